From an optimization exercise on the open Yosys and OpenROAD flow, aimed at a short achievable clock period and few clock cycles; shortcuts taken in it are not production practice. RTL that was checked went through simulation tests only; none was proved equivalent to the original. Order is by start time. A run may have started before the one above it ended, and the first run may already hold edits. Some runs may be left out. An edit can pass the tests and still lose a function that they never use. No functional check of the RTL was part of run 2.

===== flow/run.sh =====
#!/bin/bash
# synth_recipe.tcl (not shown) runs the flow's synth.tcl, then flattens the netlist and writes it again
# the make line also repeats each setting of config.mk as NAME=value (left out here)
make -C /OpenROAD-flow-scripts/flow DESIGN_CONFIG=/design/flow/config.mk WORK_HOME=/design/flow/orfs CLKGATE_MAP_FILE= SYNTH_SCRIPT=/design/flow/synth_recipe.tcl finish

===== flow/config.mk =====
export PLATFORM = sky130hd
export DESIGN_NAME = rv_core
export DESIGN_NICKNAME = rv_core
export VERILOG_FILES = /design/flow/design.v
export SDC_FILE = /design/flow/constraint.sdc
export NUM_CORES = 4
export LEC_CHECK = 0
export CAP_MARGIN = 20
export CORE_MARGIN = 2
export CORE_UTILIZATION = 25
export PLACE_DENSITY = 0.4
export SLEW_MARGIN = 20

===== flow/constraint.sdc =====
create_clock -name core_clock -period 6.3 [get_ports {clk}]
set_input_delay 1.2600 -clock core_clock [delete_from_list [all_inputs] [get_ports {clk}]]
set_output_delay 1.2600 -clock core_clock [all_outputs]
set_load 0.01 [all_outputs]

===== flow/design.v =====
package isa_pkg;
    typedef struct packed {
        logic [6:0] funct7;
        logic [4:0] rs2;
        logic [4:0] rs1;
        logic [2:0] funct3;
        logic [4:0] rd;
        logic [6:0] opcode;
    } r_fmt_t;
    typedef struct packed {
        logic [11:0] imm12;
        logic [4:0]  rs1;
        logic [2:0]  funct3;
        logic [4:0]  rd;
        logic [6:0]  opcode;
    } i_fmt_t;
    typedef union packed {
        r_fmt_t r;
        i_fmt_t i;
    } instr_t;
    localparam logic [6:0] OPC_OP     = 7'b0110011;
    localparam logic [6:0] OPC_OP_IMM = 7'b0010011;
    localparam logic [6:0] OPC_LUI    = 7'b0110111;
    localparam logic [6:0] OPC_AUIPC  = 7'b0010111;
    localparam logic [6:0] OPC_JAL    = 7'b1101111;
    localparam logic [6:0] OPC_JALR   = 7'b1100111;
    localparam logic [6:0] OPC_BRANCH = 7'b1100011;
    localparam logic [2:0] F3_ADD  = 3'b000;   
    localparam logic [2:0] F3_SLL  = 3'b001;
    localparam logic [2:0] F3_SLT  = 3'b010;
    localparam logic [2:0] F3_SLTU = 3'b011;
    localparam logic [2:0] F3_XOR  = 3'b100;
    localparam logic [2:0] F3_SR   = 3'b101;   
    localparam logic [2:0] F3_OR   = 3'b110;
    localparam logic [2:0] F3_AND  = 3'b111;
    localparam logic [2:0] F3_BEQ  = 3'b000;
    localparam logic [2:0] F3_BNE  = 3'b001;
    localparam logic [2:0] F3_BLT  = 3'b100;
    localparam logic [2:0] F3_BGE  = 3'b101;
    localparam logic [2:0] F3_BLTU = 3'b110;
    localparam logic [2:0] F3_BGEU = 3'b111;
    localparam instr_t INSTR_BUBBLE = '0;   
endpackage
package core_pkg;
    localparam int XLEN   = 32;
    localparam int REG_AW = 5;
    localparam logic [XLEN-1:0] RESET_PC = '0;
    localparam logic [3:0] ALU_ADD  = 4'b0000;
    localparam logic [3:0] ALU_SLL  = 4'b0001;
    localparam logic [3:0] ALU_SLT  = 4'b0010;
    localparam logic [3:0] ALU_SLTU = 4'b0011;
    localparam logic [3:0] ALU_XOR  = 4'b0100;
    localparam logic [3:0] ALU_SRL  = 4'b0101;
    localparam logic [3:0] ALU_OR   = 4'b0110;
    localparam logic [3:0] ALU_AND  = 4'b0111;
    localparam logic [3:0] ALU_SUB  = 4'b1000;
    localparam logic [3:0] ALU_SRA  = 4'b1001;
    localparam logic [3:0] ALU_BEQ  = 4'b1010;   
    localparam logic [3:0] ALU_BNE  = 4'b1011;
    localparam logic [3:0] ALU_BLT  = 4'b1100;
    localparam logic [3:0] ALU_BGE  = 4'b1101;
    localparam logic [3:0] ALU_BLTU = 4'b1110;
    localparam logic [3:0] ALU_BGEU = 4'b1111;
    localparam logic [2:0] RES_ALU   = 3'd0;
    localparam logic [2:0] RES_LUI   = 3'd1;
    localparam logic [2:0] RES_AUIPC = 3'd2;
    localparam logic [2:0] RES_LINK  = 3'd3;   
    localparam logic [2:0] RES_NONE  = 3'd4;
endpackage
import core_pkg::*;
module regfile (
    input  logic                       clk,
    input  logic                       rst,
    input  logic [core_pkg::REG_AW-1:0] rs1_addr,
    input  logic [core_pkg::REG_AW-1:0] rs2_addr,
    output logic [core_pkg::XLEN-1:0]   rs1_data,
    output logic [core_pkg::XLEN-1:0]   rs2_data,
    input  logic                       wen,
    input  logic [core_pkg::REG_AW-1:0] rd,
    input  logic [core_pkg::XLEN-1:0]   wdata
);
    logic [XLEN-1:0] regs [2**REG_AW];
    always_ff @(posedge clk or posedge rst) begin
        if (rst) begin
            for (int i = 0; i < 2**REG_AW; i++) begin
                regs[i] <= '0;
            end
        end else if (wen) begin
            regs[rd] <= wdata;   
        end
    end
    assign rs1_data = (wen && rd == rs1_addr) ? wdata : regs[rs1_addr];
    assign rs2_data = (wen && rd == rs2_addr) ? wdata : regs[rs2_addr];
endmodule
import core_pkg::*;
import isa_pkg::*;
module fetch_unit (
    input  logic                     clk,
    input  logic                     rst,
    input  logic                     redirect,
    input  logic [core_pkg::XLEN-1:0] redirect_pc,
    output logic [core_pkg::XLEN-1:0] imem_addr,
    input  isa_pkg::instr_t          imem_data,
    output logic                     id_valid,
    output isa_pkg::instr_t          id_instr,
    output logic [core_pkg::XLEN-1:0] id_pc
);
    logic [XLEN-1:0] pc;
    logic [XLEN-1:0] pc_next;
    assign pc_next   = redirect ? redirect_pc : pc + XLEN'(4);
    assign imem_addr = pc;
    always_ff @(posedge clk or posedge rst) begin
        if (rst) begin
            pc       <= RESET_PC;
            id_valid <= 1'b0;
        end else begin
            pc       <= pc_next;
            id_valid <= !redirect && imem_data != INSTR_BUBBLE;   
        end
    end
    always_ff @(posedge clk) begin
        id_instr <= redirect ? INSTR_BUBBLE : imem_data;   
        id_pc    <= pc;
    end
endmodule
import core_pkg::*;
import isa_pkg::*;
module decode_unit (
    input  logic                       clk,
    input  logic                       rst,
    input  logic                       flush,
    input  logic                       id_valid,
    input  isa_pkg::instr_t            id_instr,
    input  logic [core_pkg::XLEN-1:0]   id_pc,
    output logic [core_pkg::REG_AW-1:0] rs1_addr,
    output logic [core_pkg::REG_AW-1:0] rs2_addr,
    input  logic [core_pkg::XLEN-1:0]   rs1_data,
    input  logic [core_pkg::XLEN-1:0]   rs2_data,
    output logic                       ex_valid,
    output logic [core_pkg::XLEN-1:0]   ex_pc,
    output logic [3:0]                 ex_alu_op,
    output logic [2:0]                 ex_res_class,
    output logic                       ex_use_imm,
    output logic [core_pkg::XLEN-1:0]   ex_imm,
    output logic [core_pkg::REG_AW-1:0] ex_rs1,
    output logic [core_pkg::REG_AW-1:0] ex_rs2,
    output logic [core_pkg::XLEN-1:0]   ex_rs1_data,
    output logic [core_pkg::XLEN-1:0]   ex_rs2_data,
    output logic [core_pkg::REG_AW-1:0] ex_rd,
    output logic                       ex_wen
);
    logic [XLEN-1:0] imm_i;
    logic [XLEN-1:0] imm_b;
    logic [XLEN-1:0] imm_u;
    logic [XLEN-1:0] imm_j;
    logic [XLEN-1:0] imm;
    logic [3:0]      alu_op;
    logic [2:0]      res_class;
    logic            use_imm;
    logic            wen;
    logic            alt;
    function automatic logic [3:0] arith_op(input logic [2:0] f3, input logic sub_sra);
        case (f3)
            F3_ADD:  arith_op = sub_sra ? ALU_SUB : ALU_ADD;
            F3_SLL:  arith_op = ALU_SLL;
            F3_SLT:  arith_op = ALU_SLT;
            F3_SLTU: arith_op = ALU_SLTU;
            F3_XOR:  arith_op = ALU_XOR;
            F3_SR:   arith_op = sub_sra ? ALU_SRA : ALU_SRL;
            F3_OR:   arith_op = ALU_OR;
            default: arith_op = ALU_AND;
        endcase
    endfunction
    function automatic logic [3:0] branch_op(input logic [2:0] f3);
        case (f3)
            F3_BEQ:  branch_op = ALU_BEQ;
            F3_BNE:  branch_op = ALU_BNE;
            F3_BLT:  branch_op = ALU_BLT;
            F3_BGE:  branch_op = ALU_BGE;
            F3_BLTU: branch_op = ALU_BLTU;
            F3_BGEU: branch_op = ALU_BGEU;
            default: branch_op = ALU_ADD;   
        endcase
    endfunction
    assign rs1_addr = id_instr.r.rs1;
    assign rs2_addr = id_instr.r.rs2;
    assign alt      = id_instr.r.funct7[5];
    assign imm_i = {{20{id_instr.i.imm12[11]}}, id_instr.i.imm12};
    assign imm_b = {{20{id_instr.r.funct7[6]}}, id_instr.r.rd[0], id_instr.r.funct7[5:0],
                    id_instr.r.rd[4:1], 1'b0};
    assign imm_u = {id_instr.i.imm12, id_instr.i.rs1, id_instr.i.funct3, 12'b0};
    assign imm_j = {{12{id_instr.i.imm12[11]}}, id_instr.i.rs1, id_instr.i.funct3,
                    id_instr.i.imm12[0], id_instr.i.imm12[10:1], 1'b0};
    always_comb begin
        alu_op    = ALU_ADD;
        res_class = RES_NONE;
        use_imm   = 1'b0;
        imm       = imm_i;
        wen       = 1'b0;
        case (id_instr.r.opcode)
            OPC_OP: begin
                alu_op    = arith_op(id_instr.r.funct3, alt);
                res_class = RES_ALU;
                wen       = 1'b1;
            end
            OPC_OP_IMM: begin
                alu_op    = arith_op(id_instr.r.funct3, alt && id_instr.r.funct3 == F3_SR);
                res_class = RES_ALU;
                use_imm   = 1'b1;
                wen       = 1'b1;
            end
            OPC_LUI, OPC_AUIPC: begin
                res_class = (id_instr.r.opcode == OPC_LUI) ? RES_LUI : RES_AUIPC;
                imm       = imm_u;
                wen       = 1'b1;
            end
            OPC_JAL: begin
                res_class = RES_LINK;
                imm       = imm_j;
                wen       = 1'b1;
            end
            OPC_JALR: begin
                res_class = RES_LINK;
                use_imm   = 1'b1;   
                wen       = 1'b1;
            end
            OPC_BRANCH: begin
                alu_op = branch_op(id_instr.r.funct3);
                imm    = imm_b;
            end
            default: ;
        endcase
    end
    always_ff @(posedge clk or posedge rst) begin
        if (rst) begin
            ex_valid <= 1'b0;
            ex_wen   <= 1'b0;
        end else begin
            ex_valid <= id_valid && !flush;
            ex_wen   <= id_valid && !flush && wen && id_instr.r.rd != '0;
        end
    end
    always_ff @(posedge clk) begin
        ex_pc        <= id_pc;
        ex_alu_op    <= alu_op;
        ex_res_class <= res_class;
        ex_use_imm   <= use_imm;
        ex_imm       <= imm;
        ex_rs1       <= rs1_addr;
        ex_rs2       <= rs2_addr;
        ex_rs1_data  <= rs1_data;
        ex_rs2_data  <= rs2_data;
        ex_rd        <= id_instr.r.rd;
    end
endmodule
import core_pkg::*;
module execute_unit (
    input  logic                       clk,
    input  logic                       rst,
    input  logic                       ex_valid,
    input  logic [core_pkg::XLEN-1:0]   ex_pc,
    input  logic [3:0]                 ex_alu_op,
    input  logic [2:0]                 ex_res_class,
    input  logic                       ex_use_imm,
    input  logic [core_pkg::XLEN-1:0]   ex_imm,
    input  logic [core_pkg::REG_AW-1:0] ex_rs1,
    input  logic [core_pkg::REG_AW-1:0] ex_rs2,
    input  logic [core_pkg::XLEN-1:0]   ex_rs1_data,
    input  logic [core_pkg::XLEN-1:0]   ex_rs2_data,
    input  logic [core_pkg::REG_AW-1:0] ex_rd,
    input  logic                       ex_wen,
    output logic                       redirect,
    output logic [core_pkg::XLEN-1:0]   redirect_pc,
    output logic                       wb_valid,
    output logic [core_pkg::XLEN-1:0]   wb_pc,
    output logic                       wb_wen,
    output logic [core_pkg::REG_AW-1:0] wb_rd,
    output logic [core_pkg::XLEN-1:0]   wb_value
);
    logic [XLEN-1:0] rs1_val;
    logic [XLEN-1:0] rs2_val;
    logic [XLEN-1:0] op_b;
    logic [XLEN-1:0] alu_result;
    logic [XLEN-1:0] pc_imm;
    logic [XLEN-1:0] result;
    logic            cond;
    logic            is_link;
    assign rs1_val = (wb_wen && wb_rd == ex_rs1) ? wb_value : ex_rs1_data;
    assign rs2_val = (wb_wen && wb_rd == ex_rs2) ? wb_value : ex_rs2_data;
    assign op_b    = ex_use_imm ? ex_imm : rs2_val;
    always_comb begin
        alu_result = '0;
        cond       = 1'b0;
        case (ex_alu_op)
            ALU_ADD:  alu_result = rs1_val + op_b;
            ALU_SUB:  alu_result = rs1_val - op_b;
            ALU_SLL:  alu_result = rs1_val << op_b[4:0];
            ALU_SLT:  alu_result = XLEN'($signed(rs1_val) < $signed(op_b));
            ALU_SLTU: alu_result = XLEN'(rs1_val < op_b);
            ALU_XOR:  alu_result = rs1_val ^ op_b;
            ALU_SRL:  alu_result = rs1_val >> op_b[4:0];
            ALU_SRA:  alu_result = $signed(rs1_val) >>> op_b[4:0];
            ALU_OR:   alu_result = rs1_val | op_b;
            ALU_AND:  alu_result = rs1_val & op_b;
            ALU_BEQ:  cond = rs1_val == op_b;
            ALU_BNE:  cond = rs1_val != op_b;
            ALU_BLT:  cond = $signed(rs1_val) < $signed(op_b);
            ALU_BGE:  cond = $signed(rs1_val) >= $signed(op_b);
            ALU_BLTU: cond = rs1_val < op_b;
            ALU_BGEU: cond = rs1_val >= op_b;
        endcase
    end
    assign is_link = ex_res_class == RES_LINK;
    assign pc_imm  = ex_pc + ex_imm;   
    assign redirect    = ex_valid && (cond || is_link);
    assign redirect_pc = (is_link && ex_use_imm) ? {alu_result[XLEN-1:1], 1'b0} : pc_imm;
    always_comb begin
        case (ex_res_class)
            RES_ALU:   result = alu_result;
            RES_LUI:   result = ex_imm;
            RES_AUIPC: result = pc_imm;
            RES_LINK:  result = ex_pc + XLEN'(4);
            default:   result = '0;   
        endcase
    end
    always_ff @(posedge clk or posedge rst) begin
        if (rst) begin
            wb_valid <= 1'b0;
            wb_wen   <= 1'b0;
        end else begin
            wb_valid <= ex_valid;
            wb_wen   <= ex_wen;   
        end
    end
    always_ff @(posedge clk) begin
        wb_pc    <= ex_pc;
        wb_rd    <= ex_rd;
        wb_value <= result;
    end
endmodule
import core_pkg::*;
import isa_pkg::*;
module rv_core (
    input  logic                       clk,
    input  logic                       rst,
    output logic [core_pkg::XLEN-1:0]   imem_addr,
    input  logic [31:0]                 imem_data,
    output logic                       retire_valid,
    output logic [core_pkg::XLEN-1:0]   retire_pc,
    output logic                       retire_wen,
    output logic [core_pkg::REG_AW-1:0] retire_rd,
    output logic [core_pkg::XLEN-1:0]   retire_value
);
    logic              redirect;
    logic [XLEN-1:0]   redirect_pc;
    logic              id_valid;
    isa_pkg::instr_t            id_instr;
    logic [XLEN-1:0]   id_pc;
    logic [REG_AW-1:0] rs1_addr;
    logic [REG_AW-1:0] rs2_addr;
    logic [XLEN-1:0]   rs1_data;
    logic [XLEN-1:0]   rs2_data;
    logic              ex_valid;
    logic [XLEN-1:0]   ex_pc;
    logic [3:0]        ex_alu_op;
    logic [2:0]        ex_res_class;
    logic              ex_use_imm;
    logic [XLEN-1:0]   ex_imm;
    logic [REG_AW-1:0] ex_rs1;
    logic [REG_AW-1:0] ex_rs2;
    logic [XLEN-1:0]   ex_rs1_data;
    logic [XLEN-1:0]   ex_rs2_data;
    logic [REG_AW-1:0] ex_rd;
    logic              ex_wen;
    fetch_unit u_fetch (
        .clk         (clk),
        .rst         (rst),
        .redirect    (redirect),
        .redirect_pc (redirect_pc),
        .imem_addr   (imem_addr),
        .imem_data   (imem_data),
        .id_valid    (id_valid),
        .id_instr    (id_instr),
        .id_pc       (id_pc)
    );
    decode_unit u_decode (
        .clk          (clk),
        .rst          (rst),
        .flush        (redirect),
        .id_valid     (id_valid),
        .id_instr     (id_instr),
        .id_pc        (id_pc),
        .rs1_addr     (rs1_addr),
        .rs2_addr     (rs2_addr),
        .rs1_data     (rs1_data),
        .rs2_data     (rs2_data),
        .ex_valid     (ex_valid),
        .ex_pc        (ex_pc),
        .ex_alu_op    (ex_alu_op),
        .ex_res_class (ex_res_class),
        .ex_use_imm   (ex_use_imm),
        .ex_imm       (ex_imm),
        .ex_rs1       (ex_rs1),
        .ex_rs2       (ex_rs2),
        .ex_rs1_data  (ex_rs1_data),
        .ex_rs2_data  (ex_rs2_data),
        .ex_rd        (ex_rd),
        .ex_wen       (ex_wen)
    );
    regfile u_regfile (
        .clk      (clk),
        .rst      (rst),
        .rs1_addr (rs1_addr),
        .rs2_addr (rs2_addr),
        .rs1_data (rs1_data),
        .rs2_data (rs2_data),
        .wen      (retire_wen),
        .rd       (retire_rd),
        .wdata    (retire_value)
    );
    execute_unit u_execute (
        .clk          (clk),
        .rst          (rst),
        .ex_valid     (ex_valid),
        .ex_pc        (ex_pc),
        .ex_alu_op    (ex_alu_op),
        .ex_res_class (ex_res_class),
        .ex_use_imm   (ex_use_imm),
        .ex_imm       (ex_imm),
        .ex_rs1       (ex_rs1),
        .ex_rs2       (ex_rs2),
        .ex_rs1_data  (ex_rs1_data),
        .ex_rs2_data  (ex_rs2_data),
        .ex_rd        (ex_rd),
        .ex_wen       (ex_wen),
        .redirect     (redirect),
        .redirect_pc  (redirect_pc),
        .wb_valid     (retire_valid),
        .wb_pc        (retire_pc),
        .wb_wen       (retire_wen),
        .wb_rd        (retire_rd),
        .wb_value     (retire_value)
    );
endmodule

==> results.sh, run 1 <==
export IMPL_areaGrowthSynthToFinish_pct=18.18
export IMPL_setup_tns_ns=0
export IMPL_slew_viol_final=0
export IMPL_met1_usage_pct=39.55
export IMPL_multi_input_area_um2=38100
export IMPL_post_route_period_util_pct=95.19
export IMPL_relSlewSlack_pct=12.76
export IMPL_drc=0
export IMPL_clock_latency_ns=0.89
export IMPL_use_met3_pct=7.466
export IMPL_synth_cells=6802
export IMPL_synth_async_reset_ratio_pct=78.88
export IMPL_clock_sinks=1345
export IMPL_fp_dieH_um=542.2
export IMPL_vias_per_cell=6.278
export IMPL_dieWidth_um=542.2
export IMPL_root_buffer="clkbuf_16"
export IMPL_grt_ovfl_total=0
export IMPL_core_area_um2=288100
export IMPL_grt_setup_unrepaired="no"
export IMPL_ios=137
export IMPL_rows=197
export IMPL_yosysUniqueCellTypes=93
export IMPL_cts_buffers=165
export IMPL_required_ns=7.06
export IMPL_tightest_slew_ns=1.306
export IMPL_wirelength_mm=452.1
export IMPL_port_buffers=136
export IMPL_r2r_cells=19
export IMPL_drt_initial_drc_count=10310
export IMPL_ys_ff_latch=1345
export IMPL_stdcell_area_um2=85590
export IMPL_min_period_ns=5.997
export IMPL_h_tree_depth=4
export IMPL_whs_path_depth=0
export IMPL_synth_area_um2=72430
export IMPL_ys_seq_area_share_pct=44.51
export IMPL_ant_nets=0
export IMPL_hold_buffers=0
export IMPL_start_util_pct=25.14
export IMPL_wl_per_cell_um=42.01
export IMPL_final_net_count=7015
export IMPL_avgSynthCellArea_um2=10.65
export IMPL_grt_antenna_before_repair=27
export IMPL_synth_edf_count=0
export IMPL_drive_above_1_share_pct=26.77
export IMPL_cpPeakStageDelay_ns=0.58
export IMPL_fmax_ghz=0.1668
export IMPL_cts_resized=0
export IMPL_post_cts_buffers=0
export IMPL_setup_viol=0
export IMPL_crit_fanout=34
export IMPL_grt_pass1_vias=64420
export IMPL_clk_pin_slew_ns=0.06
export IMPL_cp_start_kind="register"
export IMPL_holdCritPathClass="register to register"
export IMPL_end_kind="register"
export IMPL_clock_skew_ns=0.1358
export IMPL_gp_congestion=0.9733
export IMPL_cap_viol_max_count=0
export IMPL_yosysWarningCount=5
export IMPL_placed_area_um2=80100
export IMPL_grt_max_degree=170
export IMPL_vias=67570
export IMPL_critPathArrivalTime_ns=6.76
export IMPL_path_cells="xnor2_1 -> and2_1 -> and2_2 -> mux2i_1 -> o21ai_0 -> ha_1 -> nor4_1 -> buf_4 -> o21ai_0 -> a21oi_1 -> o21ai_0 -> buf_4 -> or2_2 -> a31oi_1 -> nor2_1 -> mux2_2 -> nor2_2 -> buf_4 -> and3_1"
export IMPL_grt_pass1_wl_mm=599.7
export IMPL_slowest_stage="and2_2"
export IMPL_fin_cells=10760
export IMPL_busiest_layer="met2"
export IMPL_synthFlopType="dfrtp_1"
export IMPL_hold_viol=0
export IMPL_dp_cells=10460
export IMPL_cts_tree="built"
export IMPL_fill_cells=29560
export IMPL_dr_pass1_iters=7
export IMPL_cts_max_path_buffers=4
export IMPL_status="no timing/DRC/antenna violations"
export IMPL_grt_use_total_pct=29.70
export IMPL_grt_met2_usage_pct=43.85
export IMPL_die_area_um2=294000
export IMPL_place_hpwl_mm=296.3
export IMPL_path_class="register to register"
export IMPL_regArea_um2=32250
-- cell usage in the layout, fill, tap and decap left out, drive strengths merged, types with 27 or more instances in the layout --
cell type	synthesis	final
buf	166	381
o32ai	69	69
and2	65	65
nor3	83	83
inv	113	119
nand2b	33	33
nand4	149	149
o211ai	126	126
clkbuf	475	239
o21ai	242	242
dfxtp	284	284
dfrtp	1061	1061
ha	133	133
nand3	202	202
a21o	51	51
clkdlybuf4s50	0	136
a22o	325	325
a221oi	359	359
xnor2	90	90
clkinv	1	28
a211oi	56	56
nor2	220	220
mux2	1049	1049
nand2	316	316
and3	36	36
xor2	50	50
mux2i	72	72
a31oi	29	29
a21boi	33	33
a21oi	222	222
a22oi	337	337
nor4	27	27
-- layout make-up --
cell class | count | area share (%)
Timing Repair Buffer | 517 | 5.356
Tap cell | 3781 | 5.527
Inverter | 114 | 0.5043
Multi-Input combinational cell | 4702 | 44.52
Clock inverter | 50 | 0.7368
Antenna cell | 15 | 0.04385
Sequential cell | 1345 | 37.68
Clock buffer | 239 | 5.632
-- cells by family (layout without fill, tap and decap cells) --
family	Yosys count	in the layout	share of synthesized area, %
flops	1345	1345	44.51
other cells	0	15	0
xor+xnor	140	140	1.703
mux	1121	1121	17.33
simple gates	1236	1236	8.525
buf+inv	755	920	4.023
fa+ha+maj	136	136	2.381
compound gates	2069	2069	21.53
-- critical path, delay by kind of cell (launching register included) --
| family | cells | cell delay (ns) |
|---|---|---|
| compound gates | 5 | 1.40 |
| xor+xnor | 1 | 0.40 |
| fa+ha+maj | 1 | 0.35 |
| buf+inv | 3 | 0.78 |
| flops | 1 | 0.34 |
| mux | 2 | 0.45 |
| simple gates | 7 | 2.24 |
-- final timing paths --
| check | slack (ns) | from | end |
|---|---|---|---|
| max | 0.30 | u_execute.wb_rd[1] | u_decode.ex_wen |
| min | 0.32 | u_fetch.id_pc[11] | u_decode.ex_pc[11] |
| max reg2reg | 0.30 | u_execute.wb_rd[1] | u_decode.ex_wen |
| min reg2reg | 0.32 | u_fetch.id_pc[11] | u_decode.ex_pc[11] |
| max in group asynchronous | 3.61 | rst | u_regfile.regs[2][10] |
| min in group asynchronous | 1.64 | rst | u_regfile.regs[21][24] |
-- cells in the mapped netlist, types with 33 or more instances --
cell,instances,share of area [%]
dfxtp_1,284,7.8
xnor2_1,90,1.1
dfrtp_1,1061,37
ha_1,133,2.3
a21oi_1,222,1.5
nor2_1,218,1.1
buf_2,39,0.27
a21o_1,51,0.53
nand3_1,202,1.4
buf_1,121,0.63
nor3_1,83,0.57
nand2_1,316,1.6
inv_1,111,0.58
mux2_2,1048,16
clkbuf_1,474,2.5
o211ai_1,119,1.2
a211oi_1,56,0.58
mux2i_1,70,0.97
and3_1,36,0.31
a22oi_1,337,3.5
xor2_1,49,0.59
o21ai_0,239,1.7
and2_1,65,0.56
nand4_1,149,1.3
o32ai_1,69,0.83
a22o_1,325,3.9
a221oi_1,358,4.3
nand2b_1,33,0.29
-- per-stage QoR --
| step | util, % | hold slack (ns) | worst slack (ns) |
|---|---|---|---|
| after floorplan | - | 0.3096 | -9.591 |
| after global placement | 27.76 | 0.3100 | 0.4841 |
| after detailed placement | 27.80 | 0.3121 | 0.4269 |
| after CTS | 29.69 | 0.3248 | 0.4564 |
| after global routing | 29.70 | 0.3264 | 0.04576 |
| final | 29.70 | 0.3206 | 0.3030 |
-- state kept, by name (all words and copies together), names as in the netlist, 32 cells and up --
register              count
u_decode.ex_imm          32
u_decode.ex_pc           32
u_decode.ex_rs1_data     32
u_decode.ex_rs2_data     32
u_execute.wb_pc          32
u_execute.wb_value       32
u_fetch.id_instr         32
u_fetch.id_pc            32
u_fetch.pc               32
u_regfile.regs         1024
-- per-layer routing --
| metal | wire length [µm] | up-vias |
|---|---|---|
| li1 | - | 26320 |
| met1 | 187300 | 35280 |
| met2 | 190800 | 4775 |
| met3 | 45040 | 1181 |
| met4 | 28880 | 10 |
| met5 | 53 | - |
Testbench counts, summed over its fixed seeds: cycles 37,456.
Power of run 1 is not shown: the default activity estimate is doubtful for this run.
==> inputs of run 2 (changes only) <==
==> flow/design.v (replaced) <==
package isa_pkg;
    typedef struct packed {
        logic [6:0] funct7;
        logic [4:0] rs2;
        logic [4:0] rs1;
        logic [2:0] funct3;
        logic [4:0] rd;
        logic [6:0] opcode;
    } r_fmt_t;
    typedef struct packed {
        logic [11:0] imm12;
        logic [4:0]  rs1;
        logic [2:0]  funct3;
        logic [4:0]  rd;
        logic [6:0]  opcode;
    } i_fmt_t;
    typedef union packed {
        r_fmt_t r;
        i_fmt_t i;
    } instr_t;
    localparam logic [6:0] OPC_OP     = 7'b0110011;
    localparam logic [6:0] OPC_OP_IMM = 7'b0010011;
    localparam logic [6:0] OPC_LUI    = 7'b0110111;
    localparam logic [6:0] OPC_AUIPC  = 7'b0010111;
    localparam logic [6:0] OPC_JAL    = 7'b1101111;
    localparam logic [6:0] OPC_JALR   = 7'b1100111;
    localparam logic [6:0] OPC_BRANCH = 7'b1100011;
    localparam logic [2:0] F3_ADD  = 3'b000;   
    localparam logic [2:0] F3_SLL  = 3'b001;
    localparam logic [2:0] F3_SLT  = 3'b010;
    localparam logic [2:0] F3_SLTU = 3'b011;
    localparam logic [2:0] F3_XOR  = 3'b100;
    localparam logic [2:0] F3_SR   = 3'b101;   
    localparam logic [2:0] F3_OR   = 3'b110;
    localparam logic [2:0] F3_AND  = 3'b111;
    localparam logic [2:0] F3_BEQ  = 3'b000;
    localparam logic [2:0] F3_BNE  = 3'b001;
    localparam logic [2:0] F3_BLT  = 3'b100;
    localparam logic [2:0] F3_BGE  = 3'b101;
    localparam logic [2:0] F3_BLTU = 3'b110;
    localparam logic [2:0] F3_BGEU = 3'b111;
    localparam instr_t INSTR_BUBBLE = '0;   
endpackage
package core_pkg;
    localparam int XLEN   = 32;
    localparam int REG_AW = 5;
    localparam logic [XLEN-1:0] RESET_PC = '0;
    localparam logic [3:0] ALU_ADD  = 4'b0000;
    localparam logic [3:0] ALU_SLL  = 4'b0001;
    localparam logic [3:0] ALU_SLT  = 4'b0010;
    localparam logic [3:0] ALU_SLTU = 4'b0011;
    localparam logic [3:0] ALU_XOR  = 4'b0100;
    localparam logic [3:0] ALU_SRL  = 4'b0101;
    localparam logic [3:0] ALU_OR   = 4'b0110;
    localparam logic [3:0] ALU_AND  = 4'b0111;
    localparam logic [3:0] ALU_SUB  = 4'b1000;
    localparam logic [3:0] ALU_SRA  = 4'b1001;
    localparam logic [3:0] ALU_BEQ  = 4'b1010;   
    localparam logic [3:0] ALU_BNE  = 4'b1011;
    localparam logic [3:0] ALU_BLT  = 4'b1100;
    localparam logic [3:0] ALU_BGE  = 4'b1101;
    localparam logic [3:0] ALU_BLTU = 4'b1110;
    localparam logic [3:0] ALU_BGEU = 4'b1111;
    localparam logic [2:0] RES_ALU   = 3'd0;
    localparam logic [2:0] RES_LUI   = 3'd1;
    localparam logic [2:0] RES_AUIPC = 3'd2;
    localparam logic [2:0] RES_LINK  = 3'd3;   
    localparam logic [2:0] RES_NONE  = 3'd4;
endpackage
module regfile (
    input  logic        clk,
    input  logic        rst,
    input  logic [4:0]  rs1_addr,
    input  logic [4:0]  rs2_addr,
    output logic [31:0] rs1_data,
    output logic [31:0] rs2_data,
    input  logic        wen,
    input  logic [4:0]  rd,
    input  logic [31:0] wdata
);
    logic [31:0] regs [1:31];
    logic [31:1] written;
    always_ff @(posedge clk or posedge rst) begin
        if (rst) begin
            written <= '0;
        end else if (wen) begin
            for (int i = 1; i < 32; i++) if (rd == 5'(i)) written[i] <= 1'b1;
        end
    end
    always_ff @(posedge clk) begin
        if (wen) begin
            for (int i = 1; i < 32; i++) if (rd == 5'(i)) regs[i] <= wdata;
        end
    end
    always_comb begin
        rs1_data = '0;
        rs2_data = '0;
        for (int i = 1; i < 32; i++) begin
            rs1_data = rs1_data | ({32{rs1_addr == 5'(i) && written[i]}} & regs[i]);
            rs2_data = rs2_data | ({32{rs2_addr == 5'(i) && written[i]}} & regs[i]);
        end
        if (wen && rd == rs1_addr) rs1_data = wdata;
        if (wen && rd == rs2_addr) rs2_data = wdata;
    end
endmodule
module fetch_unit_unused;
endmodule
module decode_unit_unused;
endmodule
module ks_add (
    input  logic [31:0] a,
    input  logic [31:0] b,
    input  logic        cin,
    output logic [31:0] sum,
    output logic        cout
);
    logic [31:0] p0;
    logic [31:0] g [6];
    logic [31:0] p [6];
    logic [32:0] c;
    always_comb begin
        p0   = a ^ b;
        g[0] = a & b;
        p[0] = p0;
        for (int l = 0; l < 5; l++) begin
            for (int i = 0; i < 32; i++) begin
                if (i >= (1 << l)) begin
                    g[l+1][i] = g[l][i] | (p[l][i] & g[l][i - (1 << l)]);
                    p[l+1][i] = p[l][i] & p[l][i - (1 << l)];
                end else begin
                    g[l+1][i] = g[l][i];
                    p[l+1][i] = p[l][i];
                end
            end
        end
        c[0] = cin;
        for (int i = 0; i < 32; i++) c[i+1] = g[5][i] | (p[5][i] & cin);
        sum  = p0 ^ c[31:0];
        cout = c[32];
    end
endmodule
module rv_core (
    input  logic        clk,
    input  logic        rst,
    output logic [31:0] imem_addr,
    input  logic [31:0] imem_data,
    output logic        retire_valid,
    output logic [31:0] retire_pc,
    output logic        retire_wen,
    output logic [4:0]  retire_rd,
    output logic [31:0] retire_value
);
    localparam int NB = 8;    
    localparam int NBW = 3;   
    localparam int TW = 10;   
    localparam int RD = 4;    
    localparam logic [6:0] OPC_OP     = 7'b0110011;
    localparam logic [6:0] OPC_OP_IMM = 7'b0010011;
    localparam logic [6:0] OPC_LUI    = 7'b0110111;
    localparam logic [6:0] OPC_AUIPC  = 7'b0010111;
    localparam logic [6:0] OPC_JAL    = 7'b1101111;
    localparam logic [6:0] OPC_JALR   = 7'b1100111;
    localparam logic [6:0] OPC_BRANCH = 7'b1100011;
    logic        mis_d;         
    logic [31:0] d_redir;
    logic        d_call_push;
    logic        d_ret_pop;
    logic        mis_w;         
    logic [31:0] w_redir;
    logic [NB-1:0]   btb_v;
    logic [TW-1:0]   btb_tag  [NB];
    logic [TW-1:0]   btb_tagm1[NB];   
    logic [31:0]     btb_tgt  [NB];
    logic [1:0]      btb_ctr  [NB];
    logic [NB-1:0]   btb_cond;
    logic [NB-1:0]   btb_call;
    logic [NB-1:0]   btb_ret;
    logic [NBW-1:0] btb_rr;
    logic [31:0]     ras_s [RD];    
    logic [31:0]     ras_a [RD];    
    logic [31:0]     ras_a_next [RD];
    logic [RD-1:0]   rsv_s;         
    logic [RD-1:0]   rsv_a;
    logic [RD-1:0]   rsv_a_next;
    logic [31:0]   pc;
    logic [31:0]   pc_o;        
    logic [31:0]   pc4;
    logic [31:0]   pc_next;
    logic [NB-1:0] f_hit;
    logic [NB-1:0] f_tk;
    logic          f_pt;
    logic          f_ret;
    logic [31:0]   f_ptgt;
    logic [31:0]   f_imm_b;
    logic [31:0]   f_imm_j;
    assign imem_addr = pc_o;
    assign pc4       = pc + 32'd4;
    always_comb begin
        f_ptgt = '0;
        f_ret  = 1'b0;
        for (int i = 0; i < NB; i++) begin
            f_hit[i] = hit_q[i];
            f_tk[i]  = f_hit[i] && (!btb_cond[i] || btb_ctr[i][1]);
            f_ptgt   = f_ptgt | ({32{f_tk[i] && !(btb_ret[i] && rsv_s[0])}} & btb_tgt[i]);
            f_ret    = f_ret | (f_tk[i] && btb_ret[i]);
        end
        f_ptgt = f_ptgt | ({32{f_ret && rsv_s[0]}} & ras_s[0]);
    end
    assign f_pt = |f_tk;
    function automatic logic [NB-1:0] hits(input logic [31:0] addr);
        for (int j = 0; j < NB; j++) hits[j] = btb_v[j] && btb_tag[j] == addr[TW+1:2];
    endfunction
    logic [NB-1:0] hit_q;
    logic [NB-1:0] hit_next;
    logic [NB-1:0] hit_nz [2];
    logic [NB-1:0] h_pc4, h_ras, h_f, h_d, h_w;
    logic [NB-1:0] btb_wmask;   
    always_comb begin
        for (int j = 0; j < NB; j++) h_pc4[j] = btb_v[j] && btb_tagm1[j] == pc[TW+1:2];
        h_ras = hits(ras_s[0]);
        h_f   = {NB{f_ret && rsv_s[0]}} & h_ras;
        for (int i = 0; i < NB; i++) begin
            if (f_tk[i] && !(btb_ret[i] && rsv_s[0])) h_f = h_f | hits(btb_tgt[i]);
        end
        h_d = d_fzb ? hits(d_pc4) : d_q_jal ? hits(d_tgt_j) : d_q_br ? hits(d_tgt_b) : h_ras;
        h_w = w_is_jalr ? hits(w_jtgt) : w_take ? hits(w_tgt) : hits(w_pc4);
        for (int z = 0; z < 2; z++) begin
            if (mis_w)         hit_nz[z] = h_w;
            else if (mis_dz[z]) hit_nz[z] = (d_fzb && d_z1_tk == z[0]) ? hits(d_tgt_b) : h_d;
            else if (f_pt)     hit_nz[z] = h_f;
            else               hit_nz[z] = h_pc4;
        end
        hit_next = d_z ? hit_nz[1] : hit_nz[0];
    end
    always_ff @(posedge clk or posedge rst) begin
        if (rst) hit_q <= '0;
        else     hit_q <= hit_next & ~btb_wmask;
    end
    logic [31:0] pc_nz [2];
    always_comb begin
        for (int z = 0; z < 2; z++) begin
            if (mis_w)          pc_nz[z] = w_redir;
            else if (mis_dz[z]) pc_nz[z] = (d_fzb && d_z1_tk == z[0]) ? d_tgt_b : d_redir;
            else if (f_pt)      pc_nz[z] = f_ptgt;
            else                pc_nz[z] = pc4;
        end
        pc_next = d_z ? pc_nz[1] : pc_nz[0];
    end
    assign f_imm_b = {{20{imem_data[31]}}, imem_data[7], imem_data[30:25], imem_data[11:8],
                      1'b0};
    assign f_imm_j = {{12{imem_data[31]}}, imem_data[19:12], imem_data[20], imem_data[30:21],
                      1'b0};
    logic [31:0] f_tgt_b, f_tgt_j, f_auipc;
    logic        f_co_b, f_co_j, f_co_u;
    ks_add u_add_b (.a(pc), .b(f_imm_b), .cin(1'b0), .sum(f_tgt_b), .cout(f_co_b));
    ks_add u_add_j (.a(pc), .b(f_imm_j), .cin(1'b0), .sum(f_tgt_j), .cout(f_co_j));
    ks_add u_add_u (.a(pc), .b({imem_data[31:12], 12'b0}), .cin(1'b0), .sum(f_auipc),
                    .cout(f_co_u));
    logic        d_valid;
    logic [31:0] d_instr;
    logic [31:0] d_pc;
    logic [31:0] d_pc4;
    logic [31:0] d_tgt_b;
    logic [31:0] d_tgt_j;
    logic [31:0] d_auipc;
    logic        d_pt;
    logic [31:0] d_ptgt;
    always_ff @(posedge clk or posedge rst) begin
        if (rst) begin
            pc      <= '0;
            d_valid <= 1'b0;
        end else begin
            pc      <= {pc_next[31:1], 1'b0};
            d_valid <= !mis_w && !(d_z ? mis_dz[1] : mis_dz[0]) &&
                       imem_data != 32'h0;   
        end
    end
    logic f_is_jal, f_is_jalr, f_is_br, f_link_rd, f_link_rs1;
    logic d_q_jal, d_q_br, d_q_back, d_q_ret, d_q_call, d_q_fzb;
    logic d_is_addi;
    logic [11:0] d_negimm;   
    assign f_is_jal   = imem_data[6:0] == OPC_JAL;
    assign f_is_jalr  = imem_data[6:0] == OPC_JALR;
    assign f_is_br    = imem_data[6:0] == OPC_BRANCH;
    assign f_link_rd  = imem_data[11:7] == 5'd1 || imem_data[11:7] == 5'd5;
    assign f_link_rs1 = imem_data[19:15] == 5'd1 || imem_data[19:15] == 5'd5;
    always_ff @(posedge clk) begin
        d_negimm <= 12'(-$signed(imem_data[31:20]));
        d_q_jal  <= f_is_jal;
        d_q_br   <= f_is_br;
        d_q_back <= f_is_br && imem_data[31];
        d_q_ret  <= f_is_jalr && f_link_rs1 && !f_link_rd;
        d_q_call <= (f_is_jal || f_is_jalr) && f_link_rd;
        d_q_fzb  <= f_is_br && imem_data[14:13] == 2'b00 && imem_data[24:20] == 5'd0 &&
                    d_is_addi && d_rd != 5'd0 && d_rd == imem_data[19:15];
    end
    always_ff @(posedge clk) begin
        pc_o    <= rst ? 32'h0 : {pc_next[31:1], 1'b0};
        d_instr <= imem_data;
        d_pc    <= pc;
        d_pc4   <= pc4;
        d_tgt_b <= f_tgt_b;
        d_tgt_j <= f_tgt_j;
        d_auipc <= f_auipc;
        d_pt    <= f_pt;
        d_ptgt  <= f_ptgt;
    end
    logic d_push;
    logic d_pop;
    logic ras_restore;
    always_ff @(posedge clk) begin
        if (ras_restore) begin
            for (int i = 0; i < RD; i++) ras_s[i] <= ras_a[i];
        end else if (d_pop && d_push) begin
            ras_s[0] <= d_pc4;
        end else if (d_pop) begin
            for (int i = 0; i < RD - 1; i++) ras_s[i] <= ras_s[i+1];
        end else if (d_push) begin
            ras_s[0] <= d_pc4;
            for (int i = 1; i < RD; i++) ras_s[i] <= ras_s[i-1];
        end
    end
    always_ff @(posedge clk or posedge rst) begin
        if (rst) begin
            rsv_s <= '0;
        end else if (ras_restore) begin
            rsv_s <= rsv_a;
        end else if (d_pop && d_push) begin
            rsv_s[0] <= 1'b1;
        end else if (d_pop) begin
            rsv_s <= {1'b0, rsv_s[RD-1:1]};
        end else if (d_push) begin
            rsv_s <= {rsv_s[RD-2:0], 1'b1};
        end
    end
    always_ff @(posedge clk or posedge rst) begin
        if (rst) ras_restore <= 1'b0;
        else     ras_restore <= mis_w;
    end
    logic [6:0]  d_opc;
    logic [2:0]  d_f3;
    logic [4:0]  d_rd;
    logic [4:0]  d_rs1;
    logic [4:0]  d_rs2;
    logic        d_is_op, d_is_opi, d_is_lui, d_is_auipc, d_is_jal, d_is_jalr, d_is_br;
    logic        d_alu;
    logic        d_use_imm;
    logic        d_wen;
    logic        d_link_rd, d_link_rs1;
    logic [31:0] imm_i, imm_u;
    logic [31:0] d_const;
    logic [31:0] rs1_data, rs2_data;
    logic        e_valid;
    logic        e_wen;
    logic [4:0]  e_rd;
    logic [31:0] result;
    logic        w_valid;
    logic        w_wen;
    logic [4:0]  w_rd;
    logic [31:0] w_value;
    logic [31:0] w_pc;
    assign d_opc = d_instr[6:0];
    assign d_f3  = d_instr[14:12];
    assign d_rd  = d_instr[11:7];
    assign d_rs1 = d_instr[19:15];
    assign d_rs2 = d_instr[24:20];
    assign d_is_op    = d_opc == OPC_OP;
    assign d_is_opi   = d_opc == OPC_OP_IMM;
    assign d_is_lui   = d_opc == OPC_LUI;
    assign d_is_auipc = d_opc == OPC_AUIPC;
    assign d_is_jal   = d_opc == OPC_JAL;
    assign d_is_jalr  = d_opc == OPC_JALR;
    assign d_is_br    = d_opc == OPC_BRANCH;
    assign d_alu      = d_is_op || d_is_opi;
    assign d_use_imm  = d_is_opi || d_is_jalr;
    assign d_wen      = (d_alu || d_is_lui || d_is_auipc || d_is_jal || d_is_jalr) &&
                        d_rd != 5'd0;
    assign d_link_rd  = d_rd == 5'd1 || d_rd == 5'd5;
    assign d_link_rs1 = d_rs1 == 5'd1 || d_rs1 == 5'd5;
    assign imm_i = {{20{d_instr[31]}}, d_instr[31:20]};
    assign imm_u = {d_instr[31:12], 12'b0};
    assign d_const = d_is_lui ? imm_u : d_is_auipc ? d_auipc : d_pc4;
    assign d_ret_pop   = d_q_ret;
    assign d_call_push = d_q_call;
    assign d_is_addi   = d_is_opi && d_f3 == 3'b000;
    logic d_fzb;      
    logic d_fzb_tk;
    logic d_tgt_ok;
    logic [11:0] e_negimm;
    assign d_fzb    = d_q_fzb && e_wen;
    logic d_z;        
    logic d_z1_tk;    
    logic [1:0] mis_dz;
    assign d_z      = e_a[11:0] == e_negimm;
    assign d_z1_tk  = !d_f3[0];
    assign d_fzb_tk = d_f3[0] ^ d_z;
    assign d_tgt_ok = d_ptgt[31:1] == d_tgt_b[31:1];
    assign mis_d    = d_valid && !d_fzb && !d_pt &&
                      (d_q_jal || d_q_back || (d_ret_pop && rsv_s[0]));
    always_comb begin
        for (int z = 0; z < 2; z++) begin
            mis_dz[z] = mis_d || (d_valid && d_fzb &&
                                  (d_z1_tk == z[0] ? !(d_pt && d_tgt_ok) : d_pt));
        end
    end
    assign d_push   = d_valid && d_call_push && (d_pt || d_q_jal);
    assign d_pop    = d_valid && d_ret_pop && (d_pt || rsv_s[0]);
    assign d_redir  = d_fzb ? d_pc4 : d_q_jal ? d_tgt_j : d_q_br ? d_tgt_b : ras_s[0];
    logic fwd_a, fwd_b, fwd_a_late, fwd_b_late;
    logic d_sub;
    logic [31:0] other;
    assign d_sub     = (d_is_op && d_f3 == 3'b000 && d_instr[30]) || d_is_br ||
                       (d_alu && d_f3[2:1] == 2'b01);
    assign fwd_a     = e_wen && e_rd == d_rs1;
    assign fwd_b     = e_wen && e_rd == d_rs2 && !d_use_imm;
    assign fwd_a_late = fwd_a && e_sel_late;
    assign fwd_b_late = fwd_b && e_sel_late;
    regfile u_regfile (
        .clk      (clk),
        .rst      (rst),
        .rs1_addr (d_rs1),
        .rs2_addr (d_rs2),
        .rs1_data (rs1_data),
        .rs2_data (rs2_data),
        .wen      (w_wen),
        .rd       (w_rd),
        .wdata    (w_value)
    );
    logic [31:0] e_pc;
    logic [31:0] e_pc4;
    logic [31:0] e_a;
    logic [31:0] e_b;
    logic [31:0] e_bs;       
    logic        e_sub;
    logic        e_sra;
    logic        e_sel_add, e_sel_sll, e_sel_slt, e_sel_sltu, e_sel_xor, e_sel_sr, e_sel_or;
    logic        e_sel_late;   
    logic        e_sel_and, e_sel_const;
    logic [31:0] e_const;
    logic [31:0] e_tgt;
    logic        e_is_br;
    logic        e_is_jal;
    logic        e_is_jalr;
    logic [2:0]  e_f3;
    logic        e_pt;
    logic [31:0] e_ptgt;
    logic        e_call;
    logic        e_ret;
    always_ff @(posedge clk or posedge rst) begin
        if (rst) begin
            e_valid <= 1'b0;
            e_wen   <= 1'b0;
        end else begin
            e_valid <= d_valid && !mis_w;
            e_wen   <= d_valid && !mis_w && d_wen;
        end
    end
    always_ff @(posedge clk) begin
        e_a         <= fwd_a_late ? late : fwd_a ? other : rs1_data;
        e_b         <= fwd_b_late ? late : fwd_b ? other : d_use_imm ? imm_i : rs2_data;
        e_bs        <= {32{d_sub}} ^
                       (fwd_b_late ? late : fwd_b ? other : d_use_imm ? imm_i : rs2_data);
        e_pc        <= d_pc;
        e_pc4       <= d_pc4;
        e_rd        <= d_rd;
        e_sub       <= d_sub;
        e_sra       <= d_instr[30];
        e_sel_add   <= (d_alu && d_f3 == 3'b000) || !(d_alu || d_is_lui || d_is_auipc ||
                                                     d_is_jal || d_is_jalr);
        e_sel_sll   <= d_alu && d_f3 == 3'b001;
        e_sel_slt   <= d_alu && d_f3 == 3'b010;
        e_sel_late  <= (d_alu && (d_f3 == 3'b000 || d_f3[2:1] == 2'b01)) ||
                       !(d_alu || d_is_lui || d_is_auipc || d_is_jal || d_is_jalr);
        e_sel_sltu  <= d_alu && d_f3 == 3'b011;
        e_sel_xor   <= d_alu && d_f3 == 3'b100;
        e_sel_sr    <= d_alu && d_f3 == 3'b101;
        e_sel_or    <= d_alu && d_f3 == 3'b110;
        e_sel_and   <= d_alu && d_f3 == 3'b111;
        e_sel_const <= d_is_lui || d_is_auipc || d_is_jal || d_is_jalr;
        e_const     <= d_const;
        e_tgt       <= d_is_jal ? d_tgt_j : d_tgt_b;
        e_is_br     <= d_is_br;
        e_is_jal    <= d_is_jal;
        e_is_jalr   <= d_is_jalr;
        e_f3        <= d_f3;
        e_pt        <= d_fzb ? d_fzb_tk : d_pt || mis_d;
        e_ptgt      <= d_fzb ? (d_fzb_tk ? d_tgt_b : d_pc4) : mis_d ? d_redir : d_ptgt;
        e_negimm    <= d_negimm;
        e_call      <= d_call_push;
        e_ret       <= d_ret_pop;
    end
    logic [31:0] a;
    logic [31:0] b;
    logic [31:0] sum;
    logic        cout;
    logic        eq, lt, ltu;
    logic        cond;
    logic [31:0] sll_r;
    logic [31:0] sr_r;
    logic        tgt_ok;
    logic        take;
    logic        mis_raw;
    assign a   = e_a;
    assign b   = e_b;
    ks_add u_add (
        .a    (a),
        .b    (e_bs),
        .cin  (e_sub),
        .sum  (sum),
        .cout (cout)
    );
    logic cmp_late;    
    logic sgn_diff;
    assign sgn_diff = a[31] ^ b[31];
    assign eq       = a == b;
    assign lt       = sgn_diff ? a[31] : sum[31];
    assign ltu      = !cout;
    assign cmp_late = e_f3[1] ? cout : sum[31];
    assign sll_r = a << b[4:0];
    assign sr_r  = 32'($signed({e_sra && a[31], a}) >>> b[4:0]);
    logic [1:0] cond_l;
    always_comb begin
        for (int l = 0; l < 2; l++) begin
            case (e_f3)
                3'b000:  cond_l[l] = eq;
                3'b001:  cond_l[l] = !eq;
                3'b100:  cond_l[l] = sgn_diff ? a[31] : l[0];
                3'b101:  cond_l[l] = !(sgn_diff ? a[31] : l[0]);
                3'b110:  cond_l[l] = !l[0];
                3'b111:  cond_l[l] = l[0];
                default: cond_l[l] = 1'b0;
            endcase
        end
    end
    assign cond = cmp_late ? cond_l[1] : cond_l[0];
    logic [31:0] late;
    assign late   = e_sel_add ? sum : {31'b0, e_sel_slt ? lt : ltu};
    assign other  = ({32{e_sel_sll}}   & sll_r) |
                    ({32{e_sel_xor}}   & (a ^ b)) |
                    ({32{e_sel_sr}}    & sr_r) |
                    ({32{e_sel_or}}    & (a | b)) |
                    ({32{e_sel_and}}   & (a & b)) |
                    ({32{e_sel_const}} & e_const);
    assign result = e_sel_late ? late : other;
    assign tgt_ok  = e_ptgt[31:1] == e_tgt[31:1];
    logic [1:0] take_l, mis_l;
    always_comb begin
        for (int l = 0; l < 2; l++) begin
            take_l[l] = (e_is_br && cond_l[l]) || e_is_jal;
            mis_l[l]  = e_is_br  ? (cond_l[l] ? !(e_pt && tgt_ok) : e_pt) :
                        e_is_jal ? !(e_pt && tgt_ok) :
                        (!e_is_jalr && e_pt);
        end
    end
    assign take    = cmp_late ? take_l[1] : take_l[0];
    assign mis_raw = cmp_late ? mis_l[1] : mis_l[0];
    always_comb begin
        for (int i = 0; i < RD; i++) ras_a_next[i] = ras_a[i];
        rsv_a_next = rsv_a;
        if (e_valid && !mis_w) begin
            if (e_ret && e_call) begin
                ras_a_next[0] = e_pc4;
                rsv_a_next[0] = 1'b1;
            end else if (e_ret) begin
                for (int i = 0; i < RD - 1; i++) ras_a_next[i] = ras_a[i+1];
                rsv_a_next = {1'b0, rsv_a[RD-1:1]};
            end else if (e_call) begin
                ras_a_next[0] = e_pc4;
                for (int i = 1; i < RD; i++) ras_a_next[i] = ras_a[i-1];
                rsv_a_next = {rsv_a[RD-2:0], 1'b1};
            end
        end
    end
    always_ff @(posedge clk) begin
        for (int i = 0; i < RD; i++) ras_a[i] <= ras_a_next[i];
    end
    always_ff @(posedge clk or posedge rst) begin
        if (rst) rsv_a <= '0;
        else     rsv_a <= rsv_a_next;
    end
    logic        w_is_jalr;
    logic        w_mis_br;
    logic        w_late;
    logic [1:0]  w_mis_l;
    logic [1:0]  w_take_l;
    logic [31:0] w_tgt;
    logic [31:0] w_pc4;
    logic        w_take;
    logic [31:0] w_jtgt;
    logic        w_pt;
    logic [31:0] w_ptgt;
    logic        w_ctrl;
    logic        w_taken;
    logic [31:0] w_atgt;
    logic        w_cond;
    logic        w_call;
    logic        w_ret;
    always_ff @(posedge clk or posedge rst) begin
        if (rst) begin
            w_valid <= 1'b0;
            w_wen   <= 1'b0;
        end else begin
            w_valid <= e_valid && !mis_w;
            w_wen   <= e_wen && !mis_w;
        end
    end
    always_ff @(posedge clk) begin
        w_pc       <= e_pc;
        w_rd       <= e_rd;
        w_value    <= result;
        w_is_jalr  <= e_is_jalr;
        w_late     <= cmp_late;
        w_mis_l    <= mis_l;
        w_take_l   <= take_l;
        w_tgt      <= e_tgt;
        w_pc4      <= e_pc4;
        w_jtgt     <= {sum[31:1], 1'b0};
        w_pt       <= e_pt;
        w_ptgt     <= e_ptgt;
        w_ctrl     <= e_is_br || e_is_jal || e_is_jalr;
        w_atgt     <= e_is_jalr ? {sum[31:1], 1'b0} : e_tgt;
        w_cond     <= e_is_br;
        w_call     <= e_call;
        w_ret      <= e_ret;
    end
    assign w_mis_br = w_late ? w_mis_l[1] : w_mis_l[0];
    assign w_take   = w_late ? w_take_l[1] : w_take_l[0];
    assign w_taken  = w_take || w_is_jalr;
    assign mis_w   = w_valid && (w_mis_br ||
                                 (w_is_jalr && !(w_pt && w_ptgt[31:1] == w_jtgt[31:1])));
    assign w_redir = w_is_jalr ? w_jtgt : w_take ? w_tgt : w_pc4;
    assign retire_valid = w_valid;
    assign retire_pc    = w_pc;
    assign retire_wen   = w_wen;
    assign retire_rd    = w_rd;
    assign retire_value = w_value;
    logic [NB-1:0] u_hit;
    logic          u_any;
    always_comb begin
        for (int i = 0; i < NB; i++) u_hit[i] = btb_v[i] && btb_tag[i] == w_pc[TW+1:2];
    end
    assign u_any = |u_hit;
    logic [NB-1:0] x_upd;
    logic [NB-1:0] x_alloc;
    logic [NB-1:0] x_inval;
    logic          x_taken;
    logic [31:0]   x_atgt;
    logic [TW-1:0] x_tag;
    logic          x_cond;
    logic          x_call;
    logic          x_ret;
    logic          u_alloc;
    assign u_alloc   = w_valid && w_ctrl && w_taken && !u_any;
    assign btb_wmask = x_alloc | x_inval;
    always_ff @(posedge clk or posedge rst) begin
        if (rst) begin
            x_upd   <= '0;
            x_alloc <= '0;
            x_inval <= '0;
            btb_rr  <= '0;
        end else begin
            x_upd   <= {NB{w_valid && w_ctrl}} & u_hit;
            x_inval <= {NB{w_valid && !w_ctrl}} & u_hit;   
            for (int i = 0; i < NB; i++) x_alloc[i] <= u_alloc && btb_rr == NBW'(i);
            if (u_alloc) btb_rr <= btb_rr + 1'b1;
        end
    end
    always_ff @(posedge clk) begin
        x_taken <= w_taken;
        x_atgt  <= w_atgt;
        x_tag   <= w_pc[TW+1:2];
        x_cond  <= w_cond;
        x_call  <= w_call;
        x_ret   <= w_ret;
    end
    always_ff @(posedge clk or posedge rst) begin
        if (rst) btb_v <= '0;
        else     btb_v <= (btb_v | x_alloc) & ~x_inval;
    end
    always_ff @(posedge clk) begin
        for (int i = 0; i < NB; i++) begin
            if (x_upd[i]) begin
                if (x_taken) btb_tgt[i] <= x_atgt;
                if (x_taken && btb_ctr[i] != 2'b11) btb_ctr[i] <= btb_ctr[i] + 2'b01;
                if (!x_taken && btb_ctr[i] != 2'b00) btb_ctr[i] <= btb_ctr[i] - 2'b01;
                btb_cond[i] <= x_cond;
                btb_call[i] <= x_call;
                btb_ret[i]  <= x_ret;
            end
            if (x_alloc[i]) begin
                btb_tag[i]   <= x_tag;
                btb_tagm1[i] <= x_tag - 1'b1;
                btb_tgt[i]   <= x_atgt;
                btb_ctr[i]   <= 2'b10;
                btb_cond[i]  <= x_cond;
                btb_call[i]  <= x_call;
                btb_ret[i]   <= x_ret;
            end
        end
    end
endmodule
--- a/flow/config.mk
+++ b/flow/config.mk
@@ -5,8 +5,11 @@
 export SDC_FILE = /design/flow/constraint.sdc
 export NUM_CORES = 4
 export LEC_CHECK = 0
+export ABC_CLOCK_PERIOD_IN_PS = 2000
 export CAP_MARGIN = 20
 export CORE_MARGIN = 2
-export CORE_UTILIZATION = 25
-export PLACE_DENSITY = 0.4
+export CORE_UTILIZATION = 35
+export MIN_ROUTING_LAYER = met2
+export PLACE_DENSITY = 0.5
+export SETUP_SLACK_MARGIN = 3.5
 export SLEW_MARGIN = 20
==> results.sh, run 2 <==
export IMPL_status="stopped before the end"
export IMPL_lastStage="5_1_grt"
export IMPL_error="[ERROR GRT-0116] Global routing finished with congestion. Check the congestion regions in the DRC Viewer."
export IMPL_yosysMostFrequentCell="edfxtp_1"
export IMPL_synth_commonest_cells="edfxtp_1, a22oi_1, dfxtp_1"
export IMPL_cts_max_path_buffers=4
export IMPL_start_util_pct=35.09
export IMPL_h_tree_depth=5
export IMPL_ios=137
export IMPL_synth_edf_count=1664
export IMPL_port_buffers=134
export IMPL_gp_congestion=1.130
export IMPL_dieWidth_um=600.4
export IMPL_synth_async_reset_ratio_pct=4.547
export IMPL_rows=219
export IMPL_synthFlopType="edfxtp_1"
export IMPL_synth_area_um2=124500
export IMPL_cts_buffers=308
export IMPL_yosysWarningCount=15
export IMPL_synth_cells=10490
export IMPL_grt_pass1_vias=159400
export IMPL_yosysUniqueCellTypes=106
export IMPL_synth_top_cell_area_share_pct=40.13
export IMPL_synth_largest_area_cell="edfxtp_1"
export IMPL_grt_ovfl_total=109
export IMPL_synth_area_leaders="edfxtp_1, dfxtp_1, xor2_1"
export IMPL_hold_buffers=0
export IMPL_ys_ff_latch=2617
export IMPL_grt_use_total_pct=69.37
export IMPL_root_buffer="clkbuf_16"
export IMPL_clock_sinks=2617
export IMPL_avgSynthCellArea_um2=11.87
export IMPL_grt_pass1_wl_mm=1132
export IMPL_grt_max_degree=106
export IMPL_ys_seq_area_share_pct=55.93
export IMPL_fp_dieH_um=600.4
export IMPL_place_hpwl_mm=484.5
## run 2: cell count changes after synthesis, moves of 184 or more
cell,delta
a221oi_1,-280
a22o_1,-255
a22oi_1,+529
dfrtp_1,-942
dfxtp_1,+550
edfxtp_1,+1664
mux2_2,-833
mux2i_1,+190
nand2_1,+244
nand4_1,+184
nor2_1,+272
nor4_1,+198
xnor2_1,+654
xor2_1,+711
## run 2: worst min path at each step
stage	end	startpoint	slack (ns)
2_1_floorplan	e_negimm[10]	d_negimm[10]	0.31
4_1_cts	w_pc[10]	e_pc[10]	0.27
3_5_place_dp	w_pc[10]	e_pc[10]	0.31
3_3_place_gp	w_pc[17]	e_pc[17]	0.31
## run 2: cells by family after synthesis
group	Yosys count	synth area share (%)
buffers and inverters	1013	3.549
other	1	0.003012
adder cells (fa/ha/maj)	169	1.722
AND/OR/NAND/NOR	2398	9.812
flip-flops	2617	55.93
multiplexers	552	5.527
XOR/XNOR	1506	10.61
AO/OA/AOI/OAI	2237	12.84
## run 2: metal layers
layer  track usage [%]  GRT overflow
met5             41.97            13
met4             49.47            15
met3             78.14            66
met2             74.50            15
met1                 -             -
## run 2: timing repair
action	CTS
setup buffers	769
gates resized for setup	2323
endpoints found under the setup margin	1578
pin swaps	413
gates cloned	71
## run 2: per-stage QoR
stage	worst slack (ns)	instance area, µm²	util, %	hold slack [ns]	std cells
CTS	2.902	160100	45.12	0.2662	16500
global placement	1.020	133500	37.63	0.3096	15090
detailed placement	1.138	133600	37.65	0.3121	15090
floorplan	2.822	124900	-	0.3096	10490
==> inputs of run 3 (changes only) <==
--- a/flow/design.v
+++ b/flow/design.v
@@ -112,6 +112,7 @@
     input  logic [31:0] b,
     input  logic        cin,
     output logic [31:0] sum,
+    output logic [31:0] sum_n,
     output logic        cout
 );
     logic [31:0] p0;
@@ -135,7 +136,8 @@
         end
         c[0] = cin;
         for (int i = 0; i < 32; i++) c[i+1] = g[5][i] | (p[5][i] & cin);
-        sum  = p0 ^ c[31:0];
+        sum   = p0 ^ c[31:0];
+        sum_n = ~(p0 ^ c[31:0]);
         cout = c[32];
     end
 endmodule
@@ -165,6 +167,8 @@
     logic [31:0] d_redir;
     logic        d_call_push;
     logic        d_ret_pop;
+    logic        stall;         
+    logic        e_shift;
     logic        mis_w;         
     logic [31:0] w_redir;
     logic [NB-1:0]   btb_v;
@@ -178,10 +182,8 @@
     logic [NBW-1:0] btb_rr;
     logic [31:0]     ras_s [RD];    
     logic [31:0]     ras_a [RD];    
-    logic [31:0]     ras_a_next [RD];
     logic [RD-1:0]   rsv_s;         
     logic [RD-1:0]   rsv_a;
-    logic [RD-1:0]   rsv_a_next;
     logic [31:0]   pc;
     logic [31:0]   pc_o;        
     logic [31:0]   pc4;
@@ -226,6 +228,7 @@
         h_w = w_is_jalr ? hits(w_jtgt) : w_take ? hits(w_tgt) : hits(w_pc4);
         for (int z = 0; z < 2; z++) begin
             if (mis_w)         hit_nz[z] = h_w;
+            else if (stall)    hit_nz[z] = hit_q;
             else if (mis_dz[z]) hit_nz[z] = (d_fzb && d_z1_tk == z[0]) ? hits(d_tgt_b) : h_d;
             else if (f_pt)     hit_nz[z] = h_f;
             else               hit_nz[z] = h_pc4;
@@ -240,6 +243,7 @@
     always_comb begin
         for (int z = 0; z < 2; z++) begin
             if (mis_w)          pc_nz[z] = w_redir;
+            else if (stall)     pc_nz[z] = pc;
             else if (mis_dz[z]) pc_nz[z] = (d_fzb && d_z1_tk == z[0]) ? d_tgt_b : d_redir;
             else if (f_pt)      pc_nz[z] = f_ptgt;
             else                pc_nz[z] = pc4;
@@ -252,10 +256,10 @@
                       1'b0};
     logic [31:0] f_tgt_b, f_tgt_j, f_auipc;
     logic        f_co_b, f_co_j, f_co_u;
-    ks_add u_add_b (.a(pc), .b(f_imm_b), .cin(1'b0), .sum(f_tgt_b), .cout(f_co_b));
-    ks_add u_add_j (.a(pc), .b(f_imm_j), .cin(1'b0), .sum(f_tgt_j), .cout(f_co_j));
+    ks_add u_add_b (.a(pc), .b(f_imm_b), .cin(1'b0), .sum(f_tgt_b), .sum_n(), .cout(f_co_b));
+    ks_add u_add_j (.a(pc), .b(f_imm_j), .cin(1'b0), .sum(f_tgt_j), .sum_n(), .cout(f_co_j));
     ks_add u_add_u (.a(pc), .b({imem_data[31:12], 12'b0}), .cin(1'b0), .sum(f_auipc),
-                    .cout(f_co_u));
+                    .sum_n(), .cout(f_co_u));
     logic        d_valid;
     logic [31:0] d_instr;
     logic [31:0] d_pc;
@@ -271,20 +275,47 @@
             d_valid <= 1'b0;
         end else begin
             pc      <= {pc_next[31:1], 1'b0};
-            d_valid <= !mis_w && !(d_z ? mis_dz[1] : mis_dz[0]) &&
-                       imem_data != 32'h0;   
+            d_valid <= !mis_w && (stall ? d_valid : !(d_z ? mis_dz[1] : mis_dz[0]) &&
+                       imem_data != 32'h0);   
         end
     end
     logic f_is_jal, f_is_jalr, f_is_br, f_link_rd, f_link_rs1;
     logic d_q_jal, d_q_br, d_q_back, d_q_ret, d_q_call, d_q_fzb;
     logic d_is_addi;
     logic [11:0] d_negimm;   
+    logic [31:0] f_rs1_data, f_rs2_data;
+    logic [31:0] d_rs1_data, d_rs2_data;
+    logic        d_wt1, d_wt2, d_fwd1, d_fwd2;
     assign f_is_jal   = imem_data[6:0] == OPC_JAL;
     assign f_is_jalr  = imem_data[6:0] == OPC_JALR;
     assign f_is_br    = imem_data[6:0] == OPC_BRANCH;
     assign f_link_rd  = imem_data[11:7] == 5'd1 || imem_data[11:7] == 5'd5;
     assign f_link_rs1 = imem_data[19:15] == 5'd1 || imem_data[19:15] == 5'd5;
+    logic f_use_rs1, f_use_rs2;
+    assign e_shift   = e_sel_sll || e_sel_sr;
+    assign stall     = d_valid && (d_fwd1 || d_fwd2) && e_shift;
+    assign f_use_rs1 = imem_data[6:0] == OPC_OP || imem_data[6:0] == OPC_OP_IMM ||
+                       imem_data[6:0] == OPC_JALR || imem_data[6:0] == OPC_BRANCH;
+    assign f_use_rs2 = imem_data[6:0] == OPC_OP || imem_data[6:0] == OPC_BRANCH;
     always_ff @(posedge clk) begin
+        if (stall) begin
+            d_rs1_data <= rs1_data;
+            d_rs2_data <= rs2_data;
+            d_wt1      <= e_wen && e_rd == d_rs1;
+            d_wt2      <= e_wen && e_rd == d_rs2;
+            d_fwd1     <= 1'b0;
+            d_fwd2     <= 1'b0;
+        end else begin
+            d_rs1_data <= f_rs1_data;
+            d_rs2_data <= f_rs2_data;
+            d_wt1      <= e_wen && e_rd == imem_data[19:15];
+            d_wt2      <= e_wen && e_rd == imem_data[24:20];
+            d_fwd1     <= d_valid && d_wen && d_rd == imem_data[19:15] && f_use_rs1;
+            d_fwd2     <= d_valid && d_wen && d_rd == imem_data[24:20] && f_use_rs2;
+        end
+    end
+    always_ff @(posedge clk) begin
+        if (!stall) begin
         d_negimm <= 12'(-$signed(imem_data[31:20]));
         d_q_jal  <= f_is_jal;
         d_q_br   <= f_is_br;
@@ -293,17 +324,20 @@
         d_q_call <= (f_is_jal || f_is_jalr) && f_link_rd;
         d_q_fzb  <= f_is_br && imem_data[14:13] == 2'b00 && imem_data[24:20] == 5'd0 &&
                     d_is_addi && d_rd != 5'd0 && d_rd == imem_data[19:15];
+        end
     end
     always_ff @(posedge clk) begin
         pc_o    <= rst ? 32'h0 : {pc_next[31:1], 1'b0};
-        d_instr <= imem_data;
-        d_pc    <= pc;
-        d_pc4   <= pc4;
-        d_tgt_b <= f_tgt_b;
-        d_tgt_j <= f_tgt_j;
-        d_auipc <= f_auipc;
-        d_pt    <= f_pt;
-        d_ptgt  <= f_ptgt;
+        if (!stall) begin
+            d_instr <= imem_data;
+            d_pc    <= pc;
+            d_pc4   <= pc4;
+            d_tgt_b <= f_tgt_b;
+            d_tgt_j <= f_tgt_j;
+            d_auipc <= f_auipc;
+            d_pt    <= f_pt;
+            d_ptgt  <= f_ptgt;
+        end
     end
     logic d_push;
     logic d_pop;
@@ -395,33 +429,37 @@
     assign d_z1_tk  = !d_f3[0];
     assign d_fzb_tk = d_f3[0] ^ d_z;
     assign d_tgt_ok = d_ptgt[31:1] == d_tgt_b[31:1];
-    assign mis_d    = d_valid && !d_fzb && !d_pt &&
+    assign mis_d    = d_valid && !stall && !d_fzb && !d_pt &&
                       (d_q_jal || d_q_back || (d_ret_pop && rsv_s[0]));
     always_comb begin
         for (int z = 0; z < 2; z++) begin
-            mis_dz[z] = mis_d || (d_valid && d_fzb &&
+            mis_dz[z] = mis_d || (d_valid && !stall && d_fzb &&
                                   (d_z1_tk == z[0] ? !(d_pt && d_tgt_ok) : d_pt));
         end
     end
-    assign d_push   = d_valid && d_call_push && (d_pt || d_q_jal);
-    assign d_pop    = d_valid && d_ret_pop && (d_pt || rsv_s[0]);
+    assign d_push   = d_valid && !stall && d_call_push && (d_pt || d_q_jal);
+    assign d_pop    = d_valid && !stall && d_ret_pop && (d_pt || rsv_s[0]);
     assign d_redir  = d_fzb ? d_pc4 : d_q_jal ? d_tgt_j : d_q_br ? d_tgt_b : ras_s[0];
-    logic fwd_a, fwd_b, fwd_a_late, fwd_b_late;
+    logic fwd_a, fwd_b, fwd_a_sum, fwd_b_sum, fwd_a_cmp, fwd_b_cmp;
     logic d_sub;
     logic [31:0] other;
     assign d_sub     = (d_is_op && d_f3 == 3'b000 && d_instr[30]) || d_is_br ||
                        (d_alu && d_f3[2:1] == 2'b01);
-    assign fwd_a     = e_wen && e_rd == d_rs1;
-    assign fwd_b     = e_wen && e_rd == d_rs2 && !d_use_imm;
-    assign fwd_a_late = fwd_a && e_sel_late;
-    assign fwd_b_late = fwd_b && e_sel_late;
+    assign fwd_a     = d_fwd1;
+    assign fwd_b     = d_fwd2;
+    assign fwd_a_sum = fwd_a && e_sel_add;
+    assign fwd_b_sum = fwd_b && e_sel_add;
+    assign fwd_a_cmp = fwd_a && (e_sel_slt || e_sel_sltu);
+    assign fwd_b_cmp = fwd_b && (e_sel_slt || e_sel_sltu);
+    assign rs1_data = d_wt1 ? w_value : d_rs1_data;
+    assign rs2_data = d_wt2 ? w_value : d_rs2_data;
     regfile u_regfile (
         .clk      (clk),
         .rst      (rst),
-        .rs1_addr (d_rs1),
-        .rs2_addr (d_rs2),
-        .rs1_data (rs1_data),
-        .rs2_data (rs2_data),
+        .rs1_addr (imem_data[19:15]),
+        .rs2_addr (imem_data[24:20]),
+        .rs1_data (f_rs1_data),
+        .rs2_data (f_rs2_data),
         .wen      (w_wen),
         .rd       (w_rd),
         .wdata    (w_value)
@@ -434,7 +472,6 @@
     logic        e_sub;
     logic        e_sra;
     logic        e_sel_add, e_sel_sll, e_sel_slt, e_sel_sltu, e_sel_xor, e_sel_sr, e_sel_or;
-    logic        e_sel_late;   
     logic        e_sel_and, e_sel_const;
     logic [31:0] e_const;
     logic [31:0] e_tgt;
@@ -451,15 +488,19 @@
             e_valid <= 1'b0;
             e_wen   <= 1'b0;
         end else begin
-            e_valid <= d_valid && !mis_w;
-            e_wen   <= d_valid && !mis_w && d_wen;
+            e_valid <= d_valid && !mis_w && !stall;
+            e_wen   <= d_valid && !mis_w && !stall && d_wen;
         end
     end
     always_ff @(posedge clk) begin
-        e_a         <= fwd_a_late ? late : fwd_a ? other : rs1_data;
-        e_b         <= fwd_b_late ? late : fwd_b ? other : d_use_imm ? imm_i : rs2_data;
-        e_bs        <= {32{d_sub}} ^
-                       (fwd_b_late ? late : fwd_b ? other : d_use_imm ? imm_i : rs2_data);
+        e_a         <= fwd_a_sum ? sum : fwd_a_cmp ? {31'b0, cmp_bit} :
+                       fwd_a ? other : rs1_data;
+        e_b         <= fwd_b_sum ? sum : fwd_b_cmp ? {31'b0, cmp_bit} :
+                       fwd_b ? other : d_use_imm ? imm_i : rs2_data;
+        e_bs        <= (fwd_b_sum && d_sub)  ? sum_n :
+                       (fwd_b_sum && !d_sub) ? sum :
+                       {32{d_sub}} ^ (fwd_b_cmp ? {31'b0, cmp_bit} :
+                                      fwd_b ? other : d_use_imm ? imm_i : rs2_data);
         e_pc        <= d_pc;
         e_pc4       <= d_pc4;
         e_rd        <= d_rd;
@@ -469,8 +510,6 @@
                                                      d_is_jal || d_is_jalr);
         e_sel_sll   <= d_alu && d_f3 == 3'b001;
         e_sel_slt   <= d_alu && d_f3 == 3'b010;
-        e_sel_late  <= (d_alu && (d_f3 == 3'b000 || d_f3[2:1] == 2'b01)) ||
-                       !(d_alu || d_is_lui || d_is_auipc || d_is_jal || d_is_jalr);
         e_sel_sltu  <= d_alu && d_f3 == 3'b011;
         e_sel_xor   <= d_alu && d_f3 == 3'b100;
         e_sel_sr    <= d_alu && d_f3 == 3'b101;
@@ -492,6 +531,7 @@
     logic [31:0] a;
     logic [31:0] b;
     logic [31:0] sum;
+    logic [31:0] sum_n;
     logic        cout;
     logic        eq, lt, ltu;
     logic        cond;
@@ -507,6 +547,7 @@
         .b    (e_bs),
         .cin  (e_sub),
         .sum  (sum),
+        .sum_n(sum_n),
         .cout (cout)
     );
     logic cmp_late;    
@@ -533,15 +574,16 @@
         end
     end
     assign cond = cmp_late ? cond_l[1] : cond_l[0];
-    logic [31:0] late;
-    assign late   = e_sel_add ? sum : {31'b0, e_sel_slt ? lt : ltu};
-    assign other  = ({32{e_sel_sll}}   & sll_r) |
-                    ({32{e_sel_xor}}   & (a ^ b)) |
-                    ({32{e_sel_sr}}    & sr_r) |
+    logic cmp_bit;   
+    assign cmp_bit = e_sel_slt ? lt : ltu;
+    logic [31:0] shift_r;
+    assign shift_r = ({32{e_sel_sll}} & sll_r) | ({32{e_sel_sr}} & sr_r);
+    assign other  = ({32{e_sel_xor}}   & (a ^ b)) |
                     ({32{e_sel_or}}    & (a | b)) |
                     ({32{e_sel_and}}   & (a & b)) |
                     ({32{e_sel_const}} & e_const);
-    assign result = e_sel_late ? late : other;
+    assign result = e_sel_add ? sum : (e_sel_slt || e_sel_sltu) ? {31'b0, cmp_bit} :
+                    other | shift_r;
     assign tgt_ok  = e_ptgt[31:1] == e_tgt[31:1];
     logic [1:0] take_l, mis_l;
     always_comb begin
@@ -554,30 +596,6 @@
     end
     assign take    = cmp_late ? take_l[1] : take_l[0];
     assign mis_raw = cmp_late ? mis_l[1] : mis_l[0];
-    always_comb begin
-        for (int i = 0; i < RD; i++) ras_a_next[i] = ras_a[i];
-        rsv_a_next = rsv_a;
-        if (e_valid && !mis_w) begin
-            if (e_ret && e_call) begin
-                ras_a_next[0] = e_pc4;
-                rsv_a_next[0] = 1'b1;
-            end else if (e_ret) begin
-                for (int i = 0; i < RD - 1; i++) ras_a_next[i] = ras_a[i+1];
-                rsv_a_next = {1'b0, rsv_a[RD-1:1]};
-            end else if (e_call) begin
-                ras_a_next[0] = e_pc4;
-                for (int i = 1; i < RD; i++) ras_a_next[i] = ras_a[i-1];
-                rsv_a_next = {rsv_a[RD-2:0], 1'b1};
-            end
-        end
-    end
-    always_ff @(posedge clk) begin
-        for (int i = 0; i < RD; i++) ras_a[i] <= ras_a_next[i];
-    end
-    always_ff @(posedge clk or posedge rst) begin
-        if (rst) rsv_a <= '0;
-        else     rsv_a <= rsv_a_next;
-    end
     logic        w_is_jalr;
     logic        w_mis_br;
     logic        w_late;
@@ -591,7 +609,6 @@
     logic [31:0] w_ptgt;
     logic        w_ctrl;
     logic        w_taken;
-    logic [31:0] w_atgt;
     logic        w_cond;
     logic        w_call;
     logic        w_ret;
@@ -618,7 +635,6 @@
         w_pt       <= e_pt;
         w_ptgt     <= e_ptgt;
         w_ctrl     <= e_is_br || e_is_jal || e_is_jalr;
-        w_atgt     <= e_is_jalr ? {sum[31:1], 1'b0} : e_tgt;
         w_cond     <= e_is_br;
         w_call     <= e_call;
         w_ret      <= e_ret;
@@ -629,11 +645,52 @@
     assign mis_w   = w_valid && (w_mis_br ||
                                  (w_is_jalr && !(w_pt && w_ptgt[31:1] == w_jtgt[31:1])));
     assign w_redir = w_is_jalr ? w_jtgt : w_take ? w_tgt : w_pc4;
-    assign retire_valid = w_valid;
-    assign retire_pc    = w_pc;
-    assign retire_wen   = w_wen;
-    assign retire_rd    = w_rd;
-    assign retire_value = w_value;
+    always_ff @(posedge clk) begin
+        if (w_valid) begin
+            if (w_ret && w_call) begin
+                ras_a[0] <= w_pc4;
+            end else if (w_ret) begin
+                for (int i = 0; i < RD - 1; i++) ras_a[i] <= ras_a[i+1];
+            end else if (w_call) begin
+                ras_a[0] <= w_pc4;
+                for (int i = 1; i < RD; i++) ras_a[i] <= ras_a[i-1];
+            end
+        end
+    end
+    always_ff @(posedge clk or posedge rst) begin
+        if (rst) begin
+            rsv_a <= '0;
+        end else if (w_valid) begin
+            if (w_ret && w_call) rsv_a[0] <= 1'b1;
+            else if (w_ret)      rsv_a <= {1'b0, rsv_a[RD-1:1]};
+            else if (w_call)     rsv_a <= {rsv_a[RD-2:0], 1'b1};
+        end
+    end
+    logic        r_valid;
+    logic        r_wen;
+    logic [31:0] r_pc;
+    logic [4:0]  r_rd;
+    logic [31:0] r_value;
+    always_ff @(posedge clk) begin
+        r_valid <= !rst && e_valid && !mis_w;
+        r_wen   <= !rst && e_wen && !mis_w;
+    end
+    always_ff @(posedge clk or posedge rst) begin
+        if (rst) begin
+            r_pc    <= '0;
+            r_rd    <= '0;
+            r_value <= '0;
+        end else begin
+            r_pc    <= e_pc;
+            r_rd    <= e_rd;
+            r_value <= result;
+        end
+    end
+    assign retire_valid = r_valid;
+    assign retire_pc    = r_pc;
+    assign retire_wen   = r_wen;
+    assign retire_rd    = r_rd;
+    assign retire_value = r_value;
     logic [NB-1:0] u_hit;
     logic          u_any;
     always_comb begin
@@ -667,7 +724,7 @@
     end
     always_ff @(posedge clk) begin
         x_taken <= w_taken;
-        x_atgt  <= w_atgt;
+        x_atgt  <= w_is_jalr ? w_jtgt : w_tgt;
         x_tag   <= w_pc[TW+1:2];
         x_cond  <= w_cond;
         x_call  <= w_call;
--- a/flow/config.mk
+++ b/flow/config.mk
@@ -9,7 +9,6 @@
 export CAP_MARGIN = 20
 export CORE_MARGIN = 2
 export CORE_UTILIZATION = 35
-export MIN_ROUTING_LAYER = met2
 export PLACE_DENSITY = 0.5
 export SETUP_SLACK_MARGIN = 3.5
 export SLEW_MARGIN = 20
==> results.sh, run 3 <==
export IMPL_status="no timing/DRC/antenna violations"
export IMPL_crit_buf_inv=3
export IMPL_rr_startpoint="e_a[10]"
export IMPL_ios=137
export IMPL_grt_antenna_before_repair=78
export IMPL_start_util_pct=35.12
export IMPL_worstSetupEndpoint="pc_o[27]"
export IMPL_yosysUniqueCellTypes=93
export IMPL_worst_r2r_setup_slack_ns=3.11
export IMPL_setup_tns_ns=0
export IMPL_setup_viol=0
export IMPL_highest_layer="met5"
export IMPL_hold_buffers=0
export IMPL_end_kind="register"
export IMPL_slowest_stage="a221o_2"
export IMPL_synth_commonest_cells="edfxtp_1, xnor2_1, clkbuf_1"
export IMPL_layout_common_cells="edfxtp_1, xnor2_1, buf_4"
export IMPL_synth_area_um2=128300
export IMPL_r2r_cells=12
export IMPL_rows=222
export IMPL_post_route_period_util_pct=50.68
export IMPL_path_cells="xnor2_2 -> and4_1 -> nand4_4 -> a221o_2 -> buf_6 -> buf_12 -> buf_12 -> nand2_8 -> o32ai_2 -> or3_4 -> a31oi_4 -> and2_1"
export IMPL_min_period_ns=3.193
export IMPL_fmax_ghz=0.3132
export IMPL_synthFlopType="edfxtp_1"
export IMPL_top_regs="u_regfile.regs x992, btb_tgt x248"
export IMPL_wl_met1_mm=254.3
export IMPL_dieWidth_um=609.4
export IMPL_clock_skew_ns=0.06741
export IMPL_grt_ovfl_total=0
export IMPL_ys_seq_area_share_pct=57.67
export IMPL_regArea_um2=74220
export IMPL_final_common_cell="edfxtp_1"
export IMPL_clk_pin_slew_ns=0.07
export IMPL_clock_sinks=2705
export IMPL_largest_reg_flops=992
export IMPL_root_buffer="clkbuf_16"
export IMPL_fp_dieH_um=609.4
export IMPL_drc=0
export IMPL_synth_largest_area_cell="edfxtp_1"
export IMPL_critPathArrivalTime_ns=4.10
export IMPL_drt_initial_drc_count=19060
export IMPL_cp_start_kind="register"
export IMPL_cp_common_cell="buf_12"
export IMPL_drive_above_1_share_pct=24.46
export IMPL_slew_viol_final=0
export IMPL_wl_met3_mm=82.98
export IMPL_cts_max_path_buffers=4
export IMPL_gp_congestion=0.9958
export IMPL_wirelength_mm=683.3
export IMPL_crit_fanout=6
export IMPL_synth_edf_count=1888
export IMPL_clock_latency_ns=0.99
export IMPL_avgSynthCellArea_um2=12.05
export IMPL_final_net_count=11480
export IMPL_ant_nets=0
export IMPL_synth_cells=10640
export IMPL_areaGrowthSynthToFinish_pct=23.45
export IMPL_yosysWarningCount=14
export IMPL_required_ns=7.21
export IMPL_port_buffers=134
export IMPL_path_delay_family="simple AND/OR/NAND/NOR gates"
export IMPL_h_tree_depth=5
export IMPL_grt_pass1_vias=99820
export IMPL_fill_cells=33310
export IMPL_dr_pass1_iters=12
export IMPL_grt_max_degree=93
export IMPL_startpoint="e_a[10]"
export IMPL_yosysMostFrequentCell="edfxtp_1"
export IMPL_r2r_end="pc_o[27]"
export IMPL_vias_per_cell=6.558
export IMPL_cts_buffers=303
export IMPL_place_hpwl_mm=420.6
export IMPL_grt_setup_unrepaired="yes"
export IMPL_core_area_um2=365300
export IMPL_cp_depth=12
export IMPL_tightest_slew_ns=1.185
export IMPL_ys_ff_latch=2705
export IMPL_synth_async_reset_ratio_pct=6.913
export IMPL_cts_tree="built"
export IMPL_cpPeakStageDelay_ns=0.52
export IMPL_path_class="register to register"
export IMPL_regMostFlops="u_regfile.regs"
export IMPL_cap_viol_max_count=0
export IMPL_die_area_um2=371400
export IMPL_grt_use_total_pct=35.29
export IMPL_holdCritPathClass="register to register"
export IMPL_wl_per_cell_um=41.66
export IMPL_synth_area_leaders="edfxtp_1, dfxtp_1, xnor2_1"
export IMPL_synth_top_cell_area_share_pct=44.19
export IMPL_vias=107600
export IMPL_wl_met2_mm=286.1
export IMPL_grt_pass1_wl_mm=898.5
export IMPL_hold_viol=0
export IMPL_relSlewSlack_pct=18.77
export IMPL_multi_input_area_um2=55930
## run 3: cell types whose count changed after synthesis, moves of 141 or more
cell	change
a221oi_1	+205
edfxtp_1	+224
dfxtp_1	-204
xnor2_1	+141
a22o_1	+177
a22oi_1	-284
o21ai_0	+155
## run 3: metal layers
layer	vias to the layer above	global-route usage [%]
met5	-	0
li1	41610	-
met4	54	24.78
met1	53900	44.60
met2	9271	51.33
met3	2722	10.83
## run 3: final cells by class
cell class,instances,area share (%)
flip-flops and latches,2705,46.87
multi-input cells,6886,35.31
repair buffers,1213,7.181
clock inverters,141,0.9504
well taps,4816,3.805
clock buffers,414,5.356
diodes,57,0.09006
inverters,168,0.4377
## run 3: what timing repair did
action,CTS,global route
gates resized for setup,1304,401
setup endpoints to repair,1382,551
pin swaps,243,185
setup buffers,394,259
gates cloned,29,5
## run 3: kinds of logic (layout without fill, tap and decap cells)
kind of cell / after synthesis / count (layout) / share of synthesized area (%)
and+or+nand+nor: 2166 / 2188 / 8.622
muxes: 558 / 558 / 4.704
AOI/OAI and AO/OA: 2453 / 2453 / 13.71
DFF: 2705 / 2705 / 57.67
buffers and inverters: 1076 / 1936 / 3.250
adders and majority gates: 173 / 173 / 1.711
other: 1 / 59 / 0.002923
xor gates and xnor gates: 1512 / 1512 / 10.32
## run 3: how the worst min path moves through the flow
stage,start,slack [ns],end,cells past startpoint
floorplan,e_call,0.31,w_call,0
global placement,e_pc4[19],0.31,w_pc4[19],0
detailed placement,e_pc4[15],0.31,w_pc4[15],0
CTS,e_tgt[2],0.32,w_tgt[2],0
global route,e_pc[22],0.32,r_pc[22],0
finish,e_pc[13],0.32,r_pc[13],0
## run 3: metrics by stage
step	hold WS (ns)	instances	cell area (µm²)	util [%]	worst slack [ns]
2_1_floorplan	0.3096	10650	129700	-	2.797
3_3_place_gp	0.3103	15100	136700	37.43	1.174
3_5_place_dp	0.3121	15100	136800	37.46	1.125
4_1_cts	0.3182	16080	154200	42.23	3.128
5_1_grt	0.3180	16350	158200	43.32	3.119
6_report	0.3169	16400	158400	43.36	3.107
Testbench counts for the RTL of run 3, summed over its fixed seeds: cycles 29,688.
Power of run 3 is not shown: the default activity estimate is doubtful for this run.
==> inputs of run 4 (changes only) <==
--- a/flow/design.v
+++ b/flow/design.v
@@ -167,8 +167,6 @@
     logic [31:0] d_redir;
     logic        d_call_push;
     logic        d_ret_pop;
-    logic        stall;         
-    logic        e_shift;
     logic        mis_w;         
     logic [31:0] w_redir;
     logic [NB-1:0]   btb_v;
@@ -182,8 +180,10 @@
     logic [NBW-1:0] btb_rr;
     logic [31:0]     ras_s [RD];    
     logic [31:0]     ras_a [RD];    
+    logic [31:0]     ras_a_next [RD];
     logic [RD-1:0]   rsv_s;         
     logic [RD-1:0]   rsv_a;
+    logic [RD-1:0]   rsv_a_next;
     logic [31:0]   pc;
     logic [31:0]   pc_o;        
     logic [31:0]   pc4;
@@ -228,7 +228,6 @@
         h_w = w_is_jalr ? hits(w_jtgt) : w_take ? hits(w_tgt) : hits(w_pc4);
         for (int z = 0; z < 2; z++) begin
             if (mis_w)         hit_nz[z] = h_w;
-            else if (stall)    hit_nz[z] = hit_q;
             else if (mis_dz[z]) hit_nz[z] = (d_fzb && d_z1_tk == z[0]) ? hits(d_tgt_b) : h_d;
             else if (f_pt)     hit_nz[z] = h_f;
             else               hit_nz[z] = h_pc4;
@@ -243,7 +242,6 @@
     always_comb begin
         for (int z = 0; z < 2; z++) begin
             if (mis_w)          pc_nz[z] = w_redir;
-            else if (stall)     pc_nz[z] = pc;
             else if (mis_dz[z]) pc_nz[z] = (d_fzb && d_z1_tk == z[0]) ? d_tgt_b : d_redir;
             else if (f_pt)      pc_nz[z] = f_ptgt;
             else                pc_nz[z] = pc4;
@@ -275,8 +273,8 @@
             d_valid <= 1'b0;
         end else begin
             pc      <= {pc_next[31:1], 1'b0};
-            d_valid <= !mis_w && (stall ? d_valid : !(d_z ? mis_dz[1] : mis_dz[0]) &&
-                       imem_data != 32'h0);   
+            d_valid <= !mis_w && !(d_z ? mis_dz[1] : mis_dz[0]) &&
+                       imem_data != 32'h0;   
         end
     end
     logic f_is_jal, f_is_jalr, f_is_br, f_link_rd, f_link_rs1;
@@ -291,32 +289,15 @@
     assign f_is_br    = imem_data[6:0] == OPC_BRANCH;
     assign f_link_rd  = imem_data[11:7] == 5'd1 || imem_data[11:7] == 5'd5;
     assign f_link_rs1 = imem_data[19:15] == 5'd1 || imem_data[19:15] == 5'd5;
-    logic f_use_rs1, f_use_rs2;
-    assign e_shift   = e_sel_sll || e_sel_sr;
-    assign stall     = d_valid && (d_fwd1 || d_fwd2) && e_shift;
-    assign f_use_rs1 = imem_data[6:0] == OPC_OP || imem_data[6:0] == OPC_OP_IMM ||
-                       imem_data[6:0] == OPC_JALR || imem_data[6:0] == OPC_BRANCH;
-    assign f_use_rs2 = imem_data[6:0] == OPC_OP || imem_data[6:0] == OPC_BRANCH;
     always_ff @(posedge clk) begin
-        if (stall) begin
-            d_rs1_data <= rs1_data;
-            d_rs2_data <= rs2_data;
-            d_wt1      <= e_wen && e_rd == d_rs1;
-            d_wt2      <= e_wen && e_rd == d_rs2;
-            d_fwd1     <= 1'b0;
-            d_fwd2     <= 1'b0;
-        end else begin
-            d_rs1_data <= f_rs1_data;
-            d_rs2_data <= f_rs2_data;
-            d_wt1      <= e_wen && e_rd == imem_data[19:15];
-            d_wt2      <= e_wen && e_rd == imem_data[24:20];
-            d_fwd1     <= d_valid && d_wen && d_rd == imem_data[19:15] && f_use_rs1;
-            d_fwd2     <= d_valid && d_wen && d_rd == imem_data[24:20] && f_use_rs2;
-        end
-    end
-    always_ff @(posedge clk) begin
-        if (!stall) begin
         d_negimm <= 12'(-$signed(imem_data[31:20]));
+        d_rs1_data <= f_rs1_data;
+        d_rs2_data <= f_rs2_data;
+        d_wt1    <= e_wen && e_rd == imem_data[19:15];
+        d_wt2    <= e_wen && e_rd == imem_data[24:20];
+        d_fwd1   <= d_valid && d_wen && d_rd == imem_data[19:15];
+        d_fwd2   <= d_valid && d_wen && d_rd == imem_data[24:20] &&
+                    imem_data[6:0] != OPC_OP_IMM && imem_data[6:0] != OPC_JALR;
         d_q_jal  <= f_is_jal;
         d_q_br   <= f_is_br;
         d_q_back <= f_is_br && imem_data[31];
@@ -324,20 +305,17 @@
         d_q_call <= (f_is_jal || f_is_jalr) && f_link_rd;
         d_q_fzb  <= f_is_br && imem_data[14:13] == 2'b00 && imem_data[24:20] == 5'd0 &&
                     d_is_addi && d_rd != 5'd0 && d_rd == imem_data[19:15];
-        end
     end
     always_ff @(posedge clk) begin
         pc_o    <= rst ? 32'h0 : {pc_next[31:1], 1'b0};
-        if (!stall) begin
-            d_instr <= imem_data;
-            d_pc    <= pc;
-            d_pc4   <= pc4;
-            d_tgt_b <= f_tgt_b;
-            d_tgt_j <= f_tgt_j;
-            d_auipc <= f_auipc;
-            d_pt    <= f_pt;
-            d_ptgt  <= f_ptgt;
-        end
+        d_instr <= imem_data;
+        d_pc    <= pc;
+        d_pc4   <= pc4;
+        d_tgt_b <= f_tgt_b;
+        d_tgt_j <= f_tgt_j;
+        d_auipc <= f_auipc;
+        d_pt    <= f_pt;
+        d_ptgt  <= f_ptgt;
     end
     logic d_push;
     logic d_pop;
@@ -429,16 +407,16 @@
     assign d_z1_tk  = !d_f3[0];
     assign d_fzb_tk = d_f3[0] ^ d_z;
     assign d_tgt_ok = d_ptgt[31:1] == d_tgt_b[31:1];
-    assign mis_d    = d_valid && !stall && !d_fzb && !d_pt &&
+    assign mis_d    = d_valid && !d_fzb && !d_pt &&
                       (d_q_jal || d_q_back || (d_ret_pop && rsv_s[0]));
     always_comb begin
         for (int z = 0; z < 2; z++) begin
-            mis_dz[z] = mis_d || (d_valid && !stall && d_fzb &&
+            mis_dz[z] = mis_d || (d_valid && d_fzb &&
                                   (d_z1_tk == z[0] ? !(d_pt && d_tgt_ok) : d_pt));
         end
     end
-    assign d_push   = d_valid && !stall && d_call_push && (d_pt || d_q_jal);
-    assign d_pop    = d_valid && !stall && d_ret_pop && (d_pt || rsv_s[0]);
+    assign d_push   = d_valid && d_call_push && (d_pt || d_q_jal);
+    assign d_pop    = d_valid && d_ret_pop && (d_pt || rsv_s[0]);
     assign d_redir  = d_fzb ? d_pc4 : d_q_jal ? d_tgt_j : d_q_br ? d_tgt_b : ras_s[0];
     logic fwd_a, fwd_b, fwd_a_sum, fwd_b_sum, fwd_a_cmp, fwd_b_cmp;
     logic d_sub;
@@ -488,8 +466,8 @@
             e_valid <= 1'b0;
             e_wen   <= 1'b0;
         end else begin
-            e_valid <= d_valid && !mis_w && !stall;
-            e_wen   <= d_valid && !mis_w && !stall && d_wen;
+            e_valid <= d_valid && !mis_w;
+            e_wen   <= d_valid && !mis_w && d_wen;
         end
     end
     always_ff @(posedge clk) begin
@@ -576,14 +554,13 @@
     assign cond = cmp_late ? cond_l[1] : cond_l[0];
     logic cmp_bit;   
     assign cmp_bit = e_sel_slt ? lt : ltu;
-    logic [31:0] shift_r;
-    assign shift_r = ({32{e_sel_sll}} & sll_r) | ({32{e_sel_sr}} & sr_r);
-    assign other  = ({32{e_sel_xor}}   & (a ^ b)) |
+    assign other  = ({32{e_sel_sll}}   & sll_r) |
+                    ({32{e_sel_xor}}   & (a ^ b)) |
+                    ({32{e_sel_sr}}    & sr_r) |
                     ({32{e_sel_or}}    & (a | b)) |
                     ({32{e_sel_and}}   & (a & b)) |
                     ({32{e_sel_const}} & e_const);
-    assign result = e_sel_add ? sum : (e_sel_slt || e_sel_sltu) ? {31'b0, cmp_bit} :
-                    other | shift_r;
+    assign result = e_sel_add ? sum : (e_sel_slt || e_sel_sltu) ? {31'b0, cmp_bit} : other;
     assign tgt_ok  = e_ptgt[31:1] == e_tgt[31:1];
     logic [1:0] take_l, mis_l;
     always_comb begin
@@ -596,6 +573,30 @@
     end
     assign take    = cmp_late ? take_l[1] : take_l[0];
     assign mis_raw = cmp_late ? mis_l[1] : mis_l[0];
+    always_comb begin
+        for (int i = 0; i < RD; i++) ras_a_next[i] = ras_a[i];
+        rsv_a_next = rsv_a;
+        if (e_valid && !mis_w) begin
+            if (e_ret && e_call) begin
+                ras_a_next[0] = e_pc4;
+                rsv_a_next[0] = 1'b1;
+            end else if (e_ret) begin
+                for (int i = 0; i < RD - 1; i++) ras_a_next[i] = ras_a[i+1];
+                rsv_a_next = {1'b0, rsv_a[RD-1:1]};
+            end else if (e_call) begin
+                ras_a_next[0] = e_pc4;
+                for (int i = 1; i < RD; i++) ras_a_next[i] = ras_a[i-1];
+                rsv_a_next = {rsv_a[RD-2:0], 1'b1};
+            end
+        end
+    end
+    always_ff @(posedge clk) begin
+        for (int i = 0; i < RD; i++) ras_a[i] <= ras_a_next[i];
+    end
+    always_ff @(posedge clk or posedge rst) begin
+        if (rst) rsv_a <= '0;
+        else     rsv_a <= rsv_a_next;
+    end
     logic        w_is_jalr;
     logic        w_mis_br;
     logic        w_late;
@@ -609,6 +610,7 @@
     logic [31:0] w_ptgt;
     logic        w_ctrl;
     logic        w_taken;
+    logic [31:0] w_atgt;
     logic        w_cond;
     logic        w_call;
     logic        w_ret;
@@ -635,6 +637,7 @@
         w_pt       <= e_pt;
         w_ptgt     <= e_ptgt;
         w_ctrl     <= e_is_br || e_is_jal || e_is_jalr;
+        w_atgt     <= e_is_jalr ? {sum[31:1], 1'b0} : e_tgt;
         w_cond     <= e_is_br;
         w_call     <= e_call;
         w_ret      <= e_ret;
@@ -645,27 +648,6 @@
     assign mis_w   = w_valid && (w_mis_br ||
                                  (w_is_jalr && !(w_pt && w_ptgt[31:1] == w_jtgt[31:1])));
     assign w_redir = w_is_jalr ? w_jtgt : w_take ? w_tgt : w_pc4;
-    always_ff @(posedge clk) begin
-        if (w_valid) begin
-            if (w_ret && w_call) begin
-                ras_a[0] <= w_pc4;
-            end else if (w_ret) begin
-                for (int i = 0; i < RD - 1; i++) ras_a[i] <= ras_a[i+1];
-            end else if (w_call) begin
-                ras_a[0] <= w_pc4;
-                for (int i = 1; i < RD; i++) ras_a[i] <= ras_a[i-1];
-            end
-        end
-    end
-    always_ff @(posedge clk or posedge rst) begin
-        if (rst) begin
-            rsv_a <= '0;
-        end else if (w_valid) begin
-            if (w_ret && w_call) rsv_a[0] <= 1'b1;
-            else if (w_ret)      rsv_a <= {1'b0, rsv_a[RD-1:1]};
-            else if (w_call)     rsv_a <= {rsv_a[RD-2:0], 1'b1};
-        end
-    end
     logic        r_valid;
     logic        r_wen;
     logic [31:0] r_pc;
@@ -724,7 +706,7 @@
     end
     always_ff @(posedge clk) begin
         x_taken <= w_taken;
-        x_atgt  <= w_is_jalr ? w_jtgt : w_tgt;
+        x_atgt  <= w_atgt;
         x_tag   <= w_pc[TW+1:2];
         x_cond  <= w_cond;
         x_call  <= w_call;
==> results.sh, run 4 <==
export IMPL_cp_common_cell="buf_12"
export IMPL_crit_buf_inv=5
export IMPL_h_tree_depth=5
export IMPL_layout_setup_ws_ns=3.085
export IMPL_cp_depth=14
export IMPL_post_route_period_util_pct=51.03
export IMPL_dp_slack_ns=1.166
export IMPL_cap_viol_max_count=0
export IMPL_grt_max_degree=108
export IMPL_r2r_end="e_bs[0]"
export IMPL_min_period_ns=3.215
export IMPL_slew_viol_final=0
export IMPL_hold_end="r_pc[22]"
export IMPL_grt_pass1_wl_mm=893.6
export IMPL_setup_viol=0
export IMPL_fmax_ghz=0.3111
export IMPL_grt_use_total_pct=35.63
export IMPL_synth_async_reset_ratio_pct=6.837
export IMPL_ios=137
export IMPL_path_class="register to register"
export IMPL_final_net_count=11580
export IMPL_setup_tns_ns=0
export IMPL_cts_max_path_buffers=4
export IMPL_grt_antenna_before_repair=85
export IMPL_die_area_um2=367300
export IMPL_grt_pass1_vias=100400
export IMPL_hold_start="e_pc[22]"
export IMPL_synth_area_um2=126900
export IMPL_synth_edf_count=1664
export IMPL_areaGrowthSynthToFinish_pct=26.91
export IMPL_clock_latency_ns=0.97
export IMPL_synth_largest_area_cell="edfxtp_1"
export IMPL_avgSynthCellArea_um2=11.99
export IMPL_largest_reg_flops=992
export IMPL_path_cells="buf_6 -> buf_12 -> buf_12 -> buf_8 -> mux4_2 -> mux2_4 -> mux2i_4 -> mux2i_2 -> a221oi_4 -> nor2_1 -> o211ai_1 -> buf_4 -> a31oi_4 -> xor2_1"
export IMPL_cts_tree="built"
export IMPL_fp_dieH_um=606.0
export IMPL_start_util_pct=35.07
export IMPL_ys_ff_latch=2735
export IMPL_port_buffers=134
export IMPL_whs_path_depth=0
export IMPL_drt_initial_drc_count=20400
export IMPL_synth_top_cell_area_share_pct=39.39
export IMPL_rr_startpoint="e_b[0]"
export IMPL_clk_pin_slew_ns=0.07
export IMPL_yosysUniqueCellTypes=97
export IMPL_synth_cells=10580
export IMPL_relSlewSlack_pct=4.913
export IMPL_top_regs="u_regfile.regs x992, btb_tgt x248"
export IMPL_worst_r2r_setup_slack_ns=3.09
export IMPL_core_area_um2=361700
export IMPL_required_ns=7.11
export IMPL_hold_buffers=0
export IMPL_rows=221
export IMPL_wirelength_mm=680.9
export IMPL_critPathArrivalTime_ns=4.02
export IMPL_end_kind="register"
export IMPL_tightest_slew_ns=1.417
export IMPL_hold_worst_slack_ns=0.3017
export IMPL_crit_fanout=5
export IMPL_layout_common_cells="edfxtp_1, xnor2_1, buf_4"
export IMPL_vias=107600
export IMPL_status="no timing/DRC/antenna violations"
export IMPL_stdcell_area_um2=161000
export IMPL_path_delay_family="multiplexers"
export IMPL_synth_area_leaders="edfxtp_1, dfxtp_1, xnor2_1"
export IMPL_final_common_cell="edfxtp_1"
export IMPL_ant_nets=0
export IMPL_grt_ovfl_total=0
export IMPL_cts_buffers=298
export IMPL_slowest_stage="mux4_2"
export IMPL_hold_viol=0
export IMPL_yosysWarningCount=15
export IMPL_ys_seq_area_share_pct=57.03
export IMPL_drive_above_1_share_pct=27.46
export IMPL_r2r_cells=14
export IMPL_grt_setup_unrepaired="yes"
export IMPL_holdCritPathClass="register to register"
export IMPL_drc=0
export IMPL_vias_per_cell=6.522
export IMPL_cpPeakStageDelay_ns=0.53
export IMPL_gp_congestion=1.004
export IMPL_root_buffer="clkbuf_16"
export IMPL_wl_per_cell_um=41.27
export IMPL_yosysMostFrequentCell="edfxtp_1"
export IMPL_cp_start_kind="register"
export IMPL_regMostFlops="u_regfile.regs"
export IMPL_dieWidth_um=606.0
export IMPL_placed_area_um2=135300
export IMPL_place_hpwl_mm=403.8
export IMPL_clock_sinks=2735
export IMPL_synthFlopType="edfxtp_1"
export IMPL_synth_commonest_cells="edfxtp_1, xnor2_1, dfxtp_1"
export IMPL_clock_skew_ns=0.07156
export IMPL_dr_pass1_iters=14
run 4: layout make-up:
type,instances,area (µm²)
diodes,80,200.2
clock buffers,387,8159
clock inverters,162,2048
fillers,32650,200700
inverters,136,576.8
multi-input cells,6837,57110
flip-flops and latches,2735,72630
well taps,4794,5998
repair buffers,1364,14250
repair inverters,1,7.507
run 4: worst max-delay path by stage:
stage | start | endpoint | slack [ns]
after floorplan | rst | r_wen | 1.52
after global placement | imem_data[24] | d_rs2_data[17] | 1.20
after detailed placement | imem_data[24] | d_rs2_data[18] | 1.17
after CTS | e_b[0] | e_bs[27] | 3.14
after global routing | e_b[1] | e_bs[4] | 3.03
final | e_b[0] | e_bs[0] | 3.09
run 4: through the flow:
stage                     cells  utilization (%)
after floorplan           10580                -
after CTS                 16210            43.38
after detailed placement  15020            37.41
final                     16500            44.51
after global placement    15010            37.35
after global routing      16420            44.46
run 4: kinds of logic after synthesis:
group           Yosys count  synth area share [%]
fa+ha+maj               173                 1.730
buf+inv                1038                 3.254
compound gates         2239                 12.92
xor+xnor               1513                 10.45
other cells               1              0.002956
mux                     579                 5.399
simple gates           2300                 9.217
flops                  2735                 57.03
run 4: metal layers:
metal / part of all wire (%) / global-route usage, %
met5: 0.088 / 0.1568
met3: 13 / 12.59
met2: 41 / 51.20
met4: 9.1 / 24.96
met1: 37 / 44.50
run 4: repair_timing:
item	in CTS	in global routing
resized for setup	1696	418
setup buffers	584	187
setup endpoints to repair	1252	607
cloned	59	17
pin swaps	284	196
Testbench counts for the RTL of run 4, summed over its fixed seeds: cycles 29,444.
Power of run 4 is not shown: the default activity estimate is doubtful for this run.
==> inputs of run 5 (changes only) <==
--- a/flow/design.v
+++ b/flow/design.v
@@ -167,6 +167,8 @@
     logic [31:0] d_redir;
     logic        d_call_push;
     logic        d_ret_pop;
+    logic        stall;         
+    logic        e_shift;
     logic        mis_w;         
     logic [31:0] w_redir;
     logic [NB-1:0]   btb_v;
@@ -180,10 +182,8 @@
     logic [NBW-1:0] btb_rr;
     logic [31:0]     ras_s [RD];    
     logic [31:0]     ras_a [RD];    
-    logic [31:0]     ras_a_next [RD];
     logic [RD-1:0]   rsv_s;         
     logic [RD-1:0]   rsv_a;
-    logic [RD-1:0]   rsv_a_next;
     logic [31:0]   pc;
     logic [31:0]   pc_o;        
     logic [31:0]   pc4;
@@ -228,6 +228,7 @@
         h_w = w_is_jalr ? hits(w_jtgt) : w_take ? hits(w_tgt) : hits(w_pc4);
         for (int z = 0; z < 2; z++) begin
             if (mis_w)         hit_nz[z] = h_w;
+            else if (stall)    hit_nz[z] = hit_q;
             else if (mis_dz[z]) hit_nz[z] = (d_fzb && d_z1_tk == z[0]) ? hits(d_tgt_b) : h_d;
             else if (f_pt)     hit_nz[z] = h_f;
             else               hit_nz[z] = h_pc4;
@@ -242,6 +243,7 @@
     always_comb begin
         for (int z = 0; z < 2; z++) begin
             if (mis_w)          pc_nz[z] = w_redir;
+            else if (stall)     pc_nz[z] = pc;
             else if (mis_dz[z]) pc_nz[z] = (d_fzb && d_z1_tk == z[0]) ? d_tgt_b : d_redir;
             else if (f_pt)      pc_nz[z] = f_ptgt;
             else                pc_nz[z] = pc4;
@@ -273,8 +275,8 @@
             d_valid <= 1'b0;
         end else begin
             pc      <= {pc_next[31:1], 1'b0};
-            d_valid <= !mis_w && !(d_z ? mis_dz[1] : mis_dz[0]) &&
-                       imem_data != 32'h0;   
+            d_valid <= !mis_w && (stall ? d_valid : !(d_z ? mis_dz[1] : mis_dz[0]) &&
+                       imem_data != 32'h0);   
         end
     end
     logic f_is_jal, f_is_jalr, f_is_br, f_link_rd, f_link_rs1;
@@ -289,15 +291,32 @@
     assign f_is_br    = imem_data[6:0] == OPC_BRANCH;
     assign f_link_rd  = imem_data[11:7] == 5'd1 || imem_data[11:7] == 5'd5;
     assign f_link_rs1 = imem_data[19:15] == 5'd1 || imem_data[19:15] == 5'd5;
+    logic f_use_rs1, f_use_rs2;
+    assign e_shift   = e_sel_sll || e_sel_sr;
+    assign stall     = d_valid && (d_fwd1 || d_fwd2) && e_shift;
+    assign f_use_rs1 = imem_data[6:0] == OPC_OP || imem_data[6:0] == OPC_OP_IMM ||
+                       imem_data[6:0] == OPC_JALR || imem_data[6:0] == OPC_BRANCH;
+    assign f_use_rs2 = imem_data[6:0] == OPC_OP || imem_data[6:0] == OPC_BRANCH;
     always_ff @(posedge clk) begin
+        if (stall) begin
+            d_rs1_data <= rs1_data;
+            d_rs2_data <= rs2_data;
+            d_wt1      <= e_wen && e_rd == d_rs1;
+            d_wt2      <= e_wen && e_rd == d_rs2;
+            d_fwd1     <= 1'b0;
+            d_fwd2     <= 1'b0;
+        end else begin
+            d_rs1_data <= f_rs1_data;
+            d_rs2_data <= f_rs2_data;
+            d_wt1      <= e_wen && e_rd == imem_data[19:15];
+            d_wt2      <= e_wen && e_rd == imem_data[24:20];
+            d_fwd1     <= d_valid && d_wen && d_rd == imem_data[19:15] && f_use_rs1;
+            d_fwd2     <= d_valid && d_wen && d_rd == imem_data[24:20] && f_use_rs2;
+        end
+    end
+    always_ff @(posedge clk) begin
+        if (!stall) begin
         d_negimm <= 12'(-$signed(imem_data[31:20]));
-        d_rs1_data <= f_rs1_data;
-        d_rs2_data <= f_rs2_data;
-        d_wt1    <= e_wen && e_rd == imem_data[19:15];
-        d_wt2    <= e_wen && e_rd == imem_data[24:20];
-        d_fwd1   <= d_valid && d_wen && d_rd == imem_data[19:15];
-        d_fwd2   <= d_valid && d_wen && d_rd == imem_data[24:20] &&
-                    imem_data[6:0] != OPC_OP_IMM && imem_data[6:0] != OPC_JALR;
         d_q_jal  <= f_is_jal;
         d_q_br   <= f_is_br;
         d_q_back <= f_is_br && imem_data[31];
@@ -305,17 +324,20 @@
         d_q_call <= (f_is_jal || f_is_jalr) && f_link_rd;
         d_q_fzb  <= f_is_br && imem_data[14:13] == 2'b00 && imem_data[24:20] == 5'd0 &&
                     d_is_addi && d_rd != 5'd0 && d_rd == imem_data[19:15];
+        end
     end
     always_ff @(posedge clk) begin
         pc_o    <= rst ? 32'h0 : {pc_next[31:1], 1'b0};
-        d_instr <= imem_data;
-        d_pc    <= pc;
-        d_pc4   <= pc4;
-        d_tgt_b <= f_tgt_b;
-        d_tgt_j <= f_tgt_j;
-        d_auipc <= f_auipc;
-        d_pt    <= f_pt;
-        d_ptgt  <= f_ptgt;
+        if (!stall) begin
+            d_instr <= imem_data;
+            d_pc    <= pc;
+            d_pc4   <= pc4;
+            d_tgt_b <= f_tgt_b;
+            d_tgt_j <= f_tgt_j;
+            d_auipc <= f_auipc;
+            d_pt    <= f_pt;
+            d_ptgt  <= f_ptgt;
+        end
     end
     logic d_push;
     logic d_pop;
@@ -406,17 +428,17 @@
     assign d_z      = e_a[11:0] == e_negimm;
     assign d_z1_tk  = !d_f3[0];
     assign d_fzb_tk = d_f3[0] ^ d_z;
-    assign d_tgt_ok = d_ptgt[31:1] == d_tgt_b[31:1];
-    assign mis_d    = d_valid && !d_fzb && !d_pt &&
+    assign d_tgt_ok = d_ptgt[12:1] == d_tgt_b[12:1];
+    assign mis_d    = d_valid && !stall && !d_fzb && !d_pt &&
                       (d_q_jal || d_q_back || (d_ret_pop && rsv_s[0]));
     always_comb begin
         for (int z = 0; z < 2; z++) begin
-            mis_dz[z] = mis_d || (d_valid && d_fzb &&
+            mis_dz[z] = mis_d || (d_valid && !stall && d_fzb &&
                                   (d_z1_tk == z[0] ? !(d_pt && d_tgt_ok) : d_pt));
         end
     end
-    assign d_push   = d_valid && d_call_push && (d_pt || d_q_jal);
-    assign d_pop    = d_valid && d_ret_pop && (d_pt || rsv_s[0]);
+    assign d_push   = d_valid && !stall && d_call_push && (d_pt || d_q_jal);
+    assign d_pop    = d_valid && !stall && d_ret_pop && (d_pt || rsv_s[0]);
     assign d_redir  = d_fzb ? d_pc4 : d_q_jal ? d_tgt_j : d_q_br ? d_tgt_b : ras_s[0];
     logic fwd_a, fwd_b, fwd_a_sum, fwd_b_sum, fwd_a_cmp, fwd_b_cmp;
     logic d_sub;
@@ -466,8 +488,8 @@
             e_valid <= 1'b0;
             e_wen   <= 1'b0;
         end else begin
-            e_valid <= d_valid && !mis_w;
-            e_wen   <= d_valid && !mis_w && d_wen;
+            e_valid <= d_valid && !mis_w && !stall;
+            e_wen   <= d_valid && !mis_w && !stall && d_wen;
         end
     end
     always_ff @(posedge clk) begin
@@ -501,7 +523,8 @@
         e_is_jalr   <= d_is_jalr;
         e_f3        <= d_f3;
         e_pt        <= d_fzb ? d_fzb_tk : d_pt || mis_d;
-        e_ptgt      <= d_fzb ? (d_fzb_tk ? d_tgt_b : d_pc4) : mis_d ? d_redir : d_ptgt;
+        e_ptgt      <= d_fzb ? (d_fzb_tk ? ((d_pt && d_tgt_ok) ? d_ptgt : d_tgt_b) : d_pc4) :
+                       mis_d ? d_redir : d_ptgt;
         e_negimm    <= d_negimm;
         e_call      <= d_call_push;
         e_ret       <= d_ret_pop;
@@ -554,13 +577,14 @@
     assign cond = cmp_late ? cond_l[1] : cond_l[0];
     logic cmp_bit;   
     assign cmp_bit = e_sel_slt ? lt : ltu;
-    assign other  = ({32{e_sel_sll}}   & sll_r) |
-                    ({32{e_sel_xor}}   & (a ^ b)) |
-                    ({32{e_sel_sr}}    & sr_r) |
+    logic [31:0] shift_r;
+    assign shift_r = ({32{e_sel_sll}} & sll_r) | ({32{e_sel_sr}} & sr_r);
+    assign other  = ({32{e_sel_xor}}   & (a ^ b)) |
                     ({32{e_sel_or}}    & (a | b)) |
                     ({32{e_sel_and}}   & (a & b)) |
                     ({32{e_sel_const}} & e_const);
-    assign result = e_sel_add ? sum : (e_sel_slt || e_sel_sltu) ? {31'b0, cmp_bit} : other;
+    assign result = e_sel_add ? sum : (e_sel_slt || e_sel_sltu) ? {31'b0, cmp_bit} :
+                    other | shift_r;
     assign tgt_ok  = e_ptgt[31:1] == e_tgt[31:1];
     logic [1:0] take_l, mis_l;
     always_comb begin
@@ -573,30 +597,6 @@
     end
     assign take    = cmp_late ? take_l[1] : take_l[0];
     assign mis_raw = cmp_late ? mis_l[1] : mis_l[0];
-    always_comb begin
-        for (int i = 0; i < RD; i++) ras_a_next[i] = ras_a[i];
-        rsv_a_next = rsv_a;
-        if (e_valid && !mis_w) begin
-            if (e_ret && e_call) begin
-                ras_a_next[0] = e_pc4;
-                rsv_a_next[0] = 1'b1;
-            end else if (e_ret) begin
-                for (int i = 0; i < RD - 1; i++) ras_a_next[i] = ras_a[i+1];
-                rsv_a_next = {1'b0, rsv_a[RD-1:1]};
-            end else if (e_call) begin
-                ras_a_next[0] = e_pc4;
-                for (int i = 1; i < RD; i++) ras_a_next[i] = ras_a[i-1];
-                rsv_a_next = {rsv_a[RD-2:0], 1'b1};
-            end
-        end
-    end
-    always_ff @(posedge clk) begin
-        for (int i = 0; i < RD; i++) ras_a[i] <= ras_a_next[i];
-    end
-    always_ff @(posedge clk or posedge rst) begin
-        if (rst) rsv_a <= '0;
-        else     rsv_a <= rsv_a_next;
-    end
     logic        w_is_jalr;
     logic        w_mis_br;
     logic        w_late;
@@ -610,7 +610,6 @@
     logic [31:0] w_ptgt;
     logic        w_ctrl;
     logic        w_taken;
-    logic [31:0] w_atgt;
     logic        w_cond;
     logic        w_call;
     logic        w_ret;
@@ -637,7 +636,6 @@
         w_pt       <= e_pt;
         w_ptgt     <= e_ptgt;
         w_ctrl     <= e_is_br || e_is_jal || e_is_jalr;
-        w_atgt     <= e_is_jalr ? {sum[31:1], 1'b0} : e_tgt;
         w_cond     <= e_is_br;
         w_call     <= e_call;
         w_ret      <= e_ret;
@@ -648,6 +646,27 @@
     assign mis_w   = w_valid && (w_mis_br ||
                                  (w_is_jalr && !(w_pt && w_ptgt[31:1] == w_jtgt[31:1])));
     assign w_redir = w_is_jalr ? w_jtgt : w_take ? w_tgt : w_pc4;
+    always_ff @(posedge clk) begin
+        if (w_valid) begin
+            if (w_ret && w_call) begin
+                ras_a[0] <= w_pc4;
+            end else if (w_ret) begin
+                for (int i = 0; i < RD - 1; i++) ras_a[i] <= ras_a[i+1];
+            end else if (w_call) begin
+                ras_a[0] <= w_pc4;
+                for (int i = 1; i < RD; i++) ras_a[i] <= ras_a[i-1];
+            end
+        end
+    end
+    always_ff @(posedge clk or posedge rst) begin
+        if (rst) begin
+            rsv_a <= '0;
+        end else if (w_valid) begin
+            if (w_ret && w_call) rsv_a[0] <= 1'b1;
+            else if (w_ret)      rsv_a <= {1'b0, rsv_a[RD-1:1]};
+            else if (w_call)     rsv_a <= {rsv_a[RD-2:0], 1'b1};
+        end
+    end
     logic        r_valid;
     logic        r_wen;
     logic [31:0] r_pc;
@@ -706,7 +725,7 @@
     end
     always_ff @(posedge clk) begin
         x_taken <= w_taken;
-        x_atgt  <= w_atgt;
+        x_atgt  <= w_is_jalr ? w_jtgt : w_tgt;
         x_tag   <= w_pc[TW+1:2];
         x_cond  <= w_cond;
         x_call  <= w_call;
==> results.sh, run 5 <==
export IMPL_cts_tree="built"
export IMPL_grt_ovfl_total=0
export IMPL_port_buffers=134
export IMPL_synthFlopType="edfxtp_1"
export IMPL_post_route_period_util_pct=51.75
export IMPL_clock_latency_ns=1.02
export IMPL_root_buffer="clkbuf_16"
export IMPL_core_area_um2=365500
export IMPL_ios=137
export IMPL_hold_start="e_pc4[16]"
export IMPL_cap_viol_max_count=0
export IMPL_clock_sinks=2705
export IMPL_grt_max_degree=188
export IMPL_rows=222
export IMPL_hold_viol=0
export IMPL_areaGrowthSynthToFinish_pct=25.36
export IMPL_hold_worst_slack_ns=0.3157
export IMPL_cp_start_kind="register"
export IMPL_synth_cells=10700
export IMPL_synth_edf_count=1888
export IMPL_place_hpwl_mm=423.5
export IMPL_yosysMostFrequentCell="edfxtp_1"
export IMPL_ant_nets=0
export IMPL_setup_viol=0
export IMPL_stdcell_area_um2=161000
export IMPL_cts_max_path_buffers=4
export IMPL_final_net_count=11590
export IMPL_r2r_cells=13
export IMPL_drc=0
export IMPL_top_regs="u_regfile.regs x992, btb_tgt x248"
export IMPL_grt_pass1_wl_mm=928.8
export IMPL_tightest_slew_ns=1.250
export IMPL_fill_cells=32990
export IMPL_critPathArrivalTime_ns=4.05
export IMPL_synth_top_cell_area_share_pct=44.15
export IMPL_yosysWarningCount=14
export IMPL_grt_setup_unrepaired="yes"
export IMPL_r2r_end="pc_o[24]"
export IMPL_drive_above_1_share_pct=25.30
export IMPL_synth_commonest_cells="edfxtp_1, xnor2_1, clkbuf_1"
export IMPL_placed_area_um2=137100
export IMPL_synth_area_leaders="edfxtp_1, dfxtp_1, xnor2_1"
export IMPL_synth_largest_area_cell="edfxtp_1"
export IMPL_layout_setup_ws_ns=3.039
export IMPL_final_common_cell="edfxtp_1"
export IMPL_die_area_um2=371800
export IMPL_dp_slack_ns=1.071
export IMPL_required_ns=7.09
export IMPL_h_tree_depth=5
export IMPL_dr_pass1_iters=14
export IMPL_drt_initial_drc_count=20530
export IMPL_largest_reg_flops=992
export IMPL_holdCritPathClass="register to register"
export IMPL_setup_tns_ns=0
export IMPL_rr_startpoint="w_jtgt[5]"
export IMPL_cts_buffers=308
export IMPL_end_kind="register"
export IMPL_ys_ff_latch=2705
export IMPL_wirelength_mm=708.4
export IMPL_grt_antenna_before_repair=65
export IMPL_regMostFlops="u_regfile.regs"
export IMPL_dieWidth_um=609.8
export IMPL_ys_seq_area_share_pct=57.61
export IMPL_clock_skew_ns=0.1251
export IMPL_layout_common_cells="edfxtp_1, xnor2_1, buf_4"
export IMPL_synth_async_reset_ratio_pct=6.913
export IMPL_min_period_ns=3.261
export IMPL_avgSynthCellArea_um2=12.01
export IMPL_hold_end="w_pc4[16]"
export IMPL_whs_path_depth=0
export IMPL_fp_dieH_um=609.8
export IMPL_grt_pass1_vias=103000
export IMPL_slew_viol_final=0
export IMPL_worst_r2r_setup_slack_ns=3.04
export IMPL_crit_fanout=5
export IMPL_hold_buffers=0
export IMPL_vias_per_cell=6.645
export IMPL_vias=109700
export IMPL_grt_use_total_pct=36.50
export IMPL_yosysUniqueCellTypes=85
export IMPL_clk_pin_slew_ns=0.06
export IMPL_start_util_pct=35.13
export IMPL_status="no timing/DRC/antenna violations"
export IMPL_fmax_ghz=0.3067
export IMPL_wl_per_cell_um=42.92
export IMPL_path_class="register to register"
export IMPL_gp_congestion=0.9847
export IMPL_synth_area_um2=128400
export IMPL_relSlewSlack_pct=16.68
-- run 5: cell count changes in the layout (fill, tap and decap cells not counted), sizes merged, moves of 69 or more --
| cell | change |
|---|---|
| a21oi | +69 |
| nand2 | -129 |
| o21ai | +130 |
| buf | -109 |
| dfxtp | -254 |
| edfxtp | +224 |
| inv | +73 |
-- run 5: through the flow --
step,util (%),instances
6_report,44.04,16510
3_5_place_dp,37.50,15160
4_1_cts,43.02,16280
3_3_place_gp,37.45,15150
5_1_grt,44.02,16470
2_1_floorplan,-,10700
-- run 5: how the worst max path moves through the flow --
| stage | start | endpoint | slack (ns) | cells after the start |
|---|---|---|---|---|
| detailed placement | imem_data[18] | d_rs1_data[10] | 1.07 | 9 |
| global route | e_a[2] | hit_q[5] | 3.06 | 11 |
| CTS | w_jtgt[11] | pc_o[24] | 3.15 | 13 |
| finish | w_jtgt[5] | pc_o[24] | 3.04 | 13 |
| global placement | imem_data[21] | d_rs2_data[3] | 1.10 | 10 |
| floorplan | imem_data[12] | d_tgt_j[26] | 2.83 | 12 |
-- run 5: what timing repair did --
item,CTS,global route
setup endpoints to repair,1267,522
endpoints found under the hold margin,0,0
pin swaps,253,238
gates resized for setup,1472,397
cloned,45,12
setup buffers,511,167
-- run 5: metal layers --
metal / share of wire [%] / GRT usage, % / vias up
li1: - / - / 41920
met1: 36 / 44.38 / 54970
met2: 41 / 53.10 / 9656
met3: 13 / 12.67 / 3093
met4: 9.7 / 27.40 / 47
met5: 0.15 / 1.214 / -
-- run 5: logic make-up after synthesis --
kind of cell / count (synthesis) / synth area share [%]
compound gates: 2479 / 13.68
xor+xnor: 1499 / 10.22
mux: 529 / 4.895
fa+ha+maj: 173 / 1.709
buf+inv: 1134 / 3.352
simple gates: 2176 / 8.531
flops: 2705 / 57.61
other cells: 1 / 0.002920
-- run 5: final cells by class --
class,instances,area (µm²),share of cell area (%)
repair inverters,4,31.28,0.01943
flip-flops and latches,2705,74230,46.11
diodes,44,110.1,0.06839
inverters,206,818.3,0.5083
clock inverters,163,1738,1.079
well taps,4816,6026,3.743
repair buffers,1278,13190,8.193
clock buffers,406,8467,5.259
multi-input cells,6884,56380,35.02
-- run 5: critical path, cell delays in order (launching register included) --
cell,delay (ns)
dfxtp_4,0.40
xnor2_2,0.32
nand4_1,0.17
or4_4,0.55
o21ai_4,0.25
a21bo_4,0.19
buf_12,0.13
nand2_8,0.11
buf_16,0.19
buf_12,0.13
a221oi_4,0.21
a221oi_2,0.11
buf_4,0.17
and2_4,0.15
Testbench counts for the RTL of run 5, summed over its fixed seeds: cycles 29,688.
Power of run 5 is not shown: the default activity estimate is doubtful for this run.

-- separate check: timing with driven ports --
Ports are ideal in the flow. The routed layouts listed here were re-timed in OpenROAD.
Step 1 (the two cells are an assumption about what drives the block):
set clk [get_ports {clk}]
set_driving_cell -lib_cell sky130_fd_sc_hd__clkbuf_16 $clk
set_driving_cell -lib_cell sky130_fd_sc_hd__buf_2 [delete_from_list [all_inputs] $clk]
Step 2, shift: input delay + t, output delay - t, t = (earliest + latest rising clock arrival at the registers) / 2. This alone moves slack from input paths to output paths.
Slacks: ideal ports / drivers / drivers and shift; pairs: ideal ports / drivers.
run	t, ns	slack for setup (ns)	latest minus earliest clock arrival (ns)
run 1	0.922	0.303 / 0.303 / 0.303	0.136 / 0.136
run 3	1.082	3.107 / 3.107 / 2.144	0.071 / 0.071
run 4	1.049	3.085 / 3.085 / 2.443	0.073 / 0.072
run 5	1.072	3.039 / 3.039 / 2.177	0.140 / 0.139
After both steps every run listed still meets setup and hold. The setup slack of run 3, which loses most, moves by 0.000 ns with the drivers and by -0.963 ns with both steps.
